This is an optimization exercise on Yosys and OpenROAD, whose aim is small area, a short achievable clock period and few clock cycles, not a production implementation. At most, simulation tests tie the RTL to the original design; equivalence was not proved. Runs are listed by start time; runs that overlapped did not see each other's results, and the first one shown may already differ from the original design. Not every run is shown, and edits may drop behaviour that the tests do not exercise. For run 3, only the layout was checked, not whether the RTL still works. No activity file was given, so power comes from the tool's default toggle rates.

==> design/flow/design.v <==
package blcr_pkg;
  localparam int POS_W   = 32;
  localparam int BYTE_W  = 8;
  localparam int LEN_W   = 5;
  localparam int STAMP_W = 32;
  localparam int MAX_OUT = 16;
  typedef enum logic [4:0] {
    S_IDLE  = 5'b00001,
    S_CSCAN = 5'b00010,
    S_COPY  = 5'b00100,
    S_RSCAN = 5'b01000,
    S_SEND  = 5'b10000
  } state_t;
  typedef enum logic {
    CMP_LESS  = 1'b0,
    CMP_COVER = 1'b1
  } cmp_op_t;
  typedef struct packed {
    cmp_op_t              op;
    logic [STAMP_W-1:0]   a;
    logic [POS_W-1:0]     b;
    logic [LEN_W-1:0]     len;
  } cmp_req_t;
endpackage
module blcr_cmp #(
  parameter int BLOCK_BYTES = 16
) (
  input  blcr_pkg::cmp_req_t req,
  output logic               result
);
  localparam int SUM_W = blcr_pkg::POS_W + 1;
  logic [SUM_W-1:0] want_end;
  logic [SUM_W-1:0] have_end;
  assign want_end = {1'b0, req.b} + SUM_W'(req.len);
  assign have_end = {1'b0, req.a} + SUM_W'(BLOCK_BYTES);
  always_comb begin
    unique case (req.op)
      blcr_pkg::CMP_LESS:  result = (req.a < req.b);
      blcr_pkg::CMP_COVER: result = (req.a <= req.b) && (want_end <= have_end);
      default:             result = 1'b0;
    endcase
  end
endmodule
module block_cache_lru_range_read_top #(
  parameter int BLOCK_BYTES    = 16,
  parameter int RESERVE_BLOCKS = 15
) (
  input  logic                        clk,
  input  logic                        rst_n,
  input  logic                        start,
  output logic                        busy,
  input  logic                        in_func,
  input  logic [blcr_pkg::POS_W-1:0]  in_position,
  input  logic [blcr_pkg::BYTE_W-1:0] in_push_byte,
  input  logic                        in_push_last,
  input  logic [blcr_pkg::LEN_W-1:0]  in_read_length,
  output logic                        out_valid,
  output logic                        out_hit,
  output logic [blcr_pkg::BYTE_W-1:0] out_data_byte,
  output logic                        out_last
);
  localparam int SLOTS  = RESERVE_BLOCKS + 1;
  localparam int SLOT_W = $clog2(SLOTS);
  localparam int SCNT_W = $clog2(SLOTS + 1);
  localparam int OFF_W  = (BLOCK_BYTES > 1) ? $clog2(BLOCK_BYTES) : 1;
  localparam int CNT_W  = $clog2(BLOCK_BYTES + 1);
  localparam int SC_W   = $clog2(BLOCK_BYTES + 2);
  localparam int DEPTH  = SLOTS * BLOCK_BYTES;
  localparam int DA_W   = $clog2(DEPTH);
  localparam int POS_W  = blcr_pkg::POS_W;
  localparam int BYTE_W = blcr_pkg::BYTE_W;
  localparam int LEN_W  = blcr_pkg::LEN_W;
  localparam int STW    = blcr_pkg::STAMP_W;
  logic [POS_W-1:0]  start_mem [SLOTS];
  logic [STW-1:0]    stamp_mem [SLOTS];
  logic [BYTE_W-1:0] data_mem  [DEPTH];
  logic [BYTE_W-1:0] stage_mem [BLOCK_BYTES];
  blcr_pkg::state_t   state_r, state_nxt;
  logic [SCNT_W-1:0]  issue_r, issue_nxt;
  logic               cmp_v_r, cmp_v_nxt;
  logic [SLOT_W-1:0]  cmp_idx_r, cmp_idx_nxt;
  logic [STW-1:0]     best_stamp_r, best_stamp_nxt;
  logic [SLOT_W-1:0]  best_idx_r, best_idx_nxt;
  logic [SLOT_W-1:0]  slot_r, slot_nxt;
  logic [SC_W-1:0]    stage_cnt_r, stage_cnt_nxt;
  logic [POS_W-1:0]   stage_start_r, stage_start_nxt;
  logic [STW-1:0]     use_clock_r, use_clock_nxt;
  logic [SLOTS-1:0]   valid_r, valid_nxt;
  logic [POS_W-1:0]   pos_r, pos_nxt;
  logic [LEN_W-1:0]   len_r, len_nxt;
  logic [DA_W-1:0]    base_r, base_nxt;
  logic [LEN_W-1:0]   k_r, k_nxt;
  logic [CNT_W-1:0]   copy_issue_r, copy_issue_nxt;
  logic               wr_v_r, wr_v_nxt;
  logic [OFF_W-1:0]   wr_k_r, wr_k_nxt;
  logic               out_valid_r, out_valid_nxt;
  logic               out_hit_r, out_hit_nxt;
  logic               out_last_r, out_last_nxt;
  logic [POS_W-1:0]   start_rd_r;
  logic [STW-1:0]     stamp_rd_r;
  logic [BYTE_W-1:0]  stage_rd_r;
  logic [BYTE_W-1:0]  data_rd_r;
  logic               stage_we;
  logic [OFF_W-1:0]   stage_waddr;
  logic [OFF_W-1:0]   stage_raddr;
  logic               start_we;
  logic               stamp_we;
  logic [SLOT_W-1:0]  stamp_waddr;
  logic [SLOT_W-1:0]  scan_raddr;
  logic               data_we;
  logic [DA_W-1:0]    data_waddr;
  logic [DA_W-1:0]    data_raddr;
  blcr_pkg::cmp_req_t cmp_req;
  logic               cmp_res;
  logic [SC_W-1:0]    cnt_inc;
  logic               len_ok;
  logic               take;
  logic [OFF_W-1:0]   off;
  logic               last_k;
  blcr_cmp #(
    .BLOCK_BYTES (BLOCK_BYTES)
  ) u_cmp (
    .req    (cmp_req),
    .result (cmp_res)
  );
  assign busy          = (state_r != blcr_pkg::S_IDLE);
  assign out_valid     = out_valid_r;
  assign out_hit       = out_hit_r;
  assign out_last      = out_last_r;
  assign out_data_byte = out_hit_r ? data_rd_r : '0;
  assign scan_raddr  = issue_r[SLOT_W-1:0];
  assign stage_raddr = copy_issue_r[OFF_W-1:0];
  assign data_raddr  = base_r + DA_W'(k_r);
  assign data_waddr  = DA_W'(slot_r) * DA_W'(BLOCK_BYTES) + DA_W'(wr_k_r);
  assign cnt_inc = (stage_cnt_r <= SC_W'(BLOCK_BYTES)) ? stage_cnt_r + SC_W'(1) : stage_cnt_r;
  assign len_ok  = (in_read_length != '0) &&
                   (32'(in_read_length) <= 32'(blcr_pkg::MAX_OUT)) &&
                   (32'(in_read_length) <= 32'(BLOCK_BYTES));
  assign off     = pos_r[OFF_W-1:0] - start_rd_r[OFF_W-1:0];
  assign take    = (cmp_idx_r == '0) || cmp_res;
  assign last_k  = ((k_r + LEN_W'(1)) == len_r);
  always_comb begin
    cmp_req.op  = (state_r == blcr_pkg::S_RSCAN) ? blcr_pkg::CMP_COVER : blcr_pkg::CMP_LESS;
    cmp_req.a   = (state_r == blcr_pkg::S_RSCAN) ? start_rd_r : stamp_rd_r;
    cmp_req.b   = (state_r == blcr_pkg::S_RSCAN) ? pos_r : best_stamp_r;
    cmp_req.len = len_r;
  end
  always_comb begin
    state_nxt       = state_r;
    issue_nxt       = issue_r;
    cmp_v_nxt       = 1'b0;
    cmp_idx_nxt     = cmp_idx_r;
    best_stamp_nxt  = best_stamp_r;
    best_idx_nxt    = best_idx_r;
    slot_nxt        = slot_r;
    stage_cnt_nxt   = stage_cnt_r;
    stage_start_nxt = stage_start_r;
    use_clock_nxt   = use_clock_r;
    valid_nxt       = valid_r;
    pos_nxt         = pos_r;
    len_nxt         = len_r;
    base_nxt        = base_r;
    k_nxt           = k_r;
    copy_issue_nxt  = copy_issue_r;
    wr_v_nxt        = 1'b0;
    wr_k_nxt        = wr_k_r;
    out_valid_nxt   = 1'b0;
    out_hit_nxt     = out_hit_r;
    out_last_nxt    = out_last_r;
    stage_we        = 1'b0;
    stage_waddr     = stage_cnt_r[OFF_W-1:0];
    start_we        = 1'b0;
    stamp_we        = 1'b0;
    stamp_waddr     = slot_r;
    data_we         = 1'b0;
    unique case (state_r)
      blcr_pkg::S_IDLE: begin
        if (start) begin
          issue_nxt = '0;
          if (!in_func) begin
            if (stage_cnt_r == '0) stage_start_nxt = in_position;
            if (stage_cnt_r < SC_W'(BLOCK_BYTES)) stage_we = 1'b1;
            if (in_push_last) begin
              stage_cnt_nxt = '0;
              if (cnt_inc == SC_W'(BLOCK_BYTES)) state_nxt = blcr_pkg::S_CSCAN;
            end else begin
              stage_cnt_nxt = cnt_inc;
            end
          end else begin
            pos_nxt = in_position;
            len_nxt = in_read_length;
            if (len_ok) begin
              state_nxt = blcr_pkg::S_RSCAN;
            end else begin
              out_valid_nxt = 1'b1;
              out_hit_nxt   = 1'b0;
              out_last_nxt  = 1'b1;
            end
          end
        end
      end
      blcr_pkg::S_CSCAN: begin
        if (issue_r < SCNT_W'(SLOTS)) begin
          issue_nxt   = issue_r + SCNT_W'(1);
          cmp_v_nxt   = 1'b1;
          cmp_idx_nxt = issue_r[SLOT_W-1:0];
        end
        if (cmp_v_r) begin
          if (!valid_r[cmp_idx_r]) begin
            slot_nxt       = cmp_idx_r;
            copy_issue_nxt = '0;
            state_nxt      = blcr_pkg::S_COPY;
          end else begin
            if (take) begin
              best_stamp_nxt = stamp_rd_r;
              best_idx_nxt   = cmp_idx_r;
            end
            if (cmp_idx_r == SLOT_W'(SLOTS - 1)) begin
              slot_nxt       = take ? cmp_idx_r : best_idx_r;
              copy_issue_nxt = '0;
              state_nxt      = blcr_pkg::S_COPY;
            end
          end
        end
      end
      blcr_pkg::S_COPY: begin
        if (copy_issue_r < CNT_W'(BLOCK_BYTES)) begin
          copy_issue_nxt = copy_issue_r + CNT_W'(1);
          wr_v_nxt       = 1'b1;
          wr_k_nxt       = copy_issue_r[OFF_W-1:0];
        end
        if (copy_issue_r == '0) begin
          start_we      = 1'b1;
          stamp_we      = 1'b1;
          valid_nxt     = valid_r | (SLOTS'(1) << slot_r);
          use_clock_nxt = use_clock_r + STW'(1);
        end
        if (wr_v_r) begin
          data_we = 1'b1;
          if (wr_k_r == OFF_W'(BLOCK_BYTES - 1)) state_nxt = blcr_pkg::S_IDLE;
        end
      end
      blcr_pkg::S_RSCAN: begin
        if (issue_r < SCNT_W'(SLOTS)) begin
          issue_nxt   = issue_r + SCNT_W'(1);
          cmp_v_nxt   = 1'b1;
          cmp_idx_nxt = issue_r[SLOT_W-1:0];
        end
        if (cmp_v_r) begin
          if (valid_r[cmp_idx_r] && cmp_res) begin
            stamp_we      = 1'b1;
            stamp_waddr   = cmp_idx_r;
            use_clock_nxt = use_clock_r + STW'(1);
            base_nxt      = DA_W'(cmp_idx_r) * DA_W'(BLOCK_BYTES) + DA_W'(off);
            k_nxt         = '0;
            state_nxt     = blcr_pkg::S_SEND;
          end else if (cmp_idx_r == SLOT_W'(SLOTS - 1)) begin
            out_valid_nxt = 1'b1;
            out_hit_nxt   = 1'b0;
            out_last_nxt  = 1'b1;
            state_nxt     = blcr_pkg::S_IDLE;
          end
        end
      end
      blcr_pkg::S_SEND: begin
        out_valid_nxt = 1'b1;
        out_hit_nxt   = 1'b1;
        out_last_nxt  = last_k;
        k_nxt         = k_r + LEN_W'(1);
        if (last_k) state_nxt = blcr_pkg::S_IDLE;
      end
      default: state_nxt = blcr_pkg::S_IDLE;
    endcase
  end
  always_ff @(posedge clk) begin
    if (!rst_n) begin
      state_r       <= blcr_pkg::S_IDLE;
      cmp_v_r       <= 1'b0;
      wr_v_r        <= 1'b0;
      stage_cnt_r   <= '0;
      stage_start_r <= '0;
      use_clock_r   <= '0;
      valid_r       <= '0;
      out_valid_r   <= 1'b0;
    end else begin
      state_r       <= state_nxt;
      cmp_v_r       <= cmp_v_nxt;
      wr_v_r        <= wr_v_nxt;
      stage_cnt_r   <= stage_cnt_nxt;
      stage_start_r <= stage_start_nxt;
      use_clock_r   <= use_clock_nxt;
      valid_r       <= valid_nxt;
      out_valid_r   <= out_valid_nxt;
    end
  end
  always_ff @(posedge clk) begin
    issue_r      <= issue_nxt;
    cmp_idx_r    <= cmp_idx_nxt;
    best_stamp_r <= best_stamp_nxt;
    best_idx_r   <= best_idx_nxt;
    slot_r       <= slot_nxt;
    pos_r        <= pos_nxt;
    len_r        <= len_nxt;
    base_r       <= base_nxt;
    k_r          <= k_nxt;
    copy_issue_r <= copy_issue_nxt;
    wr_k_r       <= wr_k_nxt;
    out_hit_r    <= out_hit_nxt;
    out_last_r   <= out_last_nxt;
  end
  always_ff @(posedge clk) begin
    if (stage_we) stage_mem[stage_waddr] <= in_push_byte;
    stage_rd_r <= stage_mem[stage_raddr];
  end
  always_ff @(posedge clk) begin
    if (start_we) start_mem[slot_r] <= stage_start_r;
    start_rd_r <= start_mem[scan_raddr];
  end
  always_ff @(posedge clk) begin
    if (stamp_we) stamp_mem[stamp_waddr] <= use_clock_r;
    stamp_rd_r <= stamp_mem[scan_raddr];
  end
  always_ff @(posedge clk) begin
    if (data_we) data_mem[data_waddr] <= stage_rd_r;
    data_rd_r <= data_mem[data_raddr];
  end
endmodule
==> design/flow/run.sh <==
#!/bin/bash
# synth_recipe.tcl (not shown) runs the flow's synth.tcl, then flattens the netlist and writes it again
# the make line also repeats each setting of config.mk as NAME=value (left out here)
make -C /OpenROAD-flow-scripts/flow DESIGN_CONFIG=/design/flow/config.mk WORK_HOME=/design/flow/orfs CLKGATE_MAP_FILE= SYNTH_SCRIPT=/design/flow/synth_recipe.tcl finish
==> design/flow/config.mk <==
export PLATFORM = sky130hd
export DESIGN_NAME = block_cache_lru_range_read_top
export DESIGN_NICKNAME = block_cache_lru_range_read_top
export VERILOG_FILES = /design/flow/design.v
export SDC_FILE = /design/flow/constraint.sdc
export NUM_CORES = 4
export LEC_CHECK = 0
export CAP_MARGIN = 20
export CORE_MARGIN = 2
export CORE_UTILIZATION = 40
export SLEW_MARGIN = 20
==> design/flow/constraint.sdc <==
create_clock -name core_clock -period 10.0 [get_ports {clk}]
set_input_delay 2.0000 -clock core_clock [delete_from_list [all_inputs] [get_ports {clk}]]
set_output_delay 2.0000 -clock core_clock [all_outputs]
set_load 0.01 [all_outputs]
==> results of run 1 <==
## path summary, 6_finish.rpt
| check | from | to | slack [ns] | depth (start not counted) |
|---|---|---|---|---|
| setup reg to reg | state_r[4] | stamp_mem[6][28] | 1.75 | 21 |
| hold / removal | stamp_rd_r[1] | best_stamp_r[1] | 0.43 | 0 |
| setup / recovery | state_r[4] | stamp_mem[6][28] | 1.75 | 21 |
| hold reg to reg | stamp_rd_r[1] | best_stamp_r[1] | 0.43 | 0 |
## placed cells by master, fill, tap and decap left out, types with 21 or more instances in the layout
| cell | instances |
|---|---|
| xor2_1 | 22 |
| buf_4 | 85 |
| inv_1 | 52 |
| clkdlybuf4s50_1 | 60 |
| dfxtp_1 | 165 |
| clkinv_1 | 71 |
| nor2_1 | 385 |
| clkbuf_1 | 70 |
| nand2b_1 | 33 |
| nand2_1 | 234 |
| nand4_1 | 34 |
| xnor2_1 | 53 |
| nor2b_1 | 21 |
| ha_1 | 87 |
| edfxtp_1 | 3310 |
| nand3_1 | 59 |
| a21oi_1 | 110 |
| clkinv_2 | 55 |
| clkbuf_16 | 358 |
| mux4_2 | 1013 |
| mux2i_1 | 101 |
| o21ai_0 | 36 |
| bufinv_16 | 28 |
## cells by family (layout without fill, tap and decap cells)
logic type | after synthesis | count (layout)
flip-flops | 3483 | 3483
multiplexers | 1121 | 1121
AO/OA/AOI/OAI | 254 | 254
adder cells (fa/ha/maj) | 91 | 91
AND/OR/NAND/NOR | 912 | 912
XOR/XNOR | 80 | 80
buffers and inverters | 382 | 851
other | 0 | 2
## cell type report
cell class | count | area [um^2]
timing repair buffer | 167 | 1660
antenna | 2 | 5.00
clock inverter | 184 | 1700
fill | 28300 | 185000
tap | 4536 | 5680
multi-input combinational | 2458 | 31900
inverter | 58 | 218
sequential | 3483 | 103000
clock buffer | 442 | 9410
## power groups by stage
| stage | logic, mW | registers [mW] | clock network [mW] |
|---|---|---|---|
| floorplan | 1.51 | 16.6 | 0 |
| global placement | 2.26 | 16.7 | 0 |
| detailed placement | 2.27 | 16.7 | 0 |
| CTS | 2.28 | 16.4 | 13.0 |
| global route | 2.42 | 16.4 | 13.6 |
| finish | 2.23 | 16.4 | 12.8 |
## registers in the layout, indices dropped and copies added, names as in the netlist, 5 cells and up
register / count
best_stamp_r: 32
stamp_mem: 512
state_r: 5
data_rd_r: 8
pos_r: 32
use_clock_r: 32
stage_start_r: 32
stage_mem: 128
issue_r: 5
copy_issue_r: 5
start_mem: 512
data_mem: 2048
k_r: 5
stage_rd_r: 8
stage_cnt_r: 5
start_rd_r: 32
valid_r: 16
base_r: 8
len_r: 5
stamp_rd_r: 32
## synth_stat cells (4+ instances only)
| cell type | n |
|---|---|
| edfxtp_1 | 3310 |
| mux4_2 | 1013 |
| nor2_1 | 397 |
| nand2_1 | 243 |
| clkbuf_1 | 204 |
| dfxtp_1 | 173 |
| a21oi_1 | 110 |
| mux2i_1 | 101 |
| ha_1 | 88 |
| nand3_1 | 66 |
| buf_2 | 65 |
| xnor2_1 | 58 |
| inv_1 | 53 |
| buf_1 | 48 |
| o21ai_0 | 36 |
| nand4_1 | 34 |
| nand2b_1 | 33 |
| xor2_1 | 22 |
| nor2b_1 | 21 |
| nor3_1 | 20 |
| or3_1 | 16 |
| and2_1 | 14 |
| a211oi_1 | 13 |
| and3_1 | 13 |
| nor4_2 | 13 |
| a21o_1 | 12 |
| a221oi_1 | 10 |
| a22oi_1 | 9 |
| nor4_1 | 9 |
| o21bai_1 | 8 |
| or4_1 | 8 |
| mux2_2 | 7 |
| o41ai_1 | 7 |
| a31o_1 | 6 |
| o311ai_1 | 6 |
| o31ai_1 | 5 |
| buf_4 | 4 |
| nor3b_1 | 4 |
| o21ai_1 | 4 |
| or2_1 | 4 |
## per-layer routing
layer / track usage (%) / up-vias / share of wire, % / wire [um]
li1: - / 26700 / - / -
met1: 26.7 / 34600 / 42 / 137000
met2: 30.0 / 2204 / 48 / 157000
met3: 2.92 / 459 / 6.8 / 22200
met4: 4.63 / 8 / 2.4 / 7910
met5: 0 / - / 0.015 / 49
## worst max-delay path, delay by kind of cell, from the launching register on
| family | cells | cell delay (ns) |
|---|---|---|
| AND/OR/NAND/NOR | 13 | 5.13 |
| AO/OA/AOI/OAI | 4 | 1.35 |
| adder cells (fa/ha/maj) | 2 | 0.48 |
| buffers and inverters | 1 | 0.42 |
| flip-flops | 1 | 0.34 |
| XOR/XNOR | 1 | 0.10 |
==> results by group, run 1 <==
Status
  • Outcome: timing/DRC/antenna clean

Critical path
  • Critical Path RT: 10.50 ns
  • Worst Setup End Kind: register
  • CP max stage cell: a31o_2
  • Startpoint Class: register
  • Worst Path Max Fanout: 32
  • Critical path type: reg2reg
  • Crit-path max cell delay: 0.90 ns
  • Arrival time worst endpoint: 8.75 ns
  • Crit-path cells: nor2_1 > nor4bb_4 > buf_4 > nand2_1 > nand2_1 > ha_1 > a21oi_1 > nor3_1 > nand2_1 > or4_1 > nor3b_1 > xnor2_1 > ha_1 > nand4_1 > or4_1 > or4_1 > o211ai_2 > o21ai_2 > or3_1 > nor3b_2 > a31o_2

Timing
  • Final min period: 8.25 ns
  • Clock skew: 0.0722 ns
  • Sum Neg Setup Slack: 0 ns
  • RSZ-0062 raised after global routing: no
  • Final Setup Violations: 0
  • Final worst slack: 1.75 ns
  • Final slew viol count: 0
  • Worst-Margin Slew: 1.27 ns
  • Max Freq: 0.121 GHz
  • Final Hold Violating Endpoints: 0
  • Final period util: 82.5%
  • Relative slew slack: 15.1%
  • Hold_ws: 0.433 ns

CTS
  • Setup bufs post-CTS: 0
  • Sink Count: 3483
  • Reg clk slew, reported paths: 0.06 ns
  • CTS tree: done
  • Worst-Skew Late Latency: 0.91 ns
  • Hold buffers post-CTS: 0
  • Clock buffer depth: 4
  • H-tree levels: 5
  • Cts bufs inserted: 347
  • Post-CTS resize count: 0
  • Clock tree root buffer cell: clkbuf_16

Yosys
  • Synth cell types: 71
  • Compound-gate portion of the synthesized area: 1.17%
  • Dominant synthesized flop cell: edfxtp_1
  • Yosys top cell by area: edfxtp_1
  • Post-synth net total: 6464
  • Synth area leaders: edfxtp_1 73%, mux4_2 17%, dfxtp_1 2.5%
  • Synth async-reset ratio: 0%
  • Area of the mapped netlist: 136000 um^2
  • Sequential area share after synthesis: 75.7%
  • Post-synthesis adder-cell area fraction: 0.854%
  • Ys Warns: 2
  • Main combinational cell family by area after synthesis: multiplexers
  • Count of state elements after synthesis: 3483
  • Mux cell area share after synthesis: 17.6%
  • Yosys top cell area share: 73.1%
  • Synth Instances: 6323
  • Post-synthesis xor/xnor area fraction: 0.516%
  • Simple-Gate Fraction of Synth Area: 3.05%
  • Syn Area/Cell: 21.5 um^2
  • EDFF count, synth: 3310

Place
  • Placed cell count: 10700
  • Dpl cell area: 142000 um^2
  • Input/output buffers: 61
  • DPL Wire Length: 190 mm
  • Setup WS pre-CTS: 1.82 ns
  • Gpl congestion: 0.824

Route
  • Initial DRC count: 6666
  • Vias per cell: 5.65
  • Router iterations before antenna repair: 5
  • Post-route antenna net violation count: 0
  • DR DRC count: 0
  • Routed WL: 325 mm
  • WL per Instance: 28.7 um
  • Via count: 64000

Pwr
  • Comb pwr share: 7.1%
  • PwrDens: 205 nW/um^2
  • Internal Pwr Total: 24.5 mW
  • Max VDD drop: 180 uV
  • Switching pwr: 6.93 mW
  • Clk pwr share: 40.8%
  • Switching Share: 22.0%
  • Sequential share of power: 52.1%
  • Power Total: 31.4 mW
  • Leakage: 48.2 nW

Min path
  • Worst Hold Class: reg2reg

Die
  • Core Rows: 214
  • DIE AREA: 344000 um^2
  • # IOs: 62
  • CORE AREA: 339000 um^2
  • Die Span Y: 587 um
  • Initial Util: 40.1%
  • Die W: 587 um

Layout
  • Final nets: 6656
  • Layout cell share with drive strength beyond 1: 25.2%
  • Final Core Density: 45.3%
  • Area grow syn2layout: 12.9%
  • Post-Layout Cell Count: 11300
  • Fin area: 153000 um^2

Global routing
  • Overall Global Routing Usage: 18.6%
  • Vias in the first global route: 65000
  • Global route overflow: 0
  • Largest net degree at the start of global routing: 185
  • First-pass GRT wire length: 472 mm
  • Initial antenna violation count: 18

Run
  • Max_cap viols: 0
Testbench counts, summed over its fixed seeds: cycles 29,353.
==> run 2: changes to the inputs <==
==> design/flow/design.v (replaced) <==
package blcr_pkg;
  localparam int POS_W   = 32;
  localparam int BYTE_W  = 8;
  localparam int LEN_W   = 5;
  localparam int MAX_OUT = 16;
endpackage
module blcr_cmp (
  input  logic [31:0] pos,
  input  logic [27:0] pos_hi_m1,
  input  logic        pos_hi_nz,
  input  logic [3:0]  lim,
  input  logic [31:0] tag,
  output logic        covered
);
  logic       hi_eq, hi_p1;
  logic [4:0] e;
  assign hi_eq = (pos[31:4] == tag[31:4]);
  assign hi_p1 = (pos_hi_m1 == tag[31:4]) && pos_hi_nz;
  assign e     = {1'b0, pos[3:0]} - {1'b0, tag[3:0]};
  assign covered = (e[4] ? hi_p1 : hi_eq) && (e[3:0] <= lim);
endmodule
module block_cache_lru_range_read_top (
  input  logic                        clk,
  input  logic                        rst_n,
  input  logic                        start,
  output logic                        busy,
  input  logic                        in_func,
  input  logic [blcr_pkg::POS_W-1:0]  in_position,
  input  logic [blcr_pkg::BYTE_W-1:0] in_push_byte,
  input  logic                        in_push_last,
  input  logic [blcr_pkg::LEN_W-1:0]  in_read_length,
  output logic                        out_valid,
  output logic                        out_hit,
  output logic [blcr_pkg::BYTE_W-1:0] out_data_byte,
  output logic                        out_last
);
  localparam int SLOTS  = 16;
  localparam int READ_Q = 7;
  logic [31:0]  tag   [SLOTS];
  logic [127:0] data  [SLOTS];
  logic [SLOTS-1:0] valid;
  logic [3:0]   lru   [SLOTS];    
  logic [127:0] stage;
  logic [31:0]  stage_start;
  logic [4:0]   stage_cnt;        
  logic        c_v, c_func, c_last;
  logic [31:0] c_pos;
  logic [7:0]  c_byte;
  logic [4:0]  c_len;
  logic        busy_r;
  logic        take;
  assign take = start && !busy_r;
  always_ff @(posedge clk) begin
    c_v    <= rst_n && take;
    c_func <= in_func;
    c_last <= in_push_last;
    c_pos  <= in_position;
    c_byte <= in_push_byte;
    c_len  <= in_read_length;
  end
  logic        s2_rd, s2_commit;
  logic [SLOTS-1:0] s2_hit;
  logic [3:0]  s2_plo;
  logic [4:0]  s2_len;
  logic [27:0] pos_hi_m1;
  logic        pos_hi_nz;
  logic [3:0]  lim;
  logic        len_ok;
  logic [SLOTS-1:0] cov;
  logic        cov_new;
  logic [3:0]  victim;
  logic [SLOTS-1:0] vdec;
  logic [SLOTS-1:0] hit1;
  assign pos_hi_m1 = c_pos[31:4] - 28'd1;
  assign pos_hi_nz = |c_pos[31:4];
  assign lim       = 4'(5'd16 - c_len);
  assign len_ok    = (c_len != 5'd0) && (c_len <= 5'd16);
  assign victim    = lru[SLOTS-1];
  for (genvar i = 0; i < SLOTS; i++) begin : g_cmp
    blcr_cmp u_cmp (
      .pos(c_pos), .pos_hi_m1(pos_hi_m1), .pos_hi_nz(pos_hi_nz), .lim(lim),
      .tag(tag[i]), .covered(cov[i])
    );
    assign vdec[i] = (victim == 4'(i));
  end
  blcr_cmp u_cmp_new (
    .pos(c_pos), .pos_hi_m1(pos_hi_m1), .pos_hi_nz(pos_hi_nz), .lim(lim),
    .tag(stage_start), .covered(cov_new)
  );
  always_comb begin
    for (int i = 0; i < SLOTS; i++)
      hit1[i] = (s2_commit && vdec[i]) ? cov_new : (cov[i] && valid[i]);
    hit1 = len_ok ? hit1 : '0;
  end
  logic push1;
  assign push1 = c_v && !c_func;
  always_ff @(posedge clk) begin
    if (!rst_n) begin
      s2_rd     <= 1'b0;
      s2_commit <= 1'b0;
      stage_cnt <= '0;
    end else begin
      s2_rd     <= c_v && c_func;
      s2_commit <= push1 && c_last && (stage_cnt == 5'd15);
      if (push1) begin
        if (c_last)                  stage_cnt <= '0;
        else if (stage_cnt != 5'd16) stage_cnt <= stage_cnt + 5'd1;
      end
    end
  end
  always_ff @(posedge clk) begin
    s2_hit <= hit1;
    s2_plo <= c_pos[3:0];
    s2_len <= c_len;
    if (push1 && stage_cnt == 5'd0) stage_start <= c_pos;
  end
  for (genvar k = 0; k < 16; k++) begin : g_stage
    always_ff @(posedge clk)
      if (push1 && stage_cnt == 5'(k)) stage[8*k +: 8] <= c_byte;
  end
  logic [SLOTS-1:0] sel;
  logic             hit2;
  logic [3:0]       r;
  logic [3:0]       tlo;
  logic [3:0]       off2;
  logic [3:0]       u;
  logic             upd;
  logic [SLOTS-1:0] match;
  assign sel  = s2_hit & (~s2_hit + 16'd1);
  assign hit2 = |s2_hit;
  always_comb begin
    r   = '0;
    tlo = '0;
    for (int i = 0; i < SLOTS; i++) begin
      r   = r   | (sel[i] ? 4'(i) : 4'd0);
      tlo = tlo | (sel[i] ? tag[i][3:0] : 4'd0);
    end
  end
  assign off2 = s2_plo - tlo;
  assign upd = s2_commit || (s2_rd && hit2);
  assign u   = s2_commit ? victim : r;
  for (genvar k = 0; k < SLOTS; k++) begin : g_match
    assign match[k] = (lru[k] == u);
  end
  always_ff @(posedge clk) begin
    if (!rst_n) begin
      for (int k = 0; k < SLOTS; k++) lru[k] <= 4'(SLOTS - 1 - k);
      valid <= '0;
    end else if (upd) begin
      logic seen;
      seen = 1'b0;
      lru[0] <= u;
      for (int k = 1; k < SLOTS; k++) begin
        seen = seen | match[k-1];
        if (!seen) lru[k] <= lru[k-1];
      end
      if (s2_commit) valid[victim] <= 1'b1;
    end
  end
  for (genvar i = 0; i < SLOTS; i++) begin : g_slot
    always_ff @(posedge clk) begin
      if (s2_commit && vdec[i]) begin
        tag[i]  <= stage_start;
        data[i] <= stage;
      end
    end
  end
  logic [READ_Q-1:0] qv;
  logic              qhit  [READ_Q];
  logic [3:0]        qslot [READ_Q];
  logic [3:0]        qptr  [READ_Q];
  logic [4:0]        qrem  [READ_Q];
  logic              pop;
  logic              enq;
  logic [2:0]        occ;    
  assign pop = qv[0] && (!qhit[0] || qrem[0] == 5'd1);
  assign enq = s2_rd;
  always_ff @(posedge clk) begin
    if (!rst_n) begin
      qv <= '0;
    end else begin
      for (int i = 0; i < READ_Q; i++) begin
        logic       src_v;
        logic       below;    
        src_v = pop ? ((i + 1 < READ_Q) ? qv[(i + 1) % READ_Q] : 1'b0) : qv[i];
        below = (i == 0) ? 1'b1 : (pop ? qv[i] : qv[(i + READ_Q - 1) % READ_Q]);
        qv[i] <= src_v || (enq && !src_v && below);
      end
    end
  end
  always_ff @(posedge clk) begin
    for (int i = 0; i < READ_Q; i++) begin
      logic src_v;
      logic below;
      src_v = pop ? ((i + 1 < READ_Q) ? qv[(i + 1) % READ_Q] : 1'b0) : qv[i];
      below = (i == 0) ? 1'b1 : (pop ? qv[i] : qv[(i + READ_Q - 1) % READ_Q]);
      if (enq && !src_v && below) begin
        qhit[i]  <= hit2;
        qslot[i] <= r;
        qptr[i]  <= off2;
        qrem[i]  <= s2_len;
      end else if (pop && i + 1 < READ_Q) begin
        qhit[i]  <= qhit[(i + 1) % READ_Q];
        qslot[i] <= qslot[(i + 1) % READ_Q];
        qptr[i]  <= qptr[(i + 1) % READ_Q];
        qrem[i]  <= qrem[(i + 1) % READ_Q];
      end else if (i == 0 && qv[0]) begin
        qptr[0]  <= qptr[0] + 4'd1;
        qrem[0]  <= qrem[0] - 5'd1;
      end
    end
  end
  logic [2:0] occ_base;
  assign occ_base = occ - 3'(pop);
  always_ff @(posedge clk) begin
    if (!rst_n) begin
      occ    <= '0;
      busy_r <= 1'b0;
    end else if (take && in_func) begin
      occ    <= occ_base + 3'd1;
      busy_r <= (occ_base >= 3'(READ_Q - 1));
    end else begin
      occ    <= occ_base;
      busy_r <= (occ_base >= 3'(READ_Q));
    end
  end
  logic [127:0] hblk;
  logic [7:0]   hbyte;
  logic         ov_r, oh_r, ol_r;
  logic [7:0]   od_r;
  assign hblk  = data[qslot[0]];
  assign hbyte = hblk[8*qptr[0] +: 8];
  always_ff @(posedge clk) begin
    if (!rst_n) ov_r <= 1'b0;
    else        ov_r <= qv[0];
    oh_r <= qhit[0];
    ol_r <= !qhit[0] || qrem[0] == 5'd1;
    od_r <= qhit[0] ? hbyte : 8'd0;
  end
  assign busy          = busy_r;
  assign out_valid     = ov_r;
  assign out_hit       = oh_r;
  assign out_last      = ol_r;
  assign out_data_byte = od_r;
endmodule
==> results by group, run 2 <==
Status
  • Outcome: timing/DRC/antenna clean

Global routing
  • Global route overflow: 0
  • First-pass GRT wire length: 555 mm
  • Vias in the first global route: 73400
  • Largest net degree at the start of global routing: 119
  • Initial antenna violation count: 8
  • Overall Global Routing Usage: 25.2%

Pwr
  • Switching pwr: 5.53 mW
  • Switching Share: 21.3%
  • Internal Pwr Total: 20.4 mW
  • PwrDens: 188 nW/um^2
  • Comb pwr share: 3.6%
  • Sequential share of power: 52.6%
  • Max VDD drop: 151 uV
  • Clk pwr share: 43.8%
  • Leakage: 44.0 nW

Yosys
  • Yosys top cell by area: edfxtp_1
  • Synth Instances: 7795
  • Most frequent cell after synthesis: edfxtp_1
  • Synth cell types: 81
  • Post-synth net total: 8023
  • Sequential area share after synthesis: 72.5%
  • Dominant synthesized flop cell: edfxtp_1
  • Count of state elements after synthesis: 3000
  • Synth top cells by count: 2818 x edfxtp_1, 598 x xnor2_1, 458 x a22oi_1
  • Syn Area/Cell: 15.6 um^2
  • EDFF count, synth: 2818
  • Yosys top cell area share: 69.5%
  • Ys Warns: 15
  • Synth area leaders: edfxtp_1 69%, xnor2_1 4.3%, dfxtp_1 3.0%
  • Synth async-reset ratio: 0%
  • Area of the mapped netlist: 122000 um^2

Timing
  • Clock skew: 0.0762 ns
  • Hold_ws: 0.375 ns
  • Relative slew slack: 11.7%
  • RSZ-0062 raised after global routing: no
  • Final min period: 5.67 ns
  • Max Freq: 0.176 GHz
  • Sum Neg Setup Slack: 0 ns
  • Worst-Margin Slew: 1.31 ns
  • Final Hold Violating Endpoints: 0
  • Final slew viol count: 0
  • Final Setup Violations: 0
  • Final period util: 56.7%

Critical path
  • Crit-path cells: buf_4 > or4_1 > nor3_2 > buf_4 > nand2_1 > or3_1 > xor2_2 > xnor2_1 > nor4_1 > nand4_1 > a2111oi_0 > a21o_1
  • Most used cell, CP: buf_4
  • Crit-path max cell delay: 0.93 ns
  • Critical path type: reg2reg
  • Critical Path RT: 10.79 ns
  • CP max stage cell: xor2_2
  • Startpoint Class: register
  • Worst Path Max Fanout: 15
  • Worst Setup End Kind: register
  • Arrival time worst endpoint: 6.46 ns
  • Worst Reg-to-Reg Cells: 12

CTS
  • Cts bufs inserted: 310
  • Clock tree root buffer cell: clkbuf_16
  • Setup bufs post-CTS: 0
  • Worst-Skew Late Latency: 0.90 ns
  • Sink Count: 3000
  • H-tree levels: 5
  • Post-CTS resize count: 0
  • CTS tree: done
  • Hold buffers post-CTS: 0
  • Clock buffer depth: 4
  • Reg clk slew, reported paths: 0.06 ns

Min path
  • Worst Hold Class: reg2reg
  • Hold Path Depth: 0

Layout
  • Area grow syn2layout: 13.5%
  • Layout cell share with drive strength beyond 1: 10.2%
  • Register Area: 88300 um^2
  • Max FFs per register: 2048
  • Area of the multi-input gates: 31900 um^2
  • Regs by FF count: data (2048), tag (512), stage (128)
  • Fill count: 26000
  • Fin area: 138000 um^2
  • Commonest non-fill, non-tap cell in the layout: edfxtp_1
  • Final nets: 8202
  • Top reg by flops: data
  • Most frequent cells in the layout: 2818 x edfxtp_1, 597 x xnor2_1, 458 x a22oi_1

Route
  • DR DRC count: 0
  • Routed WL: 398 mm
  • Initial DRC count: 10100
  • Via count: 74200
  • WL per Instance: 32.6 um
  • Router iterations before antenna repair: 6
  • Post-route antenna net violation count: 0
  • Vias per cell: 6.08

Die
  • Core Rows: 202
  • Initial Util: 40.2%
  • Die Span Y: 556 um
  • Die W: 556 um
  • CORE AREA: 303000 um^2
  • DIE AREA: 309000 um^2
  • # IOs: 62

Place
  • Input/output buffers: 61
  • Gpl congestion: 0.981
  • DPL Wire Length: 219 mm
  • Dpl cell area: 128000 um^2

Run
  • Max_cap viols: 0
-- run 2: logic make-up (layout without fill, tap and decap cells) --
kind of cell / after synthesis / after routing / share of synthesized area, %
AOI/OAI and AO/OA: 1634 / 1634 / 9.87
xor gates and xnor gates: 1009 / 1009 / 7.26
adders and majority gates: 178 / 178 / 1.94
buffers and inverters: 556 / 977 / 1.75
DFF: 3000 / 3000 / 72.5
muxes: 120 / 120 / 1.04
other: 0 / 5 / 0
and+or+nand+nor: 1298 / 1298 / 5.66
-- run 2: worst max-delay path: cells and delay by family, from the launching register on --
family	cells	cell delay [ns]
AND/OR/NAND/NOR	6	2.66
XOR/XNOR	2	1.06
AO/OA/AOI/OAI	2	0.61
flip-flops	1	0.52
buffers and inverters	2	0.72
-- run 2: cell type report --
type	instances	share of cell area, %
Antenna cell	5	0.00905
Clock buffer	418	6.17
Clock inverter	136	0.925
Inverter	113	0.307
Multi-Input combinational cell	4239	23.1
Sequential cell	3000	63.9
Tap cell	3978	3.60
Timing Repair Buffer	310	2.04
-- run 2: worst paths after layout --
path,startpoint,endpoint,slack (ns)
worst min register to register,c_pos[0],s2_plo[0],0.38
worst max-delay path,c_pos[9],s2_hit[12],4.33
worst max register to register,c_pos[9],s2_hit[12],4.33
worst min-delay path,c_pos[0],s2_plo[0],0.38
-- run 2: through the flow --
step / utilization (%) / std cells / total power [mW] / setup slack [ns]
3_3_place_gp: 42.4 / 11600 / 14.8 / 3.94
5_1_grt: 45.6 / 12200 / 26.5 / 4.12
3_5_place_dp: 42.4 / 11600 / 14.8 / 4.44
2_1_floorplan: - / 7795 / 14.4 / 1.17
4_1_cts: 45.6 / 12200 / 26.0 / 4.41
6_report: 45.6 / 12200 / 25.9 / 4.33
-- run 2: per-layer routing --
metal / wire length [um] / GRT usage [%] / share of wire, %
met1: 157000 / 33.7 / 39
met2: 187000 / 40.8 / 47
met3: 34500 / 3.55 / 8.7
met4: 19500 / 11.1 / 4.9
met5: 30 / 0 / 0.0075
-- run 2: power groups by stage --
stage / clock network, mW / registers, mW / logic (mW)
after floorplan: 0 / 13.9 / 0.531
after global placement: 0 / 13.9 / 0.907
after detailed placement: 0 / 13.9 / 0.919
after CTS: 11.5 / 13.6 / 0.924
after global routing: 11.9 / 13.6 / 0.989
final: 11.4 / 13.6 / 0.937
Testbench counts for the RTL of run 2, summed over its fixed seeds: cycles 7,258.
==> run 3: changes to the inputs <==
==> design/flow/design.v (replaced) <==
package blcr_pkg;
  localparam int POS_W   = 32;
  localparam int BYTE_W  = 8;
  localparam int LEN_W   = 5;
  localparam int MAX_OUT = 16;
endpackage
module blcr_cmp (
  input  logic [31:0] pos,
  input  logic [27:0] pos_hi_m1,
  input  logic        pos_hi_nz,
  input  logic [3:0]  lim,
  input  logic [31:0] tag,
  output logic        covered
);
  logic       hi_eq, hi_p1;
  logic [4:0] e;
  assign hi_eq = (pos[31:4] == tag[31:4]);
  assign hi_p1 = (pos_hi_m1 == tag[31:4]) && pos_hi_nz;
  assign e       = {1'b0, pos[3:0]} - {1'b0, tag[3:0]};
  assign covered = (e[4] ? hi_p1 : hi_eq) && (e[3:0] <= lim);
endmodule
module block_cache_lru_range_read_top (
  input  logic                        clk,
  input  logic                        rst_n,
  input  logic                        start,
  output logic                        busy,
  input  logic                        in_func,
  input  logic [blcr_pkg::POS_W-1:0]  in_position,
  input  logic [blcr_pkg::BYTE_W-1:0] in_push_byte,
  input  logic                        in_push_last,
  input  logic [blcr_pkg::LEN_W-1:0]  in_read_length,
  output logic                        out_valid,
  output logic                        out_hit,
  output logic [blcr_pkg::BYTE_W-1:0] out_data_byte,
  output logic                        out_last
);
  localparam int SLOTS  = 16;
  localparam int READ_Q = 8;
  logic [31:0]  tag   [SLOTS];
  logic [127:0] data  [SLOTS];
  logic [SLOTS-1:0] valid;
  logic [SLOTS-1:0][SLOTS-1:0] newer;
  logic [127:0] stage;
  logic [31:0]  stage_start;
  logic [4:0]   stage_cnt;        
  logic        c_v, c_func, c_last;
  logic [31:0] c_pos;
  logic [7:0]  c_byte;
  logic [4:0]  c_len;
  logic [27:0] c_pm1;
  logic        c_pnz;
  logic [3:0]  c_lim;
  logic        c_lok;
  logic        busy_r;
  logic        take;
  assign take = start && !busy_r;
  always_ff @(posedge clk) begin
    c_v    <= rst_n && take;
    c_func <= in_func;
    c_last <= in_push_last;
    c_pos  <= in_position;
    c_byte <= in_push_byte;
    c_len  <= in_read_length;
    c_pm1  <= in_position[31:4] - 28'd1;
    c_pnz  <= |in_position[31:4];
    c_lim  <= 4'(5'd16 - in_read_length);
    c_lok  <= (in_read_length != 5'd0) && (in_read_length <= 5'd16);
  end
  logic        s2_rd, s2_commit;
  logic [SLOTS-1:0] s2_hit;
  logic [3:0]  s2_plo;
  logic [4:0]  s2_len;
  logic [SLOTS-1:0] cov;
  logic        cov_new;
  logic [SLOTS-1:0] vdec;
  logic [SLOTS-1:0] hit1;
  for (genvar i = 0; i < SLOTS; i++) begin : g_cmp
    blcr_cmp u_cmp (
      .pos(c_pos), .pos_hi_m1(c_pm1), .pos_hi_nz(c_pnz), .lim(c_lim),
      .tag(tag[i]), .covered(cov[i])
    );
  end
  blcr_cmp u_cmp_new (
    .pos(c_pos), .pos_hi_m1(c_pm1), .pos_hi_nz(c_pnz), .lim(c_lim),
    .tag(stage_start), .covered(cov_new)
  );
  always_comb begin
    for (int i = 0; i < SLOTS; i++)
      hit1[i] = (s2_commit && vdec[i]) ? cov_new : (cov[i] && valid[i]);
    hit1 = c_lok ? hit1 : '0;
  end
  logic push1;
  assign push1 = c_v && !c_func;
  always_ff @(posedge clk) begin
    if (!rst_n) begin
      s2_rd     <= 1'b0;
      s2_commit <= 1'b0;
      stage_cnt <= '0;
    end else begin
      s2_rd     <= c_v && c_func;
      s2_commit <= push1 && c_last && (stage_cnt == 5'd15);
      if (push1) begin
        if (c_last)                  stage_cnt <= '0;
        else if (stage_cnt != 5'd16) stage_cnt <= stage_cnt + 5'd1;
      end
    end
  end
  always_ff @(posedge clk) begin
    s2_hit <= hit1;
    s2_plo <= c_pos[3:0];
    s2_len <= c_len;
    if (push1 && stage_cnt == 5'd0) stage_start <= c_pos;
  end
  for (genvar k = 0; k < 16; k++) begin : g_stage
    always_ff @(posedge clk)
      if (push1 && stage_cnt == 5'(k)) stage[8*k +: 8] <= c_byte;
  end
  logic [SLOTS-1:0] sel;
  logic             hit2;
  logic [3:0]       r;
  logic [3:0]       tlo;
  logic [3:0]       off2;
  logic [SLOTS-1:0] use2;
  always_comb begin
    for (int i = 0; i < SLOTS; i++) begin
      sel[i] = s2_hit[i];
      for (int j = 0; j < i; j++) sel[i] = sel[i] && !s2_hit[j];
    end
  end
  assign hit2 = |s2_hit;
  always_comb begin
    r   = '0;
    tlo = '0;
    for (int i = 0; i < SLOTS; i++) begin
      r   = r   | (sel[i] ? 4'(i) : 4'd0);
      tlo = tlo | (sel[i] ? tag[i][3:0] : 4'd0);
    end
  end
  assign off2 = s2_plo - tlo;
  assign use2 = s2_commit ? vdec : ((s2_rd && hit2) ? sel : '0);
  always_comb begin
    for (int i = 0; i < SLOTS; i++) begin
      vdec[i] = 1'b1;
      for (int j = 0; j < SLOTS; j++)
        if (j != i) vdec[i] = vdec[i] && !(j < i ? newer[i][j] : !newer[j][i]);
    end
  end
  always_ff @(posedge clk) begin
    if (!rst_n) begin
      valid <= '0;
    end else if (s2_commit) begin
      valid <= valid | vdec;
    end
  end
  for (genvar i = 1; i < SLOTS; i++) begin : g_age_i
    for (genvar j = 0; j < i; j++) begin : g_age_j
      always_ff @(posedge clk) begin
        if (!rst_n)       newer[i][j] <= 1'b1;
        else if (use2[i]) newer[i][j] <= 1'b1;
        else if (use2[j]) newer[i][j] <= 1'b0;
      end
    end
  end
  for (genvar i = 0; i < SLOTS; i++) begin : g_slot
    always_ff @(posedge clk) begin
      if (s2_commit && vdec[i]) begin
        tag[i]  <= stage_start;
        data[i] <= stage;
      end
    end
  end
  localparam int QD = READ_Q - 1;
  logic [QD-1:0]     qv;
  logic              qhit  [QD];
  logic [3:0]        qslot [QD];
  logic [3:0]        qptr  [QD];
  logic [4:0]        qrem  [QD];
  logic              h_v, h_last;
  logic [SLOTS-1:0]  h_ssel;
  logic [15:0]       h_bsel;
  logic [4:0]        h_rem;
  logic              done;     
  logic              hfree;    
  logic              pop;      
  logic              enq;      
  logic              ld_hit;
  logic [3:0]        ld_slot, ld_ptr;
  logic [4:0]        ld_rem;
  logic [3:0]        occ;      
  assign done  = h_v && h_last;
  assign hfree = !h_v || done;
  assign pop   = hfree && qv[0];
  assign enq   = s2_rd && !(hfree && !qv[0]);
  always_comb begin
    if (qv[0]) begin
      ld_hit = qhit[0]; ld_slot = qslot[0]; ld_ptr = qptr[0]; ld_rem = qrem[0];
    end else begin
      ld_hit = hit2;    ld_slot = r;        ld_ptr = off2;    ld_rem = s2_len;
    end
  end
  always_ff @(posedge clk) begin
    if (!rst_n) begin
      h_v <= 1'b0;
    end else if (hfree) begin
      h_v <= qv[0] || s2_rd;
    end
  end
  always_ff @(posedge clk) begin
    if (hfree) begin
      for (int i = 0; i < SLOTS; i++) h_ssel[i] <= ld_hit && (ld_slot == 4'(i));
      for (int i = 0; i < 16; i++)    h_bsel[i] <= (ld_ptr == 4'(i));
      h_rem  <= ld_rem;
      h_last <= !ld_hit || (ld_rem == 5'd1);
    end else begin
      h_bsel <= {h_bsel[14:0], h_bsel[15]};
      h_rem  <= h_rem - 5'd1;
      h_last <= (h_rem == 5'd2);
    end
  end
  always_ff @(posedge clk) begin
    if (!rst_n) begin
      qv <= '0;
    end else begin
      for (int i = 0; i < QD; i++) begin
        logic src_v, below;
        src_v = pop ? ((i + 1 < QD) ? qv[(i + 1) % QD] : 1'b0) : qv[i];
        below = (i == 0) ? 1'b1 : (pop ? qv[i] : qv[(i + QD - 1) % QD]);
        qv[i] <= src_v || (enq && !src_v && below);
      end
    end
  end
  always_ff @(posedge clk) begin
    for (int i = 0; i < QD; i++) begin
      logic src_v, below;
      src_v = pop ? ((i + 1 < QD) ? qv[(i + 1) % QD] : 1'b0) : qv[i];
      below = (i == 0) ? 1'b1 : (pop ? qv[i] : qv[(i + QD - 1) % QD]);
      if (enq && !src_v && below) begin
        qhit[i]  <= hit2;
        qslot[i] <= r;
        qptr[i]  <= off2;
        qrem[i]  <= s2_len;
      end else if (pop && i + 1 < QD) begin
        qhit[i]  <= qhit[(i + 1) % QD];
        qslot[i] <= qslot[(i + 1) % QD];
        qptr[i]  <= qptr[(i + 1) % QD];
        qrem[i]  <= qrem[(i + 1) % QD];
      end
    end
  end
  logic [3:0] occ_base;
  assign occ_base = occ - 4'(done);
  always_ff @(posedge clk) begin
    if (!rst_n) begin
      occ    <= '0;
      busy_r <= 1'b0;
    end else if (take && in_func) begin
      occ    <= occ_base + 4'd1;
      busy_r <= (occ_base >= 4'(READ_Q - 1));
    end else begin
      occ    <= occ_base;
      busy_r <= (occ_base >= 4'(READ_Q));
    end
  end
  logic [7:0]   sbyte [SLOTS];
  logic [7:0]   hbyte;
  logic         ov_r, oh_r, ol_r;
  logic [7:0]   od_r;
  always_comb begin
    hbyte = '0;
    for (int i = 0; i < SLOTS; i++) begin
      sbyte[i] = '0;
      for (int j = 0; j < 16; j++)
        sbyte[i] = sbyte[i] | (data[i][8*j +: 8] & {8{h_bsel[j]}});
      hbyte = hbyte | (sbyte[i] & {8{h_ssel[i]}});
    end
  end
  always_ff @(posedge clk) begin
    if (!rst_n) ov_r <= 1'b0;
    else        ov_r <= h_v;
    oh_r <= |h_ssel;
    ol_r <= h_last;
    od_r <= hbyte;
  end
  assign busy          = busy_r;
  assign out_valid     = ov_r;
  assign out_hit       = oh_r;
  assign out_last      = ol_r;
  assign out_data_byte = od_r;
endmodule
--- a/design/flow/config.mk
+++ b/design/flow/config.mk
@@ -8,4 +8,5 @@
 export CAP_MARGIN = 20
 export CORE_MARGIN = 2
 export CORE_UTILIZATION = 40
+export SETUP_SLACK_MARGIN = 5
 export SLEW_MARGIN = 20
==> results by group, run 3 <==
Global routing
  • First-pass GRT wire length: 556 mm
  • Largest net degree at the start of global routing: 134
  • Global route overflow: 0
  • Vias in the first global route: 72800
  • Overall Global Routing Usage: 24.9%
  • Initial antenna violation count: 21

Critical path
  • Crit path to: h_bsel[1]
  • Critical path type: reg2reg
  • Arrival time worst endpoint: 5.43 ns
  • Critical Path RT: 10.82 ns
  • Worst Setup End Kind: register
  • Startpoint Class: register
  • Worst Path Max Fanout: 11
  • Worst Reg-to-Reg Cells: 14
  • R2r endpoint: h_bsel[1]
  • R2r setup slk: 5.38 ns
  • R2R Path Start: s2_hit[4]
  • Worst Setup SP: s2_hit[4]

Route
  • Post-route antenna net violation count: 0
  • Vias per cell: 6.15
  • Via count: 74700
  • Routed WL: 402 mm
  • WL per Instance: 33.1 um
  • Initial DRC count: 10400
  • Router iterations before antenna repair: 6
  • DR DRC count: 0

Timing
  • Final Setup Violations: 0
  • Final min period: 4.62 ns
  • Final period util: 46.2%
  • Final Hold Violating Endpoints: 0
  • RSZ-0062 raised after global routing: no
  • Relative slew slack: 2.67%
  • Max Freq: 0.217 GHz
  • Worst-Margin Slew: 1.46 ns
  • Final worst slack: 5.38 ns
  • Sum Neg Setup Slack: 0 ns
  • Final slew viol count: 0
  • Clock skew: 0.0924 ns

Yosys
  • Syn Area/Cell: 16.3 um^2
  • Synth Instances: 7549
  • Dominant synthesized flop cell: edfxtp_1
  • Area of the mapped netlist: 123000 um^2
  • Post-synth net total: 7768
  • Yosys top cell area share: 69.1%
  • EDFF count, synth: 2834
  • Count of state elements after synthesis: 3129
  • Synth area leaders: edfxtp_1 69%, dfxtp_1 4.8%, xor2_1 3.8%
  • Yosys top cell by area: edfxtp_1
  • Most frequent cell after synthesis: edfxtp_1
  • Synth top cells by count: 2834 x edfxtp_1, 563 x a22oi_1, 537 x xor2_1
  • Sequential area share after synthesis: 73.9%
  • Ys Warns: 15
  • Synth cell types: 86
  • Synth async-reset ratio: 0%

CTS
  • Cts bufs inserted: 328
  • CTS tree: done
  • Reg clk slew, reported paths: 0.06 ns
  • Worst-Skew Late Latency: 0.95 ns
  • Setup bufs post-CTS: 0
  • H-tree levels: 5
  • Clock buffer depth: 4
  • Clock tree root buffer cell: clkbuf_16
  • Sink Count: 3129

Place
  • Placed cell count: 11500
  • Gpl congestion: 0.884
  • Input/output buffers: 61
  • DPL Wire Length: 209 mm
  • Setup WS pre-CTS: 5.21 ns

Layout
  • Commonest non-fill, non-tap cell in the layout: edfxtp_1
  • Area grow syn2layout: 13.9%
  • Top reg by flops: data
  • Final nets: 7963
  • Regs by FF count: data (2048), tag (512), stage (128)
  • Max FFs per register: 2048
  • Post-Layout Cell Count: 12100
  • Most frequent cells in the layout: 2834 x edfxtp_1, 563 x a22oi_1, 537 x xor2_1
  • Layout cell share with drive strength beyond 1: 10.4%

Die
  • CORE AREA: 306000 um^2
  • Die Span Y: 559 um
  • Die W: 559 um
  • Core Rows: 203
  • # IOs: 62
  • Initial Util: 40.3%
  • DIE AREA: 312000 um^2

Pwr
  • Max VDD drop: 140 uV
  • PwrDens: 197 nW/um^2
  • Leakage: 45.2 nW

Min path
  • Worst Hold Class: reg2reg

Status
  • Outcome: timing/DRC/antenna clean

Run
  • Max_cap viols: 0
==> run 3: cell types whose count changed in the layout (fill, tap and decap cells not counted), sizes merged, moves of 113 or more <==
cell / previous run / this run
xnor2: 598 / 483
nand2: 265 / 91
a21oi: 217 / 104
dfxtp: 182 / 295
nand4: 151 / 276
xor2: 411 / 537
==> run 3: how the worst min path moves through the flow <==
| stage | start | to | slack (ns) | cells past startpoint |
|---|---|---|---|---|
| after detailed placement | c_len[4] | s2_len[4] | 0.31 | 0 |
| final | c_len[4] | s2_len[4] | 0.33 | 0 |
| after global routing | c_len[4] | s2_len[4] | 0.34 | 0 |
| after floorplan | c_len[1] | s2_len[1] | 0.31 | 0 |
| after global placement | c_len[2] | s2_len[2] | 0.31 | 0 |
| after CTS | c_len[4] | s2_len[4] | 0.33 | 0 |
==> run 3: worst max-delay path, cell delays in order, from the launching register on <==
cell	delay (ns)
dfxtp_1	0.41
or4_1	0.75
nor4_2	0.48
and2_0	0.42
a222oi_1	0.18
nand3_1	0.21
ha_1	0.20
inv_1	0.06
fa_1	0.44
xnor2_2	0.40
inv_1	0.14
or3_1	0.32
o311ai_0	0.18
o21ai_0	0.20
a21oi_1	0.15
==> run 3: where the power goes <==
part           internal, mW  switching [mW]
Combinational         0.370           0.717
Clock                  7.14            5.17
Sequential             14.1          0.0783
==> run 3: area by class of cell <==
type / instances / area, um^2
Fill cell: 26200 / 166000
Clock inverter: 175 / 1990
Tap cell: 4100 / 5130
Timing Repair Buffer: 266 / 2360
Antenna cell: 19 / 47.5
Clock buffer: 422 / 8840
Inverter: 107 / 409
Multi-Input combinational cell: 3912 / 30500
Sequential cell: 3129 / 91100
==> run 3: per-stage QoR <==
step	util (%)	hold WS [ns]	power [mW]	area (um^2)
after floorplan	-	0.310	15.1	123000
after global placement	42.3	0.313	15.5	129000
after detailed placement	42.3	0.313	15.5	129000
after CTS	45.8	0.327	27.7	140000
after global routing	45.8	0.337	28.2	140000
final	45.9	0.327	27.6	140000
==> run 3: cell families (layout without fill, tap and decap cells) <==
family	count (synthesis)	in the layout	synth area share, %
flip-flops	3129	3129	73.9
AO/OA/AOI/OAI	1610	1610	9.93
AND/OR/NAND/NOR	1034	1034	4.84
XOR/XNOR	1020	1020	7.26
buffers and inverters	508	970	1.59
adder cells (fa/ha/maj)	169	169	1.83
multiplexers	79	79	0.695
other	0	19	0
==> run 3: routing by layer <==
layer | wire length [um] | global-route usage (%) | vias to the layer above
li1 | - | - | 30500
met1 | 156000 | 34.0 | 38700
met2 | 187000 | 39.9 | 4676
met3 | 41400 | 3.99 | 835
met4 | 17200 | 9.85 | 8
met5 | 58 | 0 | -
==> run 3: timing repair <==
item	CTS	global route
endpoints found under the setup margin	0	4
hold buffers	0	0
resized for setup	0	1
==> run 4: changes to the inputs <==
--- a/design/flow/design.v
+++ b/design/flow/design.v
@@ -43,6 +43,7 @@
   logic [127:0] stage;
   logic [31:0]  stage_start;
   logic [4:0]   stage_cnt;        
+  logic [3:0]   stage_wp;         
   logic        c_v, c_func, c_last;
   logic [31:0] c_pos;
   logic [7:0]  c_byte;
@@ -111,15 +112,17 @@
     s2_len <= c_len;
     if (push1 && stage_cnt == 5'd0) stage_start <= c_pos;
   end
+  logic [3:0] wpos;
+  assign wpos = (stage_cnt == 5'd0) ? c_pos[3:0] : stage_wp;
+  always_ff @(posedge clk)
+    if (push1) stage_wp <= wpos + 4'd1;
   for (genvar k = 0; k < 16; k++) begin : g_stage
     always_ff @(posedge clk)
-      if (push1 && stage_cnt == 5'(k)) stage[8*k +: 8] <= c_byte;
+      if (push1 && !stage_cnt[4] && wpos == 4'(k)) stage[8*k +: 8] <= c_byte;
   end
   logic [SLOTS-1:0] sel;
   logic             hit2;
   logic [3:0]       r;
-  logic [3:0]       tlo;
-  logic [3:0]       off2;
   logic [SLOTS-1:0] use2;
   always_comb begin
     for (int i = 0; i < SLOTS; i++) begin
@@ -130,13 +133,10 @@
   assign hit2 = |s2_hit;
   always_comb begin
     r   = '0;
-    tlo = '0;
     for (int i = 0; i < SLOTS; i++) begin
       r   = r   | (sel[i] ? 4'(i) : 4'd0);
-      tlo = tlo | (sel[i] ? tag[i][3:0] : 4'd0);
-    end
-  end
-  assign off2 = s2_plo - tlo;
+    end
+  end
   assign use2 = s2_commit ? vdec : ((s2_rd && hit2) ? sel : '0);
   always_comb begin
     for (int i = 0; i < SLOTS; i++) begin
@@ -184,7 +184,7 @@
   logic              pop;      
   logic              enq;      
   logic              ld_hit;
-  logic [3:0]        ld_slot, ld_ptr;
+  logic [3:0]        ld_ptr;
   logic [4:0]        ld_rem;
   logic [3:0]        occ;      
   assign done  = h_v && h_last;
@@ -193,9 +193,9 @@
   assign enq   = s2_rd && !(hfree && !qv[0]);
   always_comb begin
     if (qv[0]) begin
-      ld_hit = qhit[0]; ld_slot = qslot[0]; ld_ptr = qptr[0]; ld_rem = qrem[0];
-    end else begin
-      ld_hit = hit2;    ld_slot = r;        ld_ptr = off2;    ld_rem = s2_len;
+      ld_hit = qhit[0]; ld_ptr = qptr[0]; ld_rem = qrem[0];
+    end else begin
+      ld_hit = hit2;    ld_ptr = s2_plo;    ld_rem = s2_len;
     end
   end
   always_ff @(posedge clk) begin
@@ -207,7 +207,8 @@
   end
   always_ff @(posedge clk) begin
     if (hfree) begin
-      for (int i = 0; i < SLOTS; i++) h_ssel[i] <= ld_hit && (ld_slot == 4'(i));
+      for (int i = 0; i < SLOTS; i++)
+        h_ssel[i] <= qv[0] ? (qhit[0] && qslot[0] == 4'(i)) : sel[i];
       for (int i = 0; i < 16; i++)    h_bsel[i] <= (ld_ptr == 4'(i));
       h_rem  <= ld_rem;
       h_last <= !ld_hit || (ld_rem == 5'd1);
@@ -237,7 +238,7 @@
       if (enq && !src_v && below) begin
         qhit[i]  <= hit2;
         qslot[i] <= r;
-        qptr[i]  <= off2;
+        qptr[i]  <= s2_plo;
         qrem[i]  <= s2_len;
       end else if (pop && i + 1 < QD) begin
         qhit[i]  <= qhit[(i + 1) % QD];
==> design/flow/flow/run.sh (new file) <==
#!/bin/bash
set -euo pipefail
MARGIN=$(cat flow/margin.txt)
bash standard.sh synth > synth.log 2>&1
bash standard.sh SETUP_SLACK_MARGIN=$MARGIN finish > layout.log 2>&1
==> design/flow/flow/margin.txt (new file) <==
7
==> design/flow/standard.sh (new file) <==
#!/bin/bash
# synth_recipe.tcl (not shown) runs the flow's synth.tcl, then flattens the netlist and writes it again
# the make line also repeats each setting of config.mk as NAME=value (left out here)
make -C /OpenROAD-flow-scripts/flow DESIGN_CONFIG=/design/flow/config.mk WORK_HOME=/design/flow/orfs CLKGATE_MAP_FILE= SYNTH_SCRIPT=/design/flow/synth_recipe.tcl "${@:-finish}"
removed: design/flow/run.sh
==> results by group, run 4 <==
Global routing
  • Overall Global Routing Usage: 25.1%
  • Global route overflow: 0
  • Initial antenna violation count: 24
  • First-pass GRT wire length: 555 mm
  • Vias in the first global route: 72300
  • Largest net degree at the start of global routing: 165

Layout
  • Regs by FF count: data (2048), tag (512), stage (128)
  • Layout cell share with drive strength beyond 1: 12.0%
  • Fin area: 141000 um^2
  • Fill count: 26000
  • Final Core Density: 46.2%
  • Post-Layout Cell Count: 12200
  • Top reg by flops: data
  • Commonest non-fill, non-tap cell in the layout: edfxtp_1
  • Area grow syn2layout: 15.0%
  • Max FFs per register: 2048
  • Most frequent cells in the layout: 2838 x edfxtp_1, 628 x xnor2_1, 548 x a22oi_1
  • Final nets: 8013

Yosys
  • Synth async-reset ratio: 0%
  • Synth area leaders: edfxtp_1 69%, dfxtp_1 4.8%, xnor2_1 4.5%
  • Syn Area/Cell: 16.3 um^2
  • Post-synth net total: 7744
  • Yosys top cell by area: edfxtp_1
  • Synth cell types: 68
  • Most frequent cell after synthesis: edfxtp_1
  • Dominant synthesized flop cell: edfxtp_1
  • Area of the mapped netlist: 123000 um^2
  • Yosys top cell area share: 69.5%
  • EDFF count, synth: 2838
  • Synth top cells by count: 2838 x edfxtp_1, 628 x xnor2_1, 548 x a22oi_1
  • Count of state elements after synthesis: 3133
  • Ys Warns: 15
  • Synth Instances: 7527
  • Sequential area share after synthesis: 74.3%

CTS
  • Cts bufs inserted: 323
  • Clock tree root buffer cell: clkbuf_16
  • CTS tree: done
  • Sink Count: 3133
  • Clock buffer depth: 4
  • Worst-Skew Late Latency: 0.90 ns
  • Reg clk slew, reported paths: 0.06 ns
  • H-tree levels: 5

Timing
  • Relative slew slack: 19.1%
  • Final period util: 34.8%
  • Final Setup Violations: 0
  • Clock skew: 0.108 ns
  • RSZ-0062 raised after global routing: yes
  • Final Hold Violating Endpoints: 0
  • Final slew viol count: 0
  • Sum Neg Setup Slack: 0 ns
  • Worst-Margin Slew: 1.20 ns
  • Final worst slack: 6.52 ns
  • Final min period: 3.48 ns
  • Hold_ws: 0.332 ns
  • Max Freq: 0.287 GHz

Place
  • Gpl congestion: 0.851
  • Dpl cell area: 129000 um^2
  • Setup WS pre-CTS: 5.30 ns
  • Input/output buffers: 61
  • Placed cell count: 11500
  • DPL Wire Length: 204 mm

Die
  • Die Span Y: 558 um
  • # IOs: 62
  • Initial Util: 40.2%
  • DIE AREA: 311000 um^2
  • CORE AREA: 306000 um^2
  • Core Rows: 203
  • Die W: 558 um

Route
  • Initial DRC count: 10500
  • Router iterations before antenna repair: 7
  • Routed WL: 403 mm
  • WL per Instance: 33.1 um
  • DR DRC count: 0
  • Vias per cell: 6.15
  • Post-route antenna net violation count: 0
  • Via count: 74800

Critical path
  • Critical path type: reg2out
  • Worst Setup End Kind: output port
  • Startpoint Class: register
  • CP max stage cell: dfxtp_4
  • Arrival time worst endpoint: 1.48 ns
  • Critical Path RT: 8.00 ns
  • Worst Path Max Fanout: 1
  • Largest delay share family, worst path: flip-flops
  • Crit-path cells: buf_6
  • Crit-path max cell delay: 0.45 ns
  • Buffer and inverter count on the worst path: 1

Pwr
  • PwrDens: 191 nW/um^2
  • Power Total: 27.0 mW
  • Leakage: 45.2 nW
  • Max VDD drop: 141 uV

Min path
  • Worst Hold Class: reg2reg

Status
  • Outcome: timing/DRC/antenna clean

Run
  • Max_cap viols: 0
-- run 4: cell count changes after synthesis, moves of 23 or more --
cell,previous run,this run
xnor2_1,482,628
xor2_1,537,397
nand4_1,276,338
nor2_1,90,143
nor4_1,184,144
nand2_1,86,123
o21a_1,48,25
-- run 4: worst paths after layout --
kind	cells after the start	end	startpoint	slack, ns
worst max-delay path	1	out_data_byte[3]	od_r[3]	6.52
worst min-delay path	0	s2_len[3]	c_len[3]	0.33
worst max register to register	6	s2_hit[3]	c_pos[15]	7.02
worst min register to register	0	s2_len[3]	c_len[3]	0.33
-- run 4: worst register-to-register path, cell delays in order, from the launching register on --
cell     delay, ns
dfxtp_1       0.32
buf_4         0.51
xor2_1        0.21
nor4_1        0.38
nand2_1       0.09
o41ai_1       1.07
a32o_1        0.29
-- run 4: routing by layer --
layer  vias up  GRT usage (%)  wire length (um)
met1     38600           34.2            156000
met3       890           4.30             42500
met5         -              0                69
li1      30500              -                 -
met2      4784           39.9            185000
met4        10           10.4             19100
-- run 4: timing repair --
item                                   in CTS  in global routing
endpoints found under the hold margin       0                  0
pin swaps                                  27                 16
setup buffers                              42                 21
resized for setup                         249                 97
setup endpoints to repair                 822                538
hold buffers                                0                  0
cloned                                      7                  2
-- run 4: layout make-up --
class	count	area (um^2)	area share, %
flip-flops and latches	3133	91200	64.7
repair buffers	338	3670	2.60
well taps	4100	5130	3.64
diodes	19	47.5	0.0337
clock buffers	421	8870	6.29
inverters	109	410	0.291
multi-input cells	3891	30500	21.6
clock inverters	153	1240	0.882
-- run 4: cell families after synthesis --
family / count (synthesis) / synth area share [%]
AOI/OAI and AO/OA: 1549 / 9.57
xor gates and xnor gates: 1025 / 7.32
adders and majority gates: 167 / 1.81
buffers and inverters: 507 / 1.58
DFF: 3133 / 74.3
muxes: 59 / 0.534
and+or+nand+nor: 1087 / 4.92
-- run 4: where the power goes --
group	total (mW)	leakage, nW	internal (mW)	switching, mW
clock	11.7	4.99	6.67	5.02
sequential	14.2	27.9	14.1	0.0792
combinational	1.11	12.3	0.387	0.721
Testbench counts for the RTL of run 4, summed over its fixed seeds: cycles 7,161.
==> run 5: changes to the inputs <==
--- a/design/flow/config.mk
+++ b/design/flow/config.mk
@@ -7,6 +7,9 @@
 export LEC_CHECK = 0
 export CAP_MARGIN = 20
 export CORE_MARGIN = 2
-export CORE_UTILIZATION = 40
+export CORE_UTILIZATION = 60
+export CTS_CLUSTER_DIAMETER = 150
+export CTS_CLUSTER_SIZE = 25
+export PLACE_DENSITY = 0.7
 export SETUP_SLACK_MARGIN = 5
 export SLEW_MARGIN = 20
==> results by group, run 5 <==
Min path
  • Hold Path Depth: 0
  • Hold_sp: c_len[2]
  • Hold Crit Endpoint: s2_len[2]
  • Worst Hold Class: reg2reg

Pwr
  • Clk pwr share: 31.0%
  • Comb pwr share: 4.9%
  • Sequential share of power: 64.1%
  • PwrDens: 166 nW/um^2
  • Switching pwr: 4.81 mW
  • Switching Share: 21.8%
  • Internal Pwr Total: 17.3 mW
  • Power Total: 22.1 mW
  • Max VDD drop: 185 uV
  • Leakage: 42.3 nW

Run
  • Max_cap viols: 0

Yosys
  • EDFF count, synth: 2838
  • Ys Warns: 15
  • Synth area leaders: edfxtp_1 69%, dfxtp_1 4.8%, xnor2_1 4.5%
  • Dominant synthesized flop cell: edfxtp_1
  • Yosys top cell by area: edfxtp_1
  • Count of state elements after synthesis: 3133
  • Synth async-reset ratio: 0%
  • Area of the mapped netlist: 123000 um^2
  • Synth Instances: 7527
  • Most frequent cell after synthesis: edfxtp_1
  • Syn Area/Cell: 16.3 um^2
  • Synth top cells by count: 2838 x edfxtp_1, 628 x xnor2_1, 548 x a22oi_1
  • Synth cell types: 68
  • Yosys top cell area share: 69.5%
  • Sequential area share after synthesis: 74.3%
  • Post-synth net total: 7744

Status
  • Outcome: timing/DRC/antenna clean

Global routing
  • Largest net degree at the start of global routing: 165
  • Met3 usage: 6.69%
  • Initial antenna violation count: 20
  • Most Used Layer, Global Route: met2
  • Vias in the first global route: 70700
  • GRT met1 Usage: 47.9%
  • Overall Global Routing Usage: 35.5%
  • First-pass GRT wire length: 523 mm
  • Global route overflow: 0
  • Met2 usage: 56.2%

Critical path
  • Startpoint Class: register
  • Crit-path cells: buf_6
  • Arrival time worst endpoint: 1.40 ns
  • Buffer and inverter count on the worst path: 1
  • Crit-path max cell delay: 0.42 ns
  • Critical Path RT: 8.00 ns
  • Largest delay share family, worst path: flip-flops
  • R2R Path Start: c_pos[0]
  • Critical path type: reg2out
  • R2r setup slk: 6.95 ns
  • CP max stage cell: dfxtp_4
  • Worst Setup End Kind: output port
  • R2r endpoint: s2_hit[9]
  • Crit path depth: 1
  • Worst Path Max Fanout: 1
  • Worst Reg-to-Reg Cells: 10

Route
  • Router iterations before antenna repair: 6
  • DR DRC count: 0
  • Initial DRC count: 11300
  • Via count: 73900
  • Vias per cell: 7.07
  • Post-route antenna net violation count: 0
  • Routed WL: 376 mm
  • WL per Instance: 36.0 um

Place
  • DPL Wire Length: 198 mm
  • Dpl cell area: 127000 um^2
  • Input/output buffers: 61
  • Gpl congestion: 0.906
  • Setup WS pre-CTS: 5.26 ns

Layout
  • Area of the multi-input gates: 30500 um^2
  • Max FFs per register: 2048
  • Fin area: 133000 um^2
  • Regs by FF count: data (2048), tag (512), stage (128)
  • Area grow syn2layout: 8.56%
  • Fill count: 13900
  • Commonest non-fill, non-tap cell in the layout: edfxtp_1
  • Final nets: 7829
  • Top reg by flops: data
  • Layout cell share with drive strength beyond 1: 8.43%
  • Final Core Density: 65.7%
  • Register Area: 91200 um^2
  • Most frequent cells in the layout: 2838 x edfxtp_1, 626 x xnor2_1, 547 x a22oi_1

Die
  • CORE AREA: 203000 um^2
  • # IOs: 62
  • Die Span Y: 456 um
  • Initial Util: 60.5%
  • Core Rows: 165
  • DIE AREA: 208000 um^2
  • Die W: 456 um

Timing
  • Max Freq: 0.294 GHz
  • Final Hold Violating Endpoints: 0
  • Clock skew: 0.0572 ns
  • Final worst slack: 6.60 ns
  • RSZ-0062 raised after global routing: yes
  • Sum Neg Setup Slack: 0 ns
  • Final Setup Violations: 0
  • Final slew viol count: 0
  • Worst-Margin Slew: 1.30 ns
  • Final min period: 3.40 ns
  • Relative slew slack: 13.1%
  • Final period util: 34.0%

CTS
  • Worst-Skew Late Latency: 0.88 ns
  • Clock tree root buffer cell: clkbuf_16
  • Clock buffer depth: 3
  • Reg clk slew, reported paths: 0.10 ns
  • Hold buffers post-CTS: 0
  • Cts bufs inserted: 143
  • CTS tree: done
  • Sink Count: 3133
  • H-tree levels: 4
-- run 5: cell count changes in the layout (fill, tap and decap cells not counted), sizes merged, moves of 5 or more --
cell	before	now
diode	19	47
clkinv	122	8
clkinvlp	8	2
bufinv	16	0
buf	292	287
clkbuf	423	243
-- run 5: how the worst max path moves through the flow --
stage                    start  slack (ns)                to
2_1_floorplan        newer[80]        2.81        newer[165]
3_3_place_gp   in_position[10]        5.35         c_pm1[27]
3_5_place_dp   in_position[10]        5.26         c_pm1[27]
4_1_cts                od_r[7]        6.55  out_data_byte[7]
5_1_grt                od_r[7]        6.57  out_data_byte[7]
6_report               od_r[7]        6.60  out_data_byte[7]
-- run 5: power groups by stage --
stage / clock network (mW) / logic, mW / registers (mW)
finish: 6.86 / 1.08 / 14.2
global route: 7.30 / 1.13 / 14.2
CTS: 6.87 / 1.03 / 14.2
detailed placement: 0 / 0.999 / 14.5
global placement: 0 / 0.980 / 14.5
floorplan: 0 / 0.613 / 14.4
-- run 5: what timing repair did --
item                                    4_1_cts  5_1_grt
setup buffers                                29       15
gates cloned                                  6        3
resized for setup                           258       89
pin swaps                                    19       22
endpoints found under the setup margin     1270      687
-- run 5: routing by layer --
metal	wire length, um	vias to the layer above
met3	46300	979
met5	0	-
li1	-	29900
met4	20000	0
met2	176000	5466
met1	133000	37500
-- run 5: kinds of logic (layout without fill, tap and decap cells) --
| family | after synthesis | count (layout) | share of synthesized area [%] |
|---|---|---|---|
| AOI/OAI and AO/OA | 1549 | 1549 | 9.57 |
| xor gates and xnor gates | 1025 | 1025 | 7.32 |
| adders and majority gates | 167 | 167 | 1.81 |
| buffers and inverters | 507 | 696 | 1.58 |
| DFF | 3133 | 3133 | 74.3 |
| muxes | 59 | 59 | 0.534 |
| other | 0 | 47 | 0 |
| and+or+nand+nor | 1087 | 1092 | 4.92 |
-- run 5: cell type report --
| type | count | share of cell area, % |
|---|---|---|
| sequential | 3133 | 68.5 |
| multi-input combinational | 3892 | 22.9 |
| clock buffer | 240 | 3.01 |
| timing repair buffer | 333 | 2.51 |
| tap | 2672 | 2.51 |
| inverter | 109 | 0.311 |
| clock inverter | 14 | 0.208 |
| antenna | 47 | 0.0883 |
-- run 5: stage by stage --
| step | instances | hold WS (ns) |
|---|---|---|
| 6_report | 10400 | 0.336 |
| 5_1_grt | 10400 | 0.346 |
| 4_1_cts | 10400 | 0.338 |
| 3_5_place_dp | 10100 | 0.313 |
| 3_3_place_gp | 10100 | 0.318 |
| 2_1_floorplan | 7527 | 0.310 |
==> run 6: changes to the inputs <==
==> design/flow/flow/margin.txt (replaced) <==
6.7
--- a/design/flow/config.mk
+++ b/design/flow/config.mk
@@ -7,9 +7,9 @@
 export LEC_CHECK = 0
 export CAP_MARGIN = 20
 export CORE_MARGIN = 2
-export CORE_UTILIZATION = 60
+export CORE_UTILIZATION = 70
 export CTS_CLUSTER_DIAMETER = 150
 export CTS_CLUSTER_SIZE = 25
-export PLACE_DENSITY = 0.7
+export PLACE_DENSITY = 0.8
 export SETUP_SLACK_MARGIN = 5
 export SLEW_MARGIN = 20
==> results by group, run 6 <==
Layout
  • Final nets: 7789
  • Layout cell share with drive strength beyond 1: 7.50%
  • Regs by FF count: data (2048), tag (512), stage (128)
  • Top reg by flops: data
  • Register Area: 91200 um^2
  • Area grow syn2layout: 7.31%
  • Area of the multi-input gates: 30100 um^2
  • Most frequent cells in the layout: 2838 x edfxtp_1, 628 x xnor2_1, 548 x a22oi_1
  • Max FFs per register: 2048
  • Fin area: 132000 um^2
  • Final Core Density: 75.7%
  • Commonest non-fill, non-tap cell in the layout: edfxtp_1
  • Fill count: 9854

Critical path
  • Startpoint Class: register
  • Arrival time worst endpoint: 1.48 ns
  • Worst Setup SP: od_r[4]
  • Worst Path Max Fanout: 1
  • Worst Setup End Kind: output port
  • R2r endpoint: od_r[4]
  • Crit-path cells: clkbuf_2
  • CP max stage cell: dfxtp_4
  • Worst Reg-to-Reg Cells: 9
  • R2r setup slk: 6.67 ns
  • Buffer and inverter count on the worst path: 1
  • R2R Path Start: h_bsel[5]
  • Largest delay share family, worst path: flip-flops
  • Critical Path RT: 8.00 ns
  • Crit-path max cell delay: 0.46 ns
  • Critical path type: reg2out

Global routing
  • Vias in the first global route: 72100
  • Largest net degree at the start of global routing: 165
  • Overall Global Routing Usage: 40.2%
  • First-pass GRT wire length: 509 mm
  • Global route overflow: 0
  • Initial antenna violation count: 16

CTS
  • Clock buffer depth: 3
  • Sink Count: 3133
  • Reg clk slew, reported paths: 0.09 ns
  • Clock tree root buffer cell: clkbuf_16
  • Cts bufs inserted: 143
  • H-tree levels: 4
  • Worst-Skew Late Latency: 0.86 ns
  • CTS tree: done
  • Hold buffers post-CTS: 0

Timing
  • Final Setup Violations: 0
  • Final Hold Violating Endpoints: 0
  • Clock skew: 0.0357 ns
  • Sum Neg Setup Slack: 0 ns
  • Final min period: 3.48 ns
  • Max Freq: 0.287 GHz
  • Final slew viol count: 0
  • RSZ-0062 raised after global routing: yes
  • Relative slew slack: 20.5%
  • Final period util: 34.8%
  • Worst-Margin Slew: 1.19 ns

Route
  • Initial DRC count: 12500
  • Vias per cell: 7.43
  • Routed WL: 361 mm
  • Post-route antenna net violation count: 0
  • WL per Instance: 35.9 um
  • DR DRC count: 0
  • Via count: 74700
  • Router iterations before antenna repair: 8

Yosys
  • Synth async-reset ratio: 0%
  • EDFF count, synth: 2838
  • Synth Instances: 7527
  • Synth cell types: 68
  • Yosys top cell area share: 69.5%
  • Sequential area share after synthesis: 74.3%
  • Post-synth net total: 7744
  • Synth area leaders: edfxtp_1 69%, dfxtp_1 4.8%, xnor2_1 4.5%
  • Ys Warns: 15
  • Syn Area/Cell: 16.3 um^2
  • Synth top cells by count: 2838 x edfxtp_1, 628 x xnor2_1, 548 x a22oi_1
  • Yosys top cell by area: edfxtp_1
  • Count of state elements after synthesis: 3133
  • Dominant synthesized flop cell: edfxtp_1
  • Most frequent cell after synthesis: edfxtp_1
  • Area of the mapped netlist: 123000 um^2

Place
  • Gpl congestion: 0.903
  • DPL Wire Length: 191 mm
  • Input/output buffers: 61
  • Dpl cell area: 127000 um^2

Status
  • Outcome: timing/DRC/antenna clean

Pwr
  • PwrDens: 167 nW/um^2
  • Leakage: 41.8 nW
  • Max VDD drop: 170 uV
  • Power Total: 22.0 mW

Die
  • CORE AREA: 174000 um^2
  • Die Span Y: 423 um
  • DIE AREA: 179000 um^2
  • # IOs: 62
  • Die W: 423 um
  • Core Rows: 153
  • Initial Util: 70.5%

Min path
  • Worst Hold Class: reg2reg
  • Hold Path Depth: 0
  • Hold_sp: c_len[2]
  • Hold Crit Endpoint: s2_len[2]

Run
  • Max_cap viols: 0
[run 6: cell count changes in the layout (fill, tap and decap cells not counted), moves of 6 or more]
cell     change
buf_6       -17
buf_12      -11
nor4_4       -9
buf_4        -6
diode_2      -6
ha_1         +6
[run 6: logic make-up after synthesis]
kind of cell / share of synthesized area [%]
DFF: 74.3
muxes: 0.534
adders and majority gates: 1.81
xor gates and xnor gates: 7.32
AOI/OAI and AO/OA: 9.57
and+or+nand+nor: 4.92
buffers and inverters: 1.58
[run 6: worst max-delay path by stage]
stage | end | slack [ns] | cells past startpoint
4_1_cts | out_data_byte[4] | 6.35 | 1
3_3_place_gp | c_pm1[27] | 5.37 | 6
3_5_place_dp | c_pm1[27] | 5.25 | 6
2_1_floorplan | newer[165] | 2.81 | 5
5_1_grt | out_data_byte[4] | 6.52 | 1
6_report | out_data_byte[4] | 6.52 | 1
[run 6: cell type report]
cell class              instances  share of cell area, %
diodes                         41                 0.0779
clock buffers                 245                   3.06
clock inverters                12                  0.134
inverters                     109                  0.312
multi-input cells            3892                   22.9
flip-flops and latches       3133                   69.3
well taps                    2325                   2.21
repair buffers                293                   2.03
[run 6: where the power goes]
part,switching (mW),total [mW],internal [mW]
Sequential,0.0849,14.2,14.1
Clock,3.92,6.73,2.81
Combinational,0.670,1.03,0.359
Total,4.67,22.0,17.3
[run 6: worst reg2reg max path, cell delays in order (launching register included)]
cell      delay, ns
dfxtp_4        0.51
buf_6          0.32
buf_6          0.34
buf_8          0.31
a22o_1         0.28
a221oi_1       0.29
nand4_1        0.16
a22oi_1        0.26
nand3_1        0.11
or4_1          0.61
[run 6: repair_timing]
action | CTS | global route
setup buffers | 14 | 3
resized for setup | 147 | 60
endpoints found under the setup margin | 716 | 675
gates cloned | 4 | 1
pin swaps | 12 | 8
[run 6: per-stage QoR]
stage / setup slack, ns / hold WS [ns] / std cells
floorplan: 2.81 / 0.310 / 7527
global placement: 5.37 / 0.316 / 9728
detailed placement: 5.25 / 0.313 / 9728
CTS: 6.35 / 0.336 / 10000
global route: 6.52 / 0.341 / 10000
finish: 6.52 / 0.334 / 10100
[run 6: metal layers]
layer	routed length (um)	vias to the layer above	GRT usage [%]
met4	26200	10	24.8
met5	72	-	0
met3	52000	1360	9.64
met2	164000	6663	61.4
met1	118000	36900	52.9
li1	-	29800	-
==> run 7: changes to the inputs <==
==> design/flow/flow/margin.txt (replaced) <==
7
==> results by group, run 7 <==
Status
  • Outcome: timing/DRC/antenna clean

CTS
  • Clock buffer depth: 3
  • Cts bufs inserted: 143
  • Clock tree root buffer cell: clkbuf_16
  • H-tree levels: 4
  • CTS tree: done
  • Sink Count: 3133
  • Hold buffers post-CTS: 0
  • Worst-Skew Late Latency: 0.88 ns
  • Reg clk slew, reported paths: 0.10 ns

Run
  • Max_cap viols: 0

Route
  • Router iterations before antenna repair: 8
  • Initial DRC count: 12400
  • Via count: 75100
  • Routed WL: 371 mm
  • Vias per cell: 7.45
  • DR DRC count: 0
  • WL per Instance: 36.8 um
  • Post-route antenna net violation count: 0

Yosys
  • Syn Area/Cell: 16.3 um^2
  • Synth Instances: 7527
  • Ys Warns: 15
  • Post-synth net total: 7744
  • Synth top cells by count: 2838 x edfxtp_1, 628 x xnor2_1, 548 x a22oi_1
  • Most frequent cell after synthesis: edfxtp_1
  • Yosys top cell area share: 69.5%
  • Synth cell types: 68
  • Count of state elements after synthesis: 3133
  • Dominant synthesized flop cell: edfxtp_1
  • Synth area leaders: edfxtp_1 69%, dfxtp_1 4.8%, xnor2_1 4.5%
  • Sequential area share after synthesis: 74.3%
  • Area of the mapped netlist: 123000 um^2
  • Synth async-reset ratio: 0%
  • Yosys top cell by area: edfxtp_1
  • EDFF count, synth: 2838

Critical path
  • Crit-path max cell delay: 0.47 ns
  • Worst Path Max Fanout: 1
  • Critical path type: reg2out
  • Arrival time worst endpoint: 1.49 ns
  • CP max stage cell: dfxtp_4
  • Largest delay share family, worst path: flip-flops
  • Crit-path cells: buf_6
  • Worst Setup End Kind: output port
  • Critical Path RT: 8.00 ns
  • Startpoint Class: register
  • Buffer and inverter count on the worst path: 1

Die
  • Die Span Y: 423 um
  • Core Rows: 153
  • DIE AREA: 179000 um^2
  • CORE AREA: 174000 um^2
  • Initial Util: 70.5%
  • Die W: 423 um
  • # IOs: 62

Layout
  • Regs by FF count: data (2048), tag (512), stage (128)
  • Most frequent cells in the layout: 2838 x edfxtp_1, 627 x xnor2_1, 548 x a22oi_1
  • Final nets: 7830
  • Max FFs per register: 2048
  • Top reg by flops: data
  • Layout cell share with drive strength beyond 1: 8.58%
  • Area grow syn2layout: 8.29%
  • Fill count: 9620
  • Commonest non-fill, non-tap cell in the layout: edfxtp_1
  • Final Core Density: 76.4%

Timing
  • Relative slew slack: 9.38%
  • Max Freq: 0.286 GHz
  • Final slew viol count: 0
  • Sum Neg Setup Slack: 0 ns
  • Hold_ws: 0.335 ns
  • Worst-Margin Slew: 1.36 ns
  • Clock skew: 0.0333 ns
  • RSZ-0062 raised after global routing: yes
  • Final period util: 34.9%
  • Final min period: 3.49 ns
  • Final worst slack: 6.51 ns
  • Final Hold Violating Endpoints: 0
  • Final Setup Violations: 0

Place
  • Input/output buffers: 61
  • Gpl congestion: 0.903
  • DPL Wire Length: 191 mm
  • Setup WS pre-CTS: 5.25 ns

Min path
  • Worst Hold Class: reg2reg

Pwr
  • PwrDens: 166 nW/um^2
  • Leakage: 42.3 nW
  • Max VDD drop: 207 uV

Global routing
  • Vias in the first global route: 72800
  • First-pass GRT wire length: 515 mm
  • Global route overflow: 0
  • Overall Global Routing Usage: 40.8%
  • Initial antenna violation count: 18
  • Largest net degree at the start of global routing: 165
-- run 7: metal layers --
layer	vias to the layer above	track usage (%)	part of all wire, %
li1	29900	-	-
met1	36900	53.3	32
met2	6786	62.4	45
met3	1495	9.77	15
met4	20	26.1	8.2
met5	-	0	0.036
-- run 7: timing repair --
item / in CTS / in global routing
resized for setup: 267 / 119
setup endpoints to repair: 1237 / 967
setup buffers: 36 / 18
pin swaps: 21 / 23
cloned: 6 / 3
endpoints found under the hold margin: 0 / 0
-- run 7: kinds of logic after synthesis --
group           count (synthesis)  synth area share [%]
flops                        3133                  74.3
buf+inv                       507                  1.58
fa+ha+maj                     167                  1.81
mux                            59                 0.534
xor+xnor                     1025                  7.32
compound gates               1549                  9.57
simple gates                 1087                  4.92
-- run 7: report_power, final --
group | leakage, nW | switching, mW | internal (mW)
sequential | 27.9 | 0.0788 | 14.1
combinational | 12.3 | 0.700 | 0.378
clock | 2.00 | 3.95 | 2.81
total | 42.3 | 4.73 | 17.3
-- run 7: through the flow --
step	power (mW)	area, um^2	std cells
after global routing	22.4	133000	10100
after CTS	21.9	132000	10000
after floorplan	15.1	123000	7527
final	22.0	133000	10100
after detailed placement	15.5	127000	9728
after global placement	15.4	127000	9728
-- run 7: area by class of cell --
class	count	area (um^2)	area share (%)
flip-flops and latches	3133	91200	68.7
multi-input cells	3894	30500	23.0
clock buffers	245	4030	3.03
repair buffers	332	3500	2.64
well taps	2325	2910	2.19
inverters	109	410	0.309
clock inverters	12	176	0.133
diodes	30	75.1	0.0565
-- run 7: worst register-to-register path: cells and delay by family (launching register included) --
family           cells  cell delay, ns
flip-flops           1            0.47
AO/OA/AOI/OAI        3            1.11
AND/OR/NAND/NOR      3            1.33
-- run 7: worst paths after layout --
kind,start,end,slack (ns),cells after the start
setup reg to reg,s2_hit[2],newer[176],6.99,6
hold reg to reg,c_len[2],s2_len[2],0.34,0
hold / removal,c_len[2],s2_len[2],0.34,0
setup / recovery,od_r[4],out_data_byte[4],6.51,1
==> run 8: changes to the inputs <==
--- a/design/flow/config.mk
+++ b/design/flow/config.mk
@@ -7,9 +7,9 @@
 export LEC_CHECK = 0
 export CAP_MARGIN = 20
 export CORE_MARGIN = 2
-export CORE_UTILIZATION = 70
+export CORE_UTILIZATION = 65
 export CTS_CLUSTER_DIAMETER = 150
 export CTS_CLUSTER_SIZE = 25
-export PLACE_DENSITY = 0.8
+export PLACE_DENSITY = 0.75
 export SETUP_SLACK_MARGIN = 5
 export SLEW_MARGIN = 20
==> results by group, run 8 <==
Yosys
  • Synth top cells by count: 2838 x edfxtp_1, 628 x xnor2_1, 548 x a22oi_1
  • Most frequent cell after synthesis: edfxtp_1
  • Dominant synthesized flop cell: edfxtp_1
  • Synth Instances: 7527
  • Syn Area/Cell: 16.3 um^2
  • Synth cell types: 68
  • Synth area leaders: edfxtp_1 69%, dfxtp_1 4.8%, xnor2_1 4.5%
  • Post-synth net total: 7744
  • Synth async-reset ratio: 0%
  • Sequential area share after synthesis: 74.3%
  • Count of state elements after synthesis: 3133
  • Area of the mapped netlist: 123000 um^2
  • Ys Warns: 15
  • Yosys top cell by area: edfxtp_1
  • Yosys top cell area share: 69.5%
  • EDFF count, synth: 2838

Route
  • Vias per cell: 7.21
  • WL per Instance: 35.7 um
  • Router iterations before antenna repair: 6
  • Initial DRC count: 12000
  • Post-route antenna net violation count: 0
  • DR DRC count: 0
  • Routed WL: 365 mm
  • Via count: 73700

Global routing
  • Vias in the first global route: 71300
  • Overall Global Routing Usage: 37.7%
  • Initial antenna violation count: 18
  • Largest net degree at the start of global routing: 165
  • Global route overflow: 0
  • First-pass GRT wire length: 512 mm

Min path
  • Hold Path Depth: 0
  • Hold_sp: c_len[4]
  • Worst Hold Class: reg2reg

Critical path
  • Worst Reg-to-Reg Cells: 12
  • Critical Path RT: 8.00 ns
  • Worst Path Max Fanout: 1
  • Crit path depth: 1
  • Crit-path cells: buf_6
  • R2R Path Start: c_pos[0]
  • Largest delay share family, worst path: flip-flops
  • Arrival time worst endpoint: 1.38 ns
  • Buffer and inverter count on the worst path: 1
  • CP max stage cell: dfxtp_4
  • Worst Setup SP: od_r[1]
  • Critical path type: reg2out
  • Crit-path max cell delay: 0.41 ns
  • Startpoint Class: register
  • Worst Setup End Kind: output port

Die
  • # IOs: 62
  • CORE AREA: 188000 um^2
  • DIE AREA: 192000 um^2
  • Die W: 438 um
  • Die Span Y: 438 um
  • Core Rows: 159
  • Initial Util: 65.4%

Layout
  • Max FFs per register: 2048
  • Final Core Density: 70.7%
  • Commonest non-fill, non-tap cell in the layout: edfxtp_1
  • Area of the multi-input gates: 30400 um^2
  • Fill count: 11600
  • Register Area: 91200 um^2
  • Layout cell share with drive strength beyond 1: 8.17%
  • Post-Layout Cell Count: 10200
  • Area grow syn2layout: 8.03%
  • Regs by FF count: data (2048), tag (512), stage (128)
  • Fin area: 133000 um^2
  • Most frequent cells in the layout: 2838 x edfxtp_1, 628 x xnor2_1, 546 x a22oi_1
  • Top reg by flops: data
  • Final nets: 7813

Pwr
  • Power Total: 22.0 mW
  • Max VDD drop: 148 uV
  • PwrDens: 166 nW/um^2
  • Leakage: 42.0 nW

Timing
  • RSZ-0062 raised after global routing: yes
  • Final worst slack: 6.62 ns
  • Final min period: 3.38 ns
  • Relative slew slack: 16.8%
  • Final Hold Violating Endpoints: 0
  • Final period util: 33.8%
  • Hold_ws: 0.332 ns
  • Worst-Margin Slew: 1.25 ns
  • Max Freq: 0.296 GHz
  • Final slew viol count: 0
  • Final Setup Violations: 0
  • Clock skew: 0.0320 ns
  • Sum Neg Setup Slack: 0 ns

CTS
  • Clock tree root buffer cell: clkbuf_16
  • Worst-Skew Late Latency: 0.87 ns
  • Sink Count: 3133
  • Reg clk slew, reported paths: 0.10 ns
  • CTS tree: done
  • Clock buffer depth: 3
  • Cts bufs inserted: 143
  • H-tree levels: 4

Place
  • Input/output buffers: 61
  • DPL Wire Length: 193 mm
  • Setup WS pre-CTS: 5.36 ns
  • Dpl cell area: 127000 um^2
  • Gpl congestion: 0.892
  • Placed cell count: 9902

Status
  • Outcome: timing/DRC/antenna clean

Run
  • Max_cap viols: 0
[run 8: cell counts after synthesis]
Identical to the previous run, type by type.
[run 8: area by class of cell]
class | instances | share of cell area, %
diodes | 34 | 0.0642
clock buffers | 236 | 3.00
clock inverters | 13 | 0.131
inverters | 109 | 0.314
multi-input cells | 3891 | 22.9
flip-flops and latches | 3133 | 68.8
well taps | 2495 | 2.36
repair buffers | 318 | 2.39
[run 8: final timing paths]
kind | slack [ns] | end
worst max-delay path | 6.62 | out_data_byte[1]
worst min-delay path | 0.33 | s2_len[4]
worst min register to register | 0.33 | s2_len[4]
worst max register to register | 6.90 | s2_hit[9]
[run 8: logic make-up (layout without fill, tap and decap cells)]
kind of cell / Yosys count / count (layout) / synth area share (%)
buffers and inverters: 507 / 676 / 1.58
muxes: 59 / 59 / 0.534
AOI/OAI and AO/OA: 1549 / 1549 / 9.57
DFF: 3133 / 3133 / 74.3
xor gates and xnor gates: 1025 / 1025 / 7.32
other: 0 / 34 / 0
adders and majority gates: 167 / 167 / 1.81
and+or+nand+nor: 1087 / 1091 / 4.92
[run 8: power by group]
part	leakage [nW]	internal (mW)	switching, mW
clock	1.98	2.78	3.93
sequential	27.9	14.1	0.0798
combinational	12.1	0.378	0.691
total	42.0	17.3	4.70
[run 8: repair_timing]
action | CTS | global route
setup buffers | 24 | 11
endpoints found under the setup margin | 907 | 835
hold buffers | 0 | 0
cloned | 4 | 4
pin swaps | 15 | 30
gates resized for setup | 244 | 74
[run 8: layer usage]
metal	up-vias	share of wire, %	track usage (%)
li1	29800	-	-
met1	36800	34	50.5
met2	5919	46	59.0
met3	1098	14	8.30
met4	8	6.3	18.9
met5	-	0.011	0

==> port drivers added, routing unchanged <==
No port has a modelled driver above. Below, the same layouts with a new extraction and two added sets of constraints. Step 1: set_driving_cell puts a clkbuf_16 on clk and a buf_2 on each other input, an assumption about the parent block. Step 2 adds t to the input delays and takes it off the output delays; t is the mean of the earliest and latest rising clock arrival at the registers after step 1. Input paths then give back, and output paths get back, about the clock's delay inside the block. Slacks: ideal / step 1 / step 2; pairs: ideal / step 1.
run	t (ns)	setup slack, ns	worst setup path after step 2
run 1	0.969	1.751 / 1.751 / 1.751	register to register
run 2	0.957	4.328 / 4.328 / 4.328	register to register
run 3	1.007	5.382 / 5.382 / 5.171	input to register
run 4	0.941	6.515 / 6.423 / 5.804	input to register
run 5	0.938	6.598 / 6.507 / 5.841	input to register
run 6	0.946	6.516 / 6.414 / 5.759	input to register
run 7	0.958	6.508 / 6.408 / 5.806	input to register
run 8	0.936	6.617 / 6.527 / 5.871	input to register
After both steps setup and hold are still met in every run listed.
